Source: an optimization exercise on an open RTL-to-GDS flow (aim: small area and a short achievable clock period). Production flows keep margins and buffers that such runs may drop. Where RTL was checked, it was by simulation tests only, not by an equivalence proof against the original. Order is by start time. A run may have started before the one above it ended, and the first run may already hold edits. The series may have gaps, and a smaller design here may also do less where the tests do not look. The RTL of run 2 was laid out without a check of its function.

==> flow/design.v <==
package ej32_pkg;
    typedef enum logic [1:0] {
        OP_NOP  = 2'b00,
        OP_PUSH = 2'b01,
        OP_POP  = 2'b10,
        OP_PICK = 2'b11
    } stack_ops;
    localparam int EJ32_DEPTH = 64;
    localparam int EJ32_DSZ   = 32;
endpackage
module ej32_stack_rf
#(
    parameter int DEPTH = ej32_pkg::EJ32_DEPTH,
    parameter int DSZ   = ej32_pkg::EJ32_DSZ,
    parameter int AW    = $clog2(DEPTH)
) (
    input  logic           clk,
    input  logic           i_we,
    input  logic [AW-1:0]  i_waddr,
    input  logic [DSZ-1:0] i_wdata,
    input  logic [AW-1:0]  i_raddr,
    output logic [DSZ-1:0] o_rdata
);
    logic [DSZ-1:0] r_mem [DEPTH-1];
    always_ff @(posedge clk) begin
        if (i_we) begin
            r_mem[i_waddr] <= i_wdata;
        end
    end
    assign o_rdata = r_mem[i_raddr];
endmodule
module ej32_dstack
#(
    parameter int DEPTH = ej32_pkg::EJ32_DEPTH,
    parameter int DSZ   = ej32_pkg::EJ32_DSZ
) (
    input  logic                     clk,
    input  logic                     rst,
    input  logic [1:0]               op,
    input  logic [DSZ-1:0]           vi,
    output logic [DSZ-1:0]           s,
    output logic [$clog2(DEPTH):0]   sp,
    output logic                     empty,
    output logic                     full,
    output logic                     ovf,
    output logic                     udf
);
    localparam int AW = $clog2(DEPTH);
    localparam logic [AW:0] SP_FULL = (AW+1)'(DEPTH);
    localparam logic [AW:0] SP_ONE  = (AW+1)'(1);
    localparam logic [AW:0] SP_TWO  = (AW+1)'(2);
    logic [DSZ-1:0] r_tos;
    logic [AW:0]    r_sp;
    logic           r_ovf;
    logic           r_udf;
    ej32_pkg::stack_ops       w_op;
    logic [AW:0]    w_n;
    logic           w_empty;
    logic           w_full;
    logic [AW:0]    w_raddr_wide;
    logic [AW:0]    w_waddr_wide;
    logic [DSZ-1:0] w_rdata;
    logic           w_we;
    logic           w_do_push;
    logic [DSZ-1:0] w_push_val;
    logic [DSZ-1:0] w_tos_nxt;
    logic [AW:0]    w_sp_nxt;
    logic           w_ovf_nxt;
    logic           w_udf_nxt;
    assign w_op    = ej32_pkg::stack_ops'(op);
    assign w_n     = {1'b0, vi[AW-1:0]};
    assign w_empty = (r_sp == '0);
    assign w_full  = (r_sp == SP_FULL);
    assign w_raddr_wide = (w_op == ej32_pkg::OP_POP) ? (r_sp - SP_TWO) : (r_sp - SP_ONE - w_n);
    assign w_waddr_wide = r_sp - SP_ONE;
    ej32_stack_rf #(
        .DEPTH (DEPTH),
        .DSZ   (DSZ),
        .AW    (AW)
    ) u_rf (
        .clk     (clk),
        .i_we    (w_we),
        .i_waddr (w_waddr_wide[AW-1:0]),
        .i_wdata (r_tos),
        .i_raddr (w_raddr_wide[AW-1:0]),
        .o_rdata (w_rdata)
    );
    always_comb begin
        w_tos_nxt  = r_tos;
        w_sp_nxt   = r_sp;
        w_ovf_nxt  = r_ovf;
        w_udf_nxt  = r_udf;
        w_we       = 1'b0;
        w_do_push  = 1'b0;
        w_push_val = vi;
        case (w_op)
            ej32_pkg::OP_PUSH: begin
                if (w_full) w_ovf_nxt = 1'b1;
                else        w_do_push = 1'b1;
            end
            ej32_pkg::OP_POP: begin
                if (w_empty) begin
                    w_udf_nxt = 1'b1;
                end else if (r_sp == SP_ONE) begin
                    w_tos_nxt = '0;
                    w_sp_nxt  = '0;
                end else begin
                    w_tos_nxt = w_rdata;
                    w_sp_nxt  = r_sp - SP_ONE;
                end
            end
            ej32_pkg::OP_PICK: begin
                if (w_n >= r_sp) begin
                    w_udf_nxt = 1'b1;
                end else if (w_full) begin
                    w_ovf_nxt = 1'b1;
                end else begin
                    w_do_push  = 1'b1;
                    w_push_val = (w_n == '0) ? r_tos : w_rdata;
                end
            end
            default: ;
        endcase
        if (w_do_push) begin
            w_we      = !w_empty;
            w_tos_nxt = w_push_val;
            w_sp_nxt  = r_sp + SP_ONE;
        end
    end
    always_ff @(posedge clk or posedge rst) begin
        if (rst) begin
            r_tos <= '0;
            r_sp  <= '0;
            r_ovf <= 1'b0;
            r_udf <= 1'b0;
        end else begin
            r_tos <= w_tos_nxt;
            r_sp  <= w_sp_nxt;
            r_ovf <= w_ovf_nxt;
            r_udf <= w_udf_nxt;
        end
    end
    assign s     = r_tos;
    assign sp    = r_sp;
    assign empty = w_empty;
    assign full  = w_full;
    assign ovf   = r_ovf;
    assign udf   = r_udf;
endmodule
==> flow/run.sh <==
#!/bin/bash
# synth_recipe.tcl (not shown) runs the flow's synth.tcl, then flattens the netlist and writes it again
# the make line also repeats each setting of config.mk as NAME=value (left out here)
make -C /OpenROAD-flow-scripts/flow DESIGN_CONFIG=/design/flow/config.mk WORK_HOME=/design/flow/orfs CLKGATE_MAP_FILE= SYNTH_SCRIPT=/design/flow/synth_recipe.tcl finish
==> flow/config.mk <==
export PLATFORM = sky130hd
export DESIGN_NAME = ej32_dstack
export DESIGN_NICKNAME = ej32_dstack
export VERILOG_FILES = /design/flow/design.v
export SDC_FILE = /design/flow/constraint.sdc
export NUM_CORES = 4
export LEC_CHECK = 0
export CAP_MARGIN = 20
export CORE_MARGIN = 2
export CORE_UTILIZATION = 40
export SLEW_MARGIN = 20
==> flow/constraint.sdc <==
create_clock -name core_clock -period 5.0 [get_ports {clk}]
set_input_delay 1.0000 -clock core_clock [delete_from_list [all_inputs] [get_ports {clk}]]
set_output_delay 1.0000 -clock core_clock [all_outputs]
set_load 0.01 [all_outputs]
==> results.json, run 1 <==
{
  "cts_tree": "built",
  "numCtsBuffers": 196,
  "postRouteAntennaNets": 0,
  "first_pass_iters": 5,
  "initial_core_util": 0.401,
  "synth_edf_count": 2016,
  "clock.fmax_ghz": 0.218,
  "critical_path_class": "reg -> reg",
  "die_h_um": 454,
  "post_cts_buffers": 0,
  "gp_congestion": 0.904,
  "holdWs_ns": 0.487,
  "grt-ovfl-total": 0,
  "cts_resized": 0,
  "grt_use_total": 0.236,
  "antenna_found_initial": 24,
  "cap_viol_max_count": 0,
  "wl_per_cell_um": 30.0,
  "hpwlAfterDp_um": 153000,
  "tightest_slew_ns": 1.14,
  "maxSlewHeadroom": 0.238,
  "drt_iter0_drc": 6021,
  "skew_ns": 0.0333,
  "setup_tns_ns": 0,
  "chipWidth_um": 454,
  "nets": 5389,
  "areaGrowthSynthToFinish_pct": 17.7,
  "vias_per_cell": 5.83,
  "vias": 47700,
  "nFillCells": 17000,
  "fin_util": 0.472,
  "layout_common_cells": "edfxtp_1, nand2_1, a21oi_1",
  "cp_max_fo": 10,
  "setup_viol": 0,
  "endpoint_kind": "flip-flop",
  "clockBufferDepth": 3,
  "syn_area_sq_um": 80900,
  "yosysWarningCount": 2,
  "finalHoldViolations": 0,
  "grt_pass1_wl_um": 346000,
  "netlist_instances": 4944,
  "htreeDepth": 4,
  "critPathLaunch": "r_sp[1]",
  "dieArea_sq_um": 206000,
  "fp.coreArea_sq_um": 202000,
  "drc": 0,
  "routed_wl_um": 245000,
  "grt_pass1_vias": 46500,
  "cts_hold_buf": 0,
  "async_flop_share": 0.0199,
  "ys_ff_latch": 2057,
  "cp.arrival_ns": 5.24,
  "regToRegStartpoint": "r_sp[1]",
  "cts_root_buf": "clkbuf_16",
  "yosysTopAreaCell": "edfxtp_1",
  "ys_types": 61,
  "period_needed_ns": 4.58,
  "clkLatencyLatePin_ns": 0.83,
  "grt_max_degree": 72,
  "crit_path_start_kind": "flip-flop",
  "cts_sinks": 2057,
  "synthTopCellsByArea": "edfxtp_1, mux4_2, nand2_1",
  "layout_commonest_cell": "edfxtp_1",
  "num_io_pins": 79,
  "io_buffers": 78,
  "final_cell_count_no_fill": 8182,
  "path_clk_slew_ns": 0.06,
  "rows": 165,
  "synthFlopType": "edfxtp_1",
  "syn_area_per_cell_sq_um": 16.4,
  "required_ns": 5.66,
  "slew_violations": 0,
  "outcome": "timing/DRC/antenna clean",
  "drive_gt1_frac": 0.197,
  "seq_area_frac_synth": 0.761,
  "period_share": 0.917,
  "yosysTopAreaCellShare": 0.748,
  "hold_path_class": "in -> async",
  "dp.cells": 7809,
  "grt_setup_unrepaired": "false"
}
## cell type report
type / count / area (sq um) / share of cell area
Inverter: 21 / 78.8 / 0.000828
Antenna cell: 8 / 20.0 / 0.000210
Clock inverter: 112 / 1070 / 0.0113
Tap cell: 2672 / 3340 / 0.0351
Timing Repair Buffer: 520 / 5640 / 0.0592
Clock buffer: 253 / 5280 / 0.0555
Sequential cell: 2057 / 61600 / 0.647
Multi-Input combinational cell: 2539 / 18200 / 0.191
## logic make-up (layout without fill, tap and decap cells)
group	after synthesis	count (layout)	synth area share
flip-flops	2057	2057	0.761
AND/OR/NAND/NOR	1407	1407	0.0734
AO/OA/AOI/OAI	805	805	0.0639
buffers and inverters	348	906	0.0219
multiplexers	296	296	0.0755
adder cells (fa/ha/maj)	18	18	0.00288
XOR/XNOR	13	13	0.00158
other	0	8	0
## critical path, stage by stage (launching register included)
cell and delay, ns:
dfrtp_1 0.54, inv_1 0.21, ha_1 0.29, xnor2_1 0.29
inv_1 0.20, ha_1 0.26, or2_2 0.29, o22ai_1 0.14
xnor2_1 0.23, o21a_4 0.40, buf_4 0.29, a221oi_1 0.07
or3_1 0.34, a21oi_1 0.69, o31ai_1 0.14
## cell usage after synthesis, types with 3 or more instances
library cell	instances
o41ai_1	5
buf_2	98
or2_2	3
nor3_1	5
a21o_1	4
dfrtp_1	41
o211ai_1	9
mux2i_1	42
o22ai_1	33
inv_1	21
xnor2_1	11
a32oi_1	3
or3_1	31
ha_1	17
buf_6	25
buf_4	30
a211oi_1	4
nor2b_1	5
buf_1	25
nand3_1	175
a211o_1	31
clkbuf_1	146
nand4_1	5
o31a_1	24
and2_1	7
nor2_1	78
a31oi_1	92
o21a_1	3
o21ai_0	43
o31ai_1	26
nand2_1	980
and3_1	82
nor4_1	29
mux4_2	251
nand2b_1	4
edfxtp_1	2016
a21oi_1	349
a221oi_1	96
o221ai_1	26
a22oi_1	43
## layer usage
metal / wire, um / vias to the layer above / track usage
li1: - / 20100 / -
met1: 94800 / 24800 / 0.313
met2: 116000 / 2381 / 0.376
met3: 22400 / 430 / 0.0495
met4: 11600 / 6 / 0.102
met5: 34 / - / 0
## through the flow
step	instance area, sq um	setup slack [ns]
finish	95200	0.417
global route	95200	0.164
CTS	95200	0.468
detailed placement	88800	0.0944
global placement	88800	0.108
floorplan	80900	0.545
## registers in the layout, summed over array words and instances (netlist names)
name,cells
r_udf,1
r_ovf,1
r_tos,32
u_rf.r_mem,2016
r_sp,7
## worst paths after layout
path	endpoint	slack (ns)	cells after the start
max	r_tos[16]	0.42	14
min	r_sp[4]	0.49	2
max reg2reg	r_tos[16]	0.42	14
min reg2reg	r_udf	0.49	1
max in group asynchronous	r_tos[6]	3.53	3
min in group core_clock	r_udf	0.49	1
Power of run 1 is not shown: the default activity estimate is doubtful for this run.
==> run 2, diff against run 1 <==
==> flow/design.v (replaced) <==
package ej32_pkg;
    typedef enum logic [1:0] {
        OP_NOP  = 2'b00,
        OP_PUSH = 2'b01,
        OP_POP  = 2'b10,
        OP_PICK = 2'b11
    } stack_ops;
    localparam int EJ32_DEPTH = 64;
    localparam int EJ32_DSZ   = 32;
endpackage
module ej32_stack_rf
#(
    parameter int DEPTH = ej32_pkg::EJ32_DEPTH,
    parameter int DSZ   = ej32_pkg::EJ32_DSZ
) (
    input  logic             clk,
    input  logic [DEPTH-2:0] i_wsel,
    input  logic [DEPTH-2:0] i_wkeep,
    input  logic [DSZ-1:0]   i_wdata,
    input  logic [7:0]       i_rlo,      
    input  logic [7:0]       i_rhi,      
    output logic [DSZ-1:0]   o_rdata
);
    logic [DSZ-1:0] w_row [DEPTH];
    logic [DSZ-1:0] w_grp [8];
    for (genvar i = 0; i < DEPTH-1; i++) begin : g_row
        logic [DSZ-1:0] r_row;
        always_ff @(posedge clk) begin
            r_row <= ({DSZ{i_wsel[i]}} & i_wdata) | ({DSZ{i_wkeep[i]}} & r_row);
        end
        assign w_row[i] = r_row;
    end
    assign w_row[DEPTH-1] = '0;
    always_comb begin
        for (int g = 0; g < 8; g++) begin
            w_grp[g] = '0;
            for (int l = 0; l < 8; l++) begin
                w_grp[g] = w_grp[g] | ({DSZ{i_rlo[l]}} & w_row[8*g+l]);
            end
        end
        o_rdata = '0;
        for (int g = 0; g < 8; g++) begin
            o_rdata = o_rdata | ({DSZ{i_rhi[g]}} & w_grp[g]);
        end
    end
endmodule
module ej32_dstack
#(
    parameter int DEPTH = ej32_pkg::EJ32_DEPTH,
    parameter int DSZ   = ej32_pkg::EJ32_DSZ
) (
    input  logic                     clk,
    input  logic                     rst,
    input  logic [1:0]               op,
    input  logic [DSZ-1:0]           vi,
    output logic [DSZ-1:0]           s,
    output logic [$clog2(DEPTH):0]   sp,
    output logic                     empty,
    output logic                     full,
    output logic                     ovf,
    output logic                     udf
);
    localparam int AW = $clog2(DEPTH);
    logic [DSZ-1:0] r_tos;
    logic [AW:0]    r_sp;
    logic [7:0]     r_lo;        
    logic [7:0]     r_hi;        
    logic           r_ovf;
    logic           r_udf;
    logic           w_push, w_pop, w_pick;
    logic [AW-1:0]  w_n;
    logic           w_empty;
    logic           w_full;
    logic [2:0]     w_b, w_a;    
    logic [7:0]     w_b_oh, w_a_oh;
    logic [7:0]     w_rlo, w_rhi0, w_rhi;
    logic           w_borrow, w_agt, w_aeq;
    logic [DEPTH-2:0] w_wsel;
    logic [DEPTH-2:0] w_wkeep;
    logic [DSZ-1:0] w_rdata;
    logic           w_pick_bad;
    logic           w_pick0;
    logic           w_load_vi, w_load_rd, w_inc, w_dec;
    assign w_push  = (op == ej32_pkg::OP_PUSH);
    assign w_pop   = (op == ej32_pkg::OP_POP);
    assign w_pick  = (op == ej32_pkg::OP_PICK);
    assign w_n     = vi[AW-1:0];
    assign w_empty = (r_sp == '0);
    assign w_full  = r_sp[AW];
    assign w_b = w_pop ? 3'd1 : w_n[2:0];
    assign w_a = w_pop ? 3'd0 : w_n[5:3];
    always_comb begin
        for (int k = 0; k < 8; k++) begin
            w_b_oh[k] = (w_b == 3'(k));
            w_a_oh[k] = (w_a == 3'(k));
        end
        w_borrow = 1'b0;
        w_agt    = 1'b0;
        w_aeq    = 1'b0;
        for (int j = 0; j < 8; j++) begin
            w_rlo[j]  = 1'b0;
            w_rhi0[j] = 1'b0;
            for (int k = 0; k < 8; k++) begin
                w_rlo[j]  = w_rlo[j]  | (w_b_oh[k] & r_lo[(k+j)%8]);
                w_rhi0[j] = w_rhi0[j] | (w_a_oh[k] & r_hi[(k+j)%8]);
                if (k > j) begin
                    w_borrow = w_borrow | (w_b_oh[k] & r_lo[j]);
                    w_agt    = w_agt    | (w_a_oh[k] & r_hi[j]);
                end
            end
            w_aeq = w_aeq | (w_a_oh[j] & r_hi[j]);
        end
        for (int j = 0; j < 8; j++) begin
            w_rhi[j] = w_borrow ? w_rhi0[(j+1)%8] : w_rhi0[j];
        end
    end
    always_comb begin
        for (int i = 0; i < DEPTH-1; i++) begin
            w_wsel[i]  = r_hi[i/8] & r_lo[i%8];
            w_wkeep[i] = (r_sp[AW-1:0] != AW'(i+1));
        end
    end
    ej32_stack_rf #(
        .DEPTH (DEPTH),
        .DSZ   (DSZ)
    ) u_rf (
        .clk     (clk),
        .i_wsel  (w_wsel),
        .i_wkeep (w_wkeep),
        .i_wdata (r_tos),
        .i_rlo   (w_rlo),
        .i_rhi   (w_rhi),
        .o_rdata (w_rdata)
    );
    assign w_pick_bad = w_empty || w_agt || (w_aeq && w_borrow);
    assign w_pick0    = (w_n == '0);
    assign w_load_vi  = w_push && !w_full;
    assign w_load_rd  = (w_pop && !w_empty) || (w_pick && !w_pick_bad && !w_full && !w_pick0);
    assign w_inc      = (w_push && !w_full) || (w_pick && !w_pick_bad && !w_full);
    assign w_dec      = w_pop && !w_empty;
    always_ff @(posedge clk or posedge rst) begin
        if (rst) begin
            r_tos <= '0;
            r_sp  <= '0;
            r_lo  <= 8'h80;
            r_hi  <= 8'h80;
            r_ovf <= 1'b0;
            r_udf <= 1'b0;
        end else begin
            if (w_load_vi)      r_tos <= vi;
            else if (w_load_rd) r_tos <= w_rdata;
            if (w_inc) begin
                r_sp <= r_sp + 1'b1;
                r_lo <= {r_lo[6:0], r_lo[7]};
                if (r_lo[7]) r_hi <= {r_hi[6:0], r_hi[7]};
            end else if (w_dec) begin
                r_sp <= r_sp - 1'b1;
                r_lo <= {r_lo[0], r_lo[7:1]};
                if (r_lo[0]) r_hi <= {r_hi[0], r_hi[7:1]};
            end
            if (op[0] && w_full)                             r_ovf <= 1'b1;
            if ((w_pop && w_empty) || (w_pick && w_pick_bad)) r_udf <= 1'b1;
        end
    end
    assign s     = r_tos;
    assign sp    = r_sp;
    assign empty = w_empty;
    assign full  = w_full;
    assign ovf   = r_ovf;
    assign udf   = r_udf;
endmodule
--- a/flow/config.mk
+++ b/flow/config.mk
@@ -9,3 +9,5 @@
 export CORE_MARGIN = 2
 export CORE_UTILIZATION = 40
+export CTS_BUF_LIST = sky130_fd_sc_hd__clkbuf_8
+export SETUP_SLACK_MARGIN = 2.0
 export SLEW_MARGIN = 20
==> run 2 against run 1 <==
Synthesized cell count is 39% higher. Worst hold slack worse by 0.16 ns. Wire length is 38% higher. Highest routed layer unchanged.
==> results.json, run 2 <==
{
  "synthXorXnorAreaFrac": 0.000687,
  "grt_setup_unrepaired": "true",
  "yosysTopAreaCellShare": 0.528,
  "synth_edf_count": 0,
  "finalHoldViolations": 0,
  "syn_area_sq_um": 76500,
  "antenna_found_initial": 9,
  "drc": 0,
  "routed_wl_um": 338000,
  "synth.most_common_cell": "a22o_1",
  "cts_root_buf": "clkbuf_8",
  "tightest_slew_ns": 1.18,
  "layout_common_cells": "a22o_1, dfxtp_1, buf_4",
  "required_ns": 5.92,
  "synth_comb_area_leader": "compound AO/OA/AOI/OAI gates",
  "die_h_um": 441,
  "endpoint_kind": "flip-flop",
  "slew_violations": 0,
  "layout_setup_ws_ns": 1.20,
  "async_flop_share": 0.0275,
  "cap_viol_max_count": 0,
  "skew_ns": 0.0722,
  "gp_congestion": 0.948,
  "seq_area_frac_synth": 0.546,
  "worstHoldPathCells": 2,
  "grt-ovfl-total": 0,
  "synth_simple_gate_area_frac": 0.0255,
  "fp.coreArea_sq_um": 190000,
  "hpwlAfterDp_um": 193000,
  "crit_path_start_kind": "flip-flop",
  "drt_iter0_drc": 9715,
  "synth_compound_area_frac": 0.372,
  "outcome": "timing/DRC/antenna clean",
  "clock.fmax_ghz": 0.263,
  "r2r-end": "r_tos[27]",
  "grt_pass1_vias": 64800,
  "nets": 7092,
  "dieArea_sq_um": 195000,
  "place_ws_ns": -0.710,
  "ff2ff_path_depth": 13,
  "maxSlewHeadroom": 0.212,
  "cp.arrival_ns": 4.73,
  "dp.cells": 9068,
  "nFillCells": 16900,
  "netlist_top_cells_count": "a22o_1, dfxtp_1, clkbuf_1",
  "ys_types": 69,
  "areaGrowthSynthToFinish_pct": 21.4,
  "synthAdderAreaFrac": 0.000164,
  "final_cell_count_no_fill": 9831,
  "path_clk_slew_ns": 0.06,
  "grt_max_degree": 65,
  "largest_reg_flops": 2016,
  "ys_ff_latch": 2073,
  "r2r_slack_ns": 1.20,
  "clkLatencyLatePin_ns": 1.08,
  "synth.area.mux_share": 0.00507,
  "min-delay-start": "op[0]",
  "numCtsBuffers": 350,
  "hold_end": "r_ovf",
  "largestRegisters": "u_rf.g_row.r_row: 2016 flops, r_tos: 32 flops",
  "synthTopCellsByArea": "dfxtp_1, a22o_1, a22oi_1",
  "top_register": "u_rf.g_row.r_row",
  "rows": 160,
  "layout_commonest_cell": "a22o_1",
  "critical_path_class": "reg -> reg",
  "vias": 68300,
  "cts_sinks": 2073,
  "grt_use_total": 0.333,
  "htreeDepth": 5,
  "initial_core_util": 0.402,
  "cp_max_fo": 6,
  "num_io_pins": 79,
  "cts_tree": "built",
  "io_buffers": 78,
  "chipWidth_um": 441,
  "wl_per_cell_um": 34.4,
  "period_share": 0.760,
  "grt_pass1_wl_um": 479000,
  "yosysWarningCount": 4,
  "drive_gt1_frac": 0.208,
  "synthFlopType": "dfxtp_1",
  "vias_per_cell": 6.95,
  "period_needed_ns": 3.80,
  "regToRegStartpoint": "r_lo[2]",
  "clockBufferDepth": 4,
  "first_pass_iters": 7,
  "yosysTopAreaCell": "dfxtp_1",
  "netlist_instances": 6881,
  "hold_path_class": "in -> reg",
  "postRouteAntennaNets": 0,
  "setup_viol": 0,
  "syn_area_per_cell_sq_um": 11.1
}
run 2: cell types whose count changed in the layout (fill, tap and decap cells not counted), moves of 164 or more:
| cell | change |
|---|---|
| edfxtp_1 | -2016 |
| clkbuf_16 | -195 |
| a22oi_1 | +478 |
| dfxtp_1 | +2016 |
| buf_4 | +227 |
| clkbuf_8 | +423 |
| a22o_1 | +2253 |
| mux4_2 | -250 |
| a21oi_1 | -342 |
| nand3_1 | -164 |
| nand2_1 | -887 |
run 2: what timing repair did:
action                                  4_1_cts  5_1_grt
gates resized for setup                     237      199
setup buffers                                81       53
endpoints found under the setup margin       98       57
pin swaps                                    44       66
hold buffers                                  0        0
gates cloned                                  7        5
run 2: logic make-up (layout without fill, tap and decap cells):
kind of cell	after synthesis	after routing
other	0	7
adders and majority gates	1	1
AOI/OAI and AO/OA	3411	3411
DFF	2073	2073
and+or+nand+nor	368	368
muxes	35	35
buffers and inverters	987	1419
xor gates and xnor gates	6	6
run 2: through the flow:
| step | setup TNS [ns] | area (sq um) | utilization | hold WS, ns |
|---|---|---|---|---|
| 6_report | 0 | 92900 | 0.489 | 0.326 |
| 5_1_grt | 0 | 92800 | 0.489 | 0.329 |
| 4_1_cts | 0 | 91000 | 0.479 | 0.314 |
| 3_5_place_dp | -3.24 | 82100 | 0.432 | 0.457 |
| 3_3_place_gp | -3.63 | 82100 | 0.432 | 0.441 |
| 2_1_floorplan | 0 | 76500 | - | 0.448 |
run 2: final cells by class:
type | instances | area, sq um | area share
sequential | 2073 | 41900 | 0.451
multi-input combinational | 3821 | 32800 | 0.354
timing repair buffer | 799 | 7900 | 0.0851
clock buffer | 431 | 5930 | 0.0639
tap | 2511 | 3140 | 0.0338
clock inverter | 179 | 1110 | 0.0120
inverter | 10 | 38.8 | 0.000418
antenna | 7 | 17.5 | 0.000189
run 2: metal layers:
layer	wire length (um)	part of all wire	track usage	up-vias
met4	25300	0.075	0.228	4
met5	20	0.000059	0	-
met2	143000	0.42	0.485	4959
met3	40100	0.12	0.0876	1028
li1	-	-	-	27800
met1	130000	0.38	0.430	34600
run 2: how the worst max path moves through the flow:
stage	startpoint	to	cells after the start
2_1_floorplan	vi[0]	r_sp[6]	16
3_3_place_gp	vi[0]	r_tos[27]	14
3_5_place_dp	vi[0]	r_tos[27]	14
4_1_cts	r_lo[2]	r_tos[24]	15
5_1_grt	r_lo[2]	r_tos[27]	13
6_report	r_lo[2]	r_tos[27]	13
run 2: worst max-delay path, cell delays in order (launching register included):
cell and delay [ns]:
dfrtp_2 0.49, mux2i_4 0.22, o32ai_4 0.10, or4_4 0.55, a2111oi_4 0.23, buf_6 0.19
buf_12 0.15, mux2i_4 0.36, buf_12 0.21, buf_8 0.12, a31oi_4 0.07, nor4_4 0.56
nand4_1 0.20, o221a_2 0.17
Power of run 2 is not shown: the default activity estimate is doubtful for this run.
==> run 3, diff against run 2 <==
==> flow/design.v (replaced) <==
package ej32_pkg;
    typedef enum logic [1:0] {
        OP_NOP  = 2'b00,
        OP_PUSH = 2'b01,
        OP_POP  = 2'b10,
        OP_PICK = 2'b11
    } stack_ops;
    localparam int EJ32_DEPTH = 64;
    localparam int EJ32_DSZ   = 32;
endpackage
module ej32_stack_rf
#(
    parameter int DEPTH = ej32_pkg::EJ32_DEPTH,
    parameter int DSZ   = ej32_pkg::EJ32_DSZ
) (
    input  logic                clk,
    input  logic [DEPTH-2:0]    i_wsel,
    input  logic [DEPTH-2:0]    i_wkeep,
    input  logic [DSZ-1:0]      i_wdata,
    input  logic [3:0][7:0]     i_rpos,     
    output logic [7:0][DSZ-1:0] o_grp
);
    logic [7:0][7:0][DSZ-1:0] w_row;       
    for (genvar i = 0; i < DEPTH-1; i++) begin : g_row
        logic [DSZ-1:0] r_row;
        always_ff @(posedge clk) begin
            r_row <= ({DSZ{i_wsel[i]}} & i_wdata) | ({DSZ{i_wkeep[i]}} & r_row);
        end
        assign w_row[i/8][i%8] = r_row;
    end
    assign w_row[7][7] = '0;
    for (genvar g = 0; g < 8; g++) begin : g_grp
        ej32_sel_or #(.N(8), .DSZ(DSZ)) u_pos (
            .i_sel  (i_rpos[g/2]),
            .i_data (w_row[g]),
            .o_data (o_grp[g])
        );
    end
endmodule
module ej32_sel_or
#(
    parameter int N   = 8,
    parameter int DSZ = ej32_pkg::EJ32_DSZ
) (
    input  logic [N-1:0]          i_sel,
    input  logic [N-1:0][DSZ-1:0] i_data,
    output logic [DSZ-1:0]        o_data
);
    always_comb begin
        o_data = '0;
        for (int k = 0; k < N; k++) begin
            o_data = o_data | ({DSZ{i_sel[k]}} & i_data[k]);
        end
    end
endmodule
module ej32_sel_or_x
#(
    parameter int N   = 8,
    parameter int DSZ = ej32_pkg::EJ32_DSZ
) (
    input  logic [N-1:0]          i_sel,
    input  logic [N-1:0][DSZ-1:0] i_data,
    input  logic [DSZ-1:0]        i_extra,
    output logic [DSZ-1:0]        o_data
);
    always_comb begin
        o_data = i_extra;
        for (int k = 0; k < N; k++) begin
            o_data = o_data | ({DSZ{i_sel[k]}} & i_data[k]);
        end
    end
endmodule
module ej32_rot8 (
    input  logic [7:0] i_oh,
    input  logic [7:0] i_reg,
    output logic [7:0] o_rot
);
    always_comb begin
        for (int j = 0; j < 8; j++) begin
            o_rot[j] = 1'b0;
            for (int k = 0; k < 8; k++) begin
                o_rot[j] = o_rot[j] | (i_oh[k] & i_reg[(k+j)%8]);
            end
        end
    end
endmodule
module ej32_dstack
#(
    parameter int DEPTH = ej32_pkg::EJ32_DEPTH,
    parameter int DSZ   = ej32_pkg::EJ32_DSZ
) (
    input  logic                     clk,
    input  logic                     rst,
    input  logic [1:0]               op,
    input  logic [DSZ-1:0]           vi,
    output logic [DSZ-1:0]           s,
    output logic [$clog2(DEPTH):0]   sp,
    output logic                     empty,
    output logic                     full,
    output logic                     ovf,
    output logic                     udf
);
    localparam int AW = $clog2(DEPTH);
    logic [DSZ-1:0] r_tos;
    logic [AW:0]    r_sp;
    logic [7:0]     r_lo;        
    logic [7:0]     r_lo_le;     
    logic [7:0]     r_hi;        
    logic [7:0]     r_hi_le;     
    logic           r_empty;     
    logic           r_ovf;
    logic           r_udf;
    logic           w_push, w_pop, w_pick;
    logic [AW-1:0]  w_n;
    logic [7:0]     w_b_oh, w_a_oh;    
    logic [3:0][7:0] w_rpos;     
    logic [7:0]     w_rhi0, w_rhi;
    logic           w_borrow, w_agt, w_aeq;
    logic [DEPTH-2:0] w_wsel;
    logic [DEPTH-2:0] w_wkeep;
    logic [7:0][DSZ-1:0] w_grp;
    logic [7:0]     w_tsel;
    logic [DSZ-1:0] w_tother;
    logic [DSZ-1:0] w_tos_nxt;
    logic           w_pick_bad;
    logic           w_pick0;
    logic           w_load_vi, w_load_rf, w_inc, w_dec;
    assign w_push  = (op == ej32_pkg::OP_PUSH);
    assign w_pop   = (op == ej32_pkg::OP_POP);
    assign w_pick  = (op == ej32_pkg::OP_PICK);
    assign w_n     = vi[AW-1:0];
    always_comb begin
        for (int k = 0; k < 8; k++) begin
            w_b_oh[k] = op[0] ? (w_n[2:0] == 3'(k)) : (k == 1);
            w_a_oh[k] = op[0] ? (w_n[5:3] == 3'(k)) : (k == 0);
        end
        w_borrow = 1'b0;
        w_agt    = 1'b0;
        w_aeq    = 1'b0;
        for (int j = 0; j < 8; j++) begin
            w_rhi0[j] = 1'b0;
            for (int k = 0; k < 8; k++) begin
                w_rhi0[j] = w_rhi0[j] | (w_a_oh[k] & r_hi[(k+j)%8]);
            end
            w_borrow = w_borrow | (w_b_oh[j] & ~r_lo_le[j]);
            w_agt    = w_agt    | (w_a_oh[j] & ~r_hi_le[j]);
            w_aeq    = w_aeq    | (w_a_oh[j] & r_hi[j]);
        end
        for (int j = 0; j < 8; j++) begin
            w_rhi[j] = w_borrow ? w_rhi0[(j+1)%8] : w_rhi0[j];
        end
    end
    for (genvar c = 0; c < 4; c++) begin : g_rpos
        ej32_rot8 u_rot (
            .i_oh  (w_b_oh),
            .i_reg (r_lo),
            .o_rot (w_rpos[c])
        );
    end
    always_comb begin
        for (int i = 0; i < DEPTH-1; i++) begin
            w_wsel[i]  = r_hi[i/8] & r_lo[i%8];
            w_wkeep[i] = (r_sp[AW-1:0] != AW'(i+1));
        end
    end
    ej32_stack_rf #(
        .DEPTH (DEPTH),
        .DSZ   (DSZ)
    ) u_rf (
        .clk     (clk),
        .i_wsel  (w_wsel),
        .i_wkeep (w_wkeep),
        .i_wdata (r_tos),
        .i_rpos  (w_rpos),
        .o_grp   (w_grp)
    );
    assign w_pick_bad = r_empty || w_agt || (w_aeq && w_borrow);
    assign w_pick0    = (w_n == '0);
    assign w_load_vi  = w_push && !r_sp[AW];
    assign w_load_rf  = (w_pop && !r_empty) || (w_pick && !w_pick_bad && !r_sp[AW] && !w_pick0);
    assign w_inc      = (w_push && !r_sp[AW]) || (w_pick && !w_pick_bad && !r_sp[AW]);
    assign w_dec      = w_pop && !r_empty;
    always_comb begin
        for (int g = 0; g < 8; g++) begin
            w_tsel[g] = w_load_rf & w_rhi[g];
        end
        w_tother = ({DSZ{w_load_vi}} & vi) | ({DSZ{!w_load_vi && !w_load_rf}} & r_tos);
    end
    ej32_sel_or_x #(.N(8), .DSZ(DSZ)) u_tos (
        .i_sel   (w_tsel),
        .i_data  (w_grp),
        .i_extra (w_tother),
        .o_data  (w_tos_nxt)
    );
    always_ff @(posedge clk or posedge rst) begin
        if (rst) begin
            r_tos   <= '0;
            r_sp    <= '0;
            r_lo    <= 8'h80;
            r_lo_le <= 8'hff;
            r_hi    <= 8'h80;
            r_hi_le <= 8'hff;
            r_empty <= 1'b1;
            r_ovf   <= 1'b0;
            r_udf   <= 1'b0;
        end else begin
            r_tos <= w_tos_nxt;
            if (w_inc) begin
                r_sp    <= r_sp + 1'b1;
                r_lo    <= {r_lo[6:0], r_lo[7]};
                r_lo_le <= r_lo[7] ? 8'h01 : {r_lo_le[6:0], 1'b1};
                if (r_lo[7]) begin
                    r_hi    <= {r_hi[6:0], r_hi[7]};
                    r_hi_le <= r_hi[7] ? 8'h01 : {r_hi_le[6:0], 1'b1};
                end
                r_empty <= 1'b0;
            end else if (w_dec) begin
                r_sp    <= r_sp - 1'b1;
                r_lo    <= {r_lo[0], r_lo[7:1]};
                r_lo_le <= r_lo[0] ? 8'hff : {1'b0, r_lo_le[7:1]};
                if (r_lo[0]) begin
                    r_hi    <= {r_hi[0], r_hi[7:1]};
                    r_hi_le <= r_hi[0] ? 8'hff : {1'b0, r_hi_le[7:1]};
                end
                r_empty <= (r_sp == (AW+1)'(1));
            end
            if (op[0] && r_sp[AW])                            r_ovf <= 1'b1;
            if ((w_pop && r_empty) || (w_pick && w_pick_bad)) r_udf <= 1'b1;
        end
    end
    assign s     = r_tos;
    assign sp    = r_sp;
    assign empty = r_empty;
    assign full  = r_sp[AW];
    assign ovf   = r_ovf;
    assign udf   = r_udf;
endmodule
==> flow/flow/run.sh (new file) <==
#!/bin/bash
# The standard layout, except that the port buffers are plain buffers (buf_4, which the
# resizer may then size within the buf family) rather than the flow's default delay buffers.
# make's full output goes to make.log here; each ORFS step also keeps its own log under orfs/logs.
set -euo pipefail
bash standard.sh BUFFER_PORTS_ARGS="-buffer_cell sky130_fd_sc_hd__buf_4" finish > make.log 2>&1
==> flow/standard.sh (new file) <==
#!/bin/bash
# synth_recipe.tcl (not shown) runs the flow's synth.tcl, then flattens the netlist and writes it again
# the make line also repeats each setting of config.mk as NAME=value (left out here)
make -C /OpenROAD-flow-scripts/flow DESIGN_CONFIG=/design/flow/config.mk WORK_HOME=/design/flow/orfs CLKGATE_MAP_FILE= SYNTH_SCRIPT=/design/flow/synth_recipe.tcl "${@:-finish}"
--- a/flow/config.mk
+++ b/flow/config.mk
@@ -9,5 +9,7 @@
 export CORE_MARGIN = 2
 export CORE_UTILIZATION = 40
-export CTS_BUF_LIST = sky130_fd_sc_hd__clkbuf_8
-export SETUP_SLACK_MARGIN = 2.0
+export CTS_CLUSTER_DIAMETER = 80
+export CTS_CLUSTER_SIZE = 22
+export SETUP_SLACK_MARGIN = 2.3
 export SLEW_MARGIN = 20
+export SYNTH_HIERARCHICAL = 1
removed: flow/run.sh
==> run 3 against run 2 <==
Global-route usage down 1.3 points. Register-to-register slack gained 0.37 ns. Non-clock buffer count down 104. Die area grew 7.2%. Wire length rose by 6.7%. Final cell count is 0.14% higher. Critical endpoint is now r_tos[28]. Largest cell class unchanged.
==> results.json, run 3 <==
{
  "hpwlAfterDp_um": 189000,
  "maxSlewHeadroom": 0.191,
  "drc": 0,
  "largestRegisters": "u_rf.g_row.r_row: 2016 flops, r_tos: 32 flops",
  "syn_area_sq_um": 82000,
  "fp.coreArea_sq_um": 204000,
  "async_flop_share": 0.0354,
  "dp.cells": 9385,
  "grt_max_degree": 75,
  "htreeDepth": 3,
  "largest_reg_flops": 2016,
  "grt_setup_unrepaired": "true",
  "num_io_pins": 79,
  "seq_area_frac_synth": 0.515,
  "ff2ff_path_depth": 9,
  "syn_area_per_cell_sq_um": 11.4,
  "yosysTopAreaCell": "dfxtp_1",
  "synthTopCellsByArea": "dfxtp_1, a22o_1, a22oi_1",
  "io_buffers": 78,
  "routed_wl_um": 361000,
  "grt_pass1_wl_um": 496000,
  "ys_types": 69,
  "grt-ovfl-total": 0,
  "cts_hold_buf": 0,
  "dieArea_sq_um": 209000,
  "cts_tree": "built",
  "die_h_um": 457,
  "multi_input_area_sq_um": 34800,
  "critical_path_class": "in -> reg",
  "setup_viol": 0,
  "crit_path_start_kind": "input port",
  "cp_max_fo": 10,
  "chipWidth_um": 457,
  "vias": 70600,
  "clkLatencyLatePin_ns": 0.79,
  "synth.most_common_cell": "a22o_1",
  "nets": 7135,
  "vias_per_cell": 7.17,
  "period_needed_ns": 3.44,
  "grt_use_total": 0.320,
  "seq_area_sq_um": 42400,
  "clock.fmax_ghz": 0.291,
  "layout_commonest_cell": "a22o_1",
  "synthFlopType": "dfxtp_1",
  "finalHoldViolations": 0,
  "synth_edf_count": 0,
  "outcome": "timing/DRC/antenna clean",
  "numCtsBuffers": 111,
  "layout_setup_ws_ns": 1.56,
  "cap_viol_max_count": 0,
  "place_ws_ns": 0.411,
  "areaGrowthSynthToFinish_pct": 12.5,
  "yosysWarningCount": 11,
  "path_clk_slew_ns": 0.09,
  "netlist_top_cells_count": "a22o_1, dfxtp_1, a22oi_1",
  "postRouteAntennaNets": 0,
  "wl_per_cell_um": 36.7,
  "slew_violations": 0,
  "drive_gt1_frac": 0.178,
  "grt_pass1_vias": 64600,
  "setup_tns_ns": 0,
  "ys_ff_latch": 2090,
  "rows": 166,
  "clockBufferDepth": 3,
  "cts_sinks": 2090,
  "layout_common_cells": "a22o_1, dfxtp_1, a22oi_1",
  "first_pass_iters": 10,
  "final_cell_count_no_fill": 9845,
  "cts_root_buf": "clkbuf_16",
  "hold_path_class": "in -> async",
  "antenna_found_initial": 17,
  "skew_ns": 0.0483,
  "top_register": "u_rf.g_row.r_row",
  "period_share": 0.688,
  "tightest_slew_ns": 1.21,
  "yosysTopAreaCellShare": 0.492,
  "endpoint_kind": "flip-flop",
  "cp.arrival_ns": 4.06,
  "initial_core_util": 0.402,
  "nFillCells": 18300,
  "gp_congestion": 0.955,
  "required_ns": 5.62,
  "netlist_instances": 7201,
  "drt_iter0_drc": 11600
}
[run 3: cell types whose count changed in the layout (fill, tap and decap cells not counted), moves of 123 or more]
| cell | delta |
|---|---|
| a22oi_1 | +432 |
| clkbuf_8 | -426 |
| nand4_1 | +270 |
| a22o_1 | -223 |
| a31oi_1 | -201 |
| a22oi_2 | +193 |
| a221oi_1 | -179 |
| clkbuf_16 | +128 |
| inv_1 | -123 |
[run 3: critical path, stage by stage]
cell and delay, ns:
buf_12 0.10, nand2b_4 0.21, nor2_4 0.10, buf_4 0.15, a22oi_2 0.20, nand4_1 0.24, buf_12 0.22, buf_12 0.16
a22oi_2 0.16, nand4_1 0.30, a222oi_1 1.03, nand3_1 0.18
[run 3: cells by family (layout without fill, tap and decap cells)]
family / Yosys count / in the layout / synth area share
flip-flops: 2090 / 2090 / 0.515
XOR/XNOR: 5 / 5 / 0.000534
AO/OA/AOI/OAI: 3432 / 3432 / 0.348
multiplexers: 30 / 30 / 0.00392
AND/OR/NAND/NOR: 674 / 680 / 0.0460
other: 1 / 52 / 0.0000457
buffers and inverters: 964 / 863 / 0.0856
adder cells (fa/ha/maj): 5 / 5 / 0.000763
[run 3: timing repair]
item,in CTS,in global routing
pin swaps,95,166
gates resized for setup,280,230
gates cloned,47,25
setup endpoints to repair,283,113
setup buffers,152,60
[run 3: final timing paths]
check | from | to | slack (ns)
worst max register to register | r_lo[2] | r_tos[28] | 1.57
max in group asynchronous | rst | r_tos[26] | 4.18
worst min-delay path | rst | r_ovf | 0.29
worst max-delay path | vi[0] | r_tos[28] | 1.56
worst min register to register | r_ovf | r_ovf | 0.46
min in group core_clock | r_ovf | r_ovf | 0.46
[run 3: cell type report]
class                   instances  area share
flip-flops and latches       2090       0.459
multi-input cells            4184       0.377
repair buffers                695      0.0912
well taps                    2688      0.0365
clock buffers                 129      0.0314
clock inverters                27     0.00380
diodes                         20    0.000542
inverters                      12    0.000529
[run 3: per-stage QoR]
stage           util  area, sq um  hold slack (ns)
2_1_floorplan      -        82500            0.440
3_3_place_gp   0.406        82900            0.444
3_5_place_dp   0.406        82900            0.448
4_1_cts        0.441        90100            0.326
5_1_grt        0.452        92200            0.339
6_report       0.452        92300            0.286
[run 3: modules after synthesis (local to each module, per instance), excerpt]
module	copies in the design	area [sq um]	cells
ej32_dstack	1	5470	686
ej32_rot8	4	464	56
[run 3: metal layers]
metal / wire length, um / GRT usage / share of wire
met4: 24200 / 0.185 / 0.067
met3: 49400 / 0.106 / 0.14
met2: 150000 / 0.458 / 0.41
met1: 137000 / 0.419 / 0.38
met5: 187 / 0.00253 / 0.00052
Power of run 3 is not shown: the default activity estimate is doubtful for this run.
==> run 4, diff against run 3 <==
--- a/flow/design.v
+++ b/flow/design.v
@@ -54,18 +54,16 @@
     end
 endmodule
-module ej32_sel_or_x
-#(
-    parameter int N   = 8,
+module ej32_or_n
+#(
+    parameter int N   = 2,
     parameter int DSZ = ej32_pkg::EJ32_DSZ
 ) (
-    input  logic [N-1:0]          i_sel,
     input  logic [N-1:0][DSZ-1:0] i_data,
-    input  logic [DSZ-1:0]        i_extra,
     output logic [DSZ-1:0]        o_data
 );
     always_comb begin
-        o_data = i_extra;
+        o_data = '0;
         for (int k = 0; k < N; k++) begin
-            o_data = o_data | ({DSZ{i_sel[k]}} & i_data[k]);
+            o_data = o_data | i_data[k];
         end
     end
@@ -103,4 +101,5 @@
     localparam int AW = $clog2(DEPTH);
     logic [DSZ-1:0] r_tos;
+    logic [DSZ-1:0] r_tos_w;     
     logic [AW:0]    r_sp;
     logic [7:0]     r_lo;        
@@ -122,4 +121,5 @@
     logic [7:0]     w_tsel;
     logic [DSZ-1:0] w_tother;
+    logic [DSZ-1:0] w_rd;
     logic [DSZ-1:0] w_tos_nxt;
     logic           w_pick_bad;
@@ -171,5 +171,5 @@
         .i_wsel  (w_wsel),
         .i_wkeep (w_wkeep),
-        .i_wdata (r_tos),
+        .i_wdata (r_tos_w),
         .i_rpos  (w_rpos),
         .o_grp   (w_grp)
@@ -187,10 +187,16 @@
         w_tother = ({DSZ{w_load_vi}} & vi) | ({DSZ{!w_load_vi && !w_load_rf}} & r_tos);
     end
-    ej32_sel_or_x #(.N(8), .DSZ(DSZ)) u_tos (
-        .i_sel   (w_tsel),
-        .i_data  (w_grp),
-        .i_extra (w_tother),
-        .o_data  (w_tos_nxt)
+    ej32_sel_or #(.N(8), .DSZ(DSZ)) u_rd (
+        .i_sel  (w_tsel),
+        .i_data (w_grp),
+        .o_data (w_rd)
     );
+    ej32_or_n #(.N(2), .DSZ(DSZ)) u_tos (
+        .i_data ({w_rd, w_tother}),
+        .o_data (w_tos_nxt)
+    );
+    always_ff @(posedge clk) begin
+        r_tos_w <= w_tos_nxt;
+    end
     always_ff @(posedge clk or posedge rst) begin
         if (rst) begin
==> run 4 against run 3 <==
Core utilization decreased by 0.068 points. Clock skew decreased by 0.0014 ns. Worst setup slack improved by 0.063 ns. First-iteration DRC count decreased by 5.4%. Synthesized area increased by 0.65%. Synthesized cell count increased by 0.14%. Flip-flop and latch count increased by 32. Sequential share of layout area increased by 0.58 points. Count of clock-buffer cells in the layout increased by 11. Design area increased by 0.15%. Fmax increased by 1.9%. Final cell count increased by 0.39%. Largest cell class unchanged. Highest routed layer unchanged.
==> results.json, run 4 <==
{
  "path_clk_slew_ns": 0.10,
  "synthFlopType": "dfxtp_1",
  "worst-path-buf-inv": 8,
  "syn_area_sq_um": 82500,
  "drt_iter0_drc": 11000,
  "vias_per_cell": 7.13,
  "place_ws_ns": 0.0554,
  "critPathMostFrequentCell": "buf_12",
  "clkLatencyLatePin_ns": 0.84,
  "dieArea_sq_um": 210000,
  "ys_ff_latch": 2122,
  "hold_path_class": "in -> async",
  "netlist_instances": 7211,
  "fin_util": 0.451,
  "postRouteAntennaNets": 0,
  "largestRegisters": "u_rf.g_row.r_row: 2016 flops, r_tos: 32 flops, r_tos_w: 32 flops",
  "num_io_pins": 79,
  "synthTopCellsByArea": "dfxtp_1, a22o_1, a22oi_1",
  "async_flop_share": 0.0349,
  "setup_viol": 0,
  "yosysTopAreaCellShare": 0.497,
  "ff2ff_path_depth": 13,
  "cts_hold_buf": 0,
  "cts_root_buf": "clkbuf_16",
  "use_met3": 0.104,
  "final_cell_count_no_fill": 9883,
  "htreeDepth": 3,
  "slew_violations": 0,
  "dp.cells": 9416,
  "drive_gt1_frac": 0.172,
  "yosysTopAreaCell": "dfxtp_1",
  "wl_per_cell_um": 35.5,
  "numCtsBuffers": 113,
  "first_pass_iters": 7,
  "cts_tree": "built",
  "endpoint_kind": "flip-flop",
  "synthAdderAreaFrac": 0.000758,
  "rows": 166,
  "seq_area_frac_synth": 0.519,
  "vias": 70500,
  "layout_commonest_cell": "a22o_1",
  "r2r_slack_ns": 1.65,
  "synthXorXnorAreaFrac": 0.000318,
  "skew_ns": 0.0469,
  "synth.area.mux_share": 0.00264,
  "nets": 7178,
  "hpwlAfterDp_um": 188000,
  "synth_edf_count": 0,
  "ys_types": 69,
  "regToRegStartpoint": "r_lo[3]",
  "finalHoldViolations": 0,
  "fp.coreArea_sq_um": 205000,
  "synth_comb_area_leader": "compound AO/OA/AOI/OAI gates",
  "use_met1": 0.409,
  "crit_path_start_kind": "input port",
  "grt_use_total": 0.316,
  "die_h_um": 458,
  "chipWidth_um": 458,
  "critical_path_class": "in -> reg",
  "synth_simple_gate_area_frac": 0.0464,
  "routed_wl_um": 351000,
  "syn_area_per_cell_sq_um": 11.4,
  "required_ns": 5.72,
  "grt_pass1_vias": 65900,
  "netlist_top_cells_count": "a22o_1, dfxtp_1, a22oi_1",
  "grt_pass1_wl_um": 493000,
  "slowest_delay_ns": 0.67,
  "layout_setup_ws_ns": 1.62,
  "io_buffers": 78,
  "synth_compound_area_frac": 0.345,
  "busiest_layer": "met2",
  "outcome": "timing/DRC/antenna clean",
  "gp_congestion": 0.953,
  "period_needed_ns": 3.38,
  "cp.arrival_ns": 4.10,
  "drc": 0,
  "cp.depth": 17,
  "top_register": "u_rf.g_row.r_row",
  "cp_max_fo": 7,
  "cts_sinks": 2122,
  "setup_tns_ns": 0,
  "cap_viol_max_count": 0,
  "r2r-end": "r_tos[7]",
  "largest_reg_flops": 2016,
  "yosysWarningCount": 11,
  "areaGrowthSynthToFinish_pct": 11.9,
  "tightest_slew_ns": 1.20,
  "grt-ovfl-total": 0,
  "met2_usage": 0.451,
  "grt_max_degree": 65,
  "clock.fmax_ghz": 0.296,
  "worst_path_max_delay_cell": "a22oi_2",
  "clockBufferDepth": 3,
  "path_cells": "buf_12 -> nand2b_4 -> buf_12 -> nor3_4 -> buf_4 -> a22oi_2 -> nand4_1 -> buf_12 -> buf_6 -> buf_12 -> buf_8 -> a22oi_2 -> nand4_1 -> a22oi_2 -> buf_4 -> nand4_1 -> or2_1",
  "cpLargestDelayFamily": "buffers and inverters",
  "layout_common_cells": "a22o_1, dfxtp_1, a22oi_1",
  "grt_setup_unrepaired": "true",
  "antenna_found_initial": 25,
  "period_share": 0.676,
  "initial_core_util": 0.403,
  "maxSlewHeadroom": 0.198
}
==> run 4: cell types whose count changed in the layout (fill, tap and decap cells not counted), moves of 33 or more <==
| cell | delta |
|---|---|
| nand2_1 | -63 |
| a22oi_1 | +125 |
| o21ai_0 | -52 |
| nand4_1 | +33 |
| buf_4 | +39 |
==> run 4: worst max-delay path by stage <==
| stage | startpoint | endpoint | slack (ns) |
|---|---|---|---|
| after global routing | vi[2] | r_tos[12] | 1.68 |
| after CTS | vi[0] | r_tos[7] | 1.82 |
| after detailed placement | vi[1] | r_tos[7] | 0.06 |
| after global placement | vi[1] | r_tos[7] | 0.10 |
| final | vi[0] | r_tos[7] | 1.62 |
| after floorplan | vi[0] | r_tos[10] | 1.56 |
==> run 4: layout make-up <==
| cell class | instances | area, sq um |
|---|---|---|
| Inverter | 6 | 27.5 |
| Multi-Input combinational cell | 4163 | 34300 |
| Tap cell | 2688 | 3360 |
| Sequential cell | 2122 | 43000 |
| Antenna cell | 10 | 25.0 |
| Clock inverter | 23 | 254 |
| Clock buffer | 140 | 3020 |
| Timing Repair Buffer | 731 | 8460 |
| Fill cell | 18700 | 112000 |
==> run 4: cell families (layout without fill, tap and decap cells) <==
| family | after synthesis | in the layout |
|---|---|---|
| compound gates | 3443 | 3443 |
| fa+ha+maj | 5 | 5 |
| mux | 21 | 21 |
| flops | 2122 | 2122 |
| other cells | 1 | 42 |
| simple gates | 656 | 659 |
| buf+inv | 960 | 900 |
| xor+xnor | 3 | 3 |
==> run 4: layer usage <==
layer | vias to the layer above | wire (um) | share of wire
met4 | 26 | 25800 | 0.073
met1 | 35200 | 134000 | 0.38
met5 | - | 203 | 0.00058
met3 | 1204 | 45700 | 0.13
met2 | 5579 | 146000 | 0.42
li1 | 28500 | - | -
==> run 4: repair_timing <==
item / 4_1_cts / 5_1_grt
setup buffers: 193 / 46
gates cloned: 40 / 15
pin swaps: 131 / 148
gates resized for setup: 278 / 178
endpoints found under the setup margin: 101 / 87
==> run 4: metrics by stage <==
stage          instance area, sq um  hold WS (ns)
2_1_floorplan                 82900         0.440
3_3_place_gp                  83300         0.452
3_5_place_dp                  83300         0.453
4_1_cts                       90800         0.382
5_1_grt                       92400         0.406
6_report                      92400         0.365
==> run 4: per-module statistics from Yosys, one instance, submodules excluded, excerpt <==
module       times used  flip-flops and latches
ej32_dstack           1                     106
ej32_rot8             4                       0
==> run 4: worst register-to-register path, delay by kind of cell, from the launching register on <==
family,cells,cell delay [ns]
AO/OA/AOI/OAI,3,1.01
AND/OR/NAND/NOR,4,0.71
buffers and inverters,6,1.02
flip-flops,1,0.51
Power of run 4 is not shown: the default activity estimate is doubtful for this run.
==> run 5, diff against run 4 <==
--- a/flow/config.mk
+++ b/flow/config.mk
@@ -8,5 +8,5 @@
 export CAP_MARGIN = 20
 export CORE_MARGIN = 2
-export CORE_UTILIZATION = 40
+export CORE_UTILIZATION = 55
 export CTS_CLUSTER_DIAMETER = 80
 export CTS_CLUSTER_SIZE = 22
==> run 5 against run 4 <==
Critical path depth decreased by 2. Die area decreased by 27%. First-iteration DRC count increased by 2.0%. Flip-flop and latch count unchanged. Still clean. Count of clock-buffer cells in the layout increased by 2. Worst setup slack got worse by 0.31 ns. Clock skew decreased by 0.013 ns. Synthesized cell count unchanged. Global-route usage increased by 12 points. Core utilization increased by 15 points.
==> results.json, run 5 <==
{
  "slew_violations": 0,
  "cts_sinks": 2122,
  "clock.fmax_ghz": 0.271,
  "nets": 7034,
  "htreeDepth": 3,
  "top_register": "u_rf.g_row.r_row",
  "syn_area_per_cell_sq_um": 11.4,
  "netlist_top_cells_count": "a22o_1, dfxtp_1, a22oi_1",
  "areaGrowthSynthToFinish_pct": 8.92,
  "grt_pass1_vias": 64400,
  "tightest_slew_ns": 1.23,
  "seq_area_frac_synth": 0.519,
  "cp_max_fo": 32,
  "busiest_layer": "met2",
  "endpoint_kind": "flip-flop",
  "grt_max_degree": 65,
  "nFillCells": 12100,
  "netlist_instances": 7211,
  "wl_per_cell_um": 38.7,
  "grt_use_total": 0.437,
  "yosysWarningCount": 11,
  "holdWs_ns": 0.232,
  "drt_iter0_drc": 11200,
  "yosysTopAreaCellShare": 0.497,
  "grt_setup_unrepaired": "true",
  "hpwlAfterDp_um": 184000,
  "first_pass_iters": 9,
  "use_met1": 0.582,
  "ys_types": 69,
  "io_buffers": 78,
  "hold_path_class": "in -> async",
  "setup_tns_ns": 0,
  "drc": 0,
  "rows": 142,
  "required_ns": 5.69,
  "antenna_found_initial": 17,
  "crit_path_start_kind": "input port",
  "period_needed_ns": 3.69,
  "largest_reg_flops": 2016,
  "synthFlopType": "dfxtp_1",
  "ff2ff_path_depth": 12,
  "synthTopCellsByArea": "dfxtp_1, a22o_1, a22oi_1",
  "syn_area_sq_um": 82500,
  "period_share": 0.737,
  "layout_common_cells": "a22o_1, dfxtp_1, a22oi_1",
  "use_met3": 0.171,
  "finalHoldViolations": 0,
  "layout_setup_ws_ns": 1.31,
  "layout_commonest_cell": "a22o_1",
  "initial_core_util": 0.552,
  "clockBufferDepth": 3,
  "critical_path_class": "in -> reg",
  "yosysTopAreaCell": "dfxtp_1",
  "vias": 69900,
  "die_h_um": 391,
  "cts_tree": "built",
  "cap_viol_max_count": 0,
  "dieArea_sq_um": 153000,
  "grt_pass1_wl_um": 489000,
  "cp.arrival_ns": 4.37,
  "skew_ns": 0.0339,
  "met2_usage": 0.607,
  "numCtsBuffers": 114,
  "chipWidth_um": 391,
  "ys_ff_latch": 2122,
  "synth_edf_count": 0,
  "async_flop_share": 0.0349,
  "setup_viol": 0,
  "gp_congestion": 1.01,
  "grt-ovfl-total": 0,
  "fp.coreArea_sq_um": 149000,
  "slowest_delay_ns": 0.58,
  "path_cells": "buf_12 -> nand2b_4 -> nor2_2 -> buf_12 -> a22oi_1 -> nand4_1 -> buf_4 -> buf_12 -> buf_16 -> a22oi_2 -> nand4_1 -> a22oi_2 -> buf_4 -> nand4_1 -> or2_1",
  "place_ws_ns": 0.172,
  "path_clk_slew_ns": 0.10,
  "cts_hold_buf": 0,
  "outcome": "timing/DRC/antenna clean",
  "routed_wl_um": 351000,
  "num_io_pins": 79,
  "drive_gt1_frac": 0.155,
  "clkLatencyLatePin_ns": 0.80,
  "worst_path_max_delay_cell": "a22oi_2",
  "cts_root_buf": "clkbuf_16",
  "largestRegisters": "u_rf.g_row.r_row: 2016 flops, r_tos: 32 flops, r_tos_w: 32 flops",
  "maxSlewHeadroom": 0.182,
  "vias_per_cell": 7.70,
  "postRouteAntennaNets": 0
}
run 5: cell counts after synthesis:
No cell type changed its count.
run 5: cell type report:
| class | count | area (sq um) | share of cell area |
|---|---|---|---|
| Sequential cell | 2122 | 42900 | 0.478 |
| Timing Repair Buffer | 587 | 6650 | 0.0740 |
| Multi-Input combinational cell | 4162 | 34200 | 0.380 |
| Clock inverter | 32 | 439 | 0.00488 |
| Clock buffer | 142 | 3130 | 0.0348 |
| Antenna cell | 5 | 12.5 | 0.000139 |
| Tap cell | 2016 | 2520 | 0.0281 |
| Inverter | 6 | 26.3 | 0.000292 |
run 5: what timing repair did:
| item | 4_1_cts | 5_1_grt |
|---|---|---|
| setup buffers | 110 | 32 |
| resized for setup | 278 | 121 |
| setup endpoints to repair | 214 | 209 |
| pin swaps | 125 | 107 |
| gates cloned | 43 | 12 |
run 5: per-module statistics from Yosys, one instance, submodules excluded, excerpt:
module	flip-flops and latches	cells inside	area, sq um
ej32_rot8	0	56	464
ej32_dstack	106	664	5970
run 5: metal layers:
layer,vias to the layer above,part of all wire,wire length [um]
li1,28100,-,-
met1,35300,0.39,136000
met2,5330,0.40,141000
met3,1109,0.15,51900
met4,28,0.062,21600
met5,-,0.0016,560
run 5: cell families after synthesis:
logic type / Yosys count / share of synthesized area
compound gates: 3443 / 0.345
xor+xnor: 3 / 0.000318
fa+ha+maj: 5 / 0.000758
buf+inv: 960 / 0.0850
flops: 2122 / 0.519
mux: 21 / 0.00264
other cells: 1 / 0.0000454
simple gates: 656 / 0.0464
run 5: worst paths after layout:
path	start	end	slack (ns)
max	op[0]	r_tos[22]	1.31
min in group core_clock	u_rf.g_row[53].r_row[30]	u_rf.g_row[53].r_row[30]	0.48
min	rst	r_lo[6]	0.23
max reg2reg	r_lo[2]	r_tos[22]	1.35
max in group asynchronous	rst	r_tos[27]	3.83
min reg2reg	u_rf.g_row[53].r_row[30]	u_rf.g_row[53].r_row[30]	0.48
run 5: stage by stage:
stage,instances,instance area [sq um],util
finish,9072,89900,0.602
global route,9067,89900,0.602
detailed placement,8695,82000,0.549
global placement,8695,82000,0.549
CTS,9022,88800,0.594
floorplan,7242,82900,-
run 5: critical path: cells and delay by family:
kind	cells	cell delay, ns
AOI/OAI and AO/OA	3	0.97
and+or+nand+nor	6	1.31
buffers and inverters	6	1.05
Power of run 5 is not shown: the default activity estimate is doubtful for this run.
==> run 6, diff against run 5 <==
--- a/flow/config.mk
+++ b/flow/config.mk
@@ -8,8 +8,8 @@
 export CAP_MARGIN = 20
 export CORE_MARGIN = 2
-export CORE_UTILIZATION = 55
+export CORE_UTILIZATION = 40
 export CTS_CLUSTER_DIAMETER = 80
 export CTS_CLUSTER_SIZE = 22
-export SETUP_SLACK_MARGIN = 2.3
+export SETUP_SLACK_MARGIN = 1.8
 export SLEW_MARGIN = 20
 export SYNTH_HIERARCHICAL = 1
==> run 6 against run 5 <==
Synthesized area is the same. Global-route usage down 13 points. Clock skew increased by 0.016 ns. Die area rose by 37%. Still clean. Critical path depth shrank 2. Non-clock buffer count grew 109. Via count increased by 0.47%. Wire length increased by 0.68%. Sequential share of layout area shrank 0.67 points. Worst setup slack better by 0.13 ns. Final cell count grew 8.4%. Design area rose by 1.5%.
==> results.json, run 6 <==
{
  "outcome": "timing/DRC/antenna clean",
  "cts_sinks": 2122,
  "rows": 166,
  "vias": 70200,
  "required_ns": 5.67,
  "drc": 0,
  "synthTopCellsByArea": "dfxtp_1, a22o_1, a22oi_1",
  "path_clk_slew_ns": 0.10,
  "ys_types": 69,
  "layout_setup_ws_ns": 1.45,
  "gp_congestion": 0.951,
  "hold_path_class": "in -> async",
  "fin_util": 0.445,
  "setup_tns_ns": 0,
  "htreeDepth": 3,
  "async_flop_share": 0.0349,
  "postRouteAntennaNets": 0,
  "drt_iter0_drc": 11300,
  "yosysTopAreaCell": "dfxtp_1",
  "wl_per_cell_um": 35.9,
  "netlist_instances": 7211,
  "syn_area_per_cell_sq_um": 11.4,
  "grt_pass1_wl_um": 484000,
  "vias_per_cell": 7.14,
  "clockBufferDepth": 3,
  "ys_ff_latch": 2122,
  "fin_area_sq_um": 91200,
  "layout_common_cells": "a22o_1, dfxtp_1, a22oi_1",
  "cts_root_buf": "clkbuf_16",
  "cap_viol_max_count": 0,
  "cp_max_fo": 16,
  "routed_wl_um": 353000,
  "placed_area_sq_um": 82600,
  "areaGrowthSynthToFinish_pct": 10.5,
  "dieArea_sq_um": 210000,
  "initial_core_util": 0.403,
  "layout_commonest_cell": "a22o_1",
  "endpoint_kind": "flip-flop",
  "largest_reg_flops": 2016,
  "clock.fmax_ghz": 0.282,
  "chipWidth_um": 458,
  "slowest_delay_ns": 0.67,
  "antenna_found_initial": 12,
  "io_buffers": 78,
  "seq_area_frac_synth": 0.519,
  "synth_edf_count": 0,
  "skew_ns": 0.0502,
  "nets": 7141,
  "yosysTopAreaCellShare": 0.497,
  "netlist_top_cells_count": "a22o_1, dfxtp_1, a22oi_1",
  "period_share": 0.710,
  "period_needed_ns": 3.55,
  "finalHoldViolations": 0,
  "critPathMostFrequentCell": "buf_12",
  "grt-ovfl-total": 0,
  "place_ws_ns": -0.262,
  "die_h_um": 458,
  "path_cells": "or3_4 -> a211oi_4 -> or4_4 -> a211oi_4 -> a21oi_4 -> buf_12 -> buf_4 -> nor3_4 -> buf_12 -> buf_12 -> a22oi_2 -> nand4_1 -> or2_1",
  "cts_tree": "built",
  "worst_path_max_delay_cell": "a22oi_2",
  "tightest_slew_ns": 1.09,
  "grt_max_degree": 65,
  "synthFlopType": "dfxtp_1",
  "cts_hold_buf": 0,
  "yosysWarningCount": 11,
  "grt_setup_unrepaired": "true",
  "slew_violations": 0,
  "cp.arrival_ns": 4.22,
  "crit_path_start_kind": "flip-flop",
  "maxSlewHeadroom": 0.276,
  "critical_path_class": "reg -> reg",
  "setup_viol": 0,
  "top_register": "u_rf.g_row.r_row",
  "drive_gt1_frac": 0.162,
  "clkLatencyLatePin_ns": 0.82,
  "num_io_pins": 79,
  "hpwlAfterDp_um": 182000,
  "syn_area_sq_um": 82500,
  "first_pass_iters": 9,
  "largestRegisters": "u_rf.g_row.r_row: 2016 flops, r_tos: 32 flops, r_tos_w: 32 flops",
  "grt_pass1_vias": 64400,
  "grt_use_total": 0.309,
  "fp.coreArea_sq_um": 205000,
  "numCtsBuffers": 109
}
-- run 6: cell types whose count changed in the layout (fill, tap and decap cells not counted), moves of 6 or more --
cell / change
buf_6: +39
dfrtp_2: -8
and2_1: +6
clkbuf_1: +7
buf_16: -11
buf_12: -8
bufbuf_16: +6
clkbuf_16: +6
and2_2: -6
buf_4: +78
buf_8: -7
-- run 6: critical path, delay by kind of cell (launching register included) --
kind	cells	cell delay, ns
AND/OR/NAND/NOR	5	1.09
flip-flops	1	0.39
AO/OA/AOI/OAI	4	1.30
buffers and inverters	4	0.60
-- run 6: cell families after synthesis --
logic type	synth area share
buffers and inverters	0.0850
multiplexers	0.00264
XOR/XNOR	0.000318
AO/OA/AOI/OAI	0.345
flip-flops	0.519
adder cells (fa/ha/maj)	0.000758
AND/OR/NAND/NOR	0.0464
other	0.0000454
-- run 6: modules after synthesis, one instance, submodules excluded, excerpt --
module | cell area, sq um | times used
ej32_dstack | 5970 | 1
ej32_rot8 | 464 | 4
-- run 6: timing repair --
action,in CTS,in global routing
gates resized for setup,184,199
endpoints found under the setup margin,77,64
setup buffers,146,108
pin swaps,79,127
gates cloned,40,32
-- run 6: area by class of cell --
type | count | area, sq um
Antenna cell | 6 | 15.0
Clock inverter | 12 | 179
Clock buffer | 139 | 2960
Timing Repair Buffer | 696 | 7580
Tap cell | 2688 | 3360
Sequential cell | 2122 | 43000
Multi-Input combinational cell | 4165 | 34100
Inverter | 6 | 30.0
Fill cell | 18600 | 114000
-- run 6: worst paths after layout --
check / from / endpoint / slack (ns) / cells past startpoint
max: r_lo_le[0] / r_tos[2] / 1.45 / 13
min: rst / r_lo[2] / 0.28 / 2
max reg2reg: r_lo_le[0] / r_tos[2] / 1.45 / 13
min reg2reg: u_rf.g_row[36].r_row[30] / u_rf.g_row[36].r_row[30] / 0.48 / 1
max in group asynchronous: rst / r_tos[6] / 3.41 / 3
min in group core_clock: u_rf.g_row[36].r_row[30] / u_rf.g_row[36].r_row[30] / 0.48 / 1
-- run 6: layer usage --
metal / track usage / up-vias / routed length [um]
met5: 0 / - / 102
met4: 0.199 / 16 / 26600
met3: 0.0816 / 1079 / 44700
met2: 0.450 / 5456 / 147000
met1: 0.405 / 35300 / 134000
li1: - / 28400 / -
-- run 6: stage by stage --
stage / cells / hold slack (ns)
after floorplan: 7242 / 0.440
after global placement: 9348 / 0.452
after detailed placement: 9350 / 0.453
after CTS: 9687 / 0.253
after global routing: 9828 / 0.320
final: 9834 / 0.281
Power of run 6 is not shown: the default activity estimate is doubtful for this run.
==> run 7, diff against run 6 <==
--- a/flow/config.mk
+++ b/flow/config.mk
@@ -8,8 +8,8 @@
 export CAP_MARGIN = 20
 export CORE_MARGIN = 2
-export CORE_UTILIZATION = 40
+export CORE_UTILIZATION = 45
 export CTS_CLUSTER_DIAMETER = 80
 export CTS_CLUSTER_SIZE = 22
-export SETUP_SLACK_MARGIN = 1.8
+export SETUP_SLACK_MARGIN = 2.3
 export SLEW_MARGIN = 20
 export SYNTH_HIERARCHICAL = 1
==> run 7 against run 6 <==
Still clean on timing, DRC and antenna. Flip-flop and latch count unchanged. Count of clock-buffer cells in the layout decreased by 3. Critical path depth decreased by 3. Clock skew increased by 0.0073 ns. Via count increased by 0.51%. Core utilization increased by 5.9 points.
==> results.json, run 7 <==
{
  "syn_area_per_cell_sq_um": 11.4,
  "period_needed_ns": 3.48,
  "netlist_instances": 7211,
  "worst_path_max_delay_cell": "a22oi_2",
  "grt-ovfl-total": 0,
  "htreeDepth": 3,
  "synth_edf_count": 0,
  "critical_path_class": "reg -> reg",
  "setup_tns_ns": 0,
  "cp.arrival_ns": 4.20,
  "antenna_found_initial": 23,
  "drive_gt1_frac": 0.181,
  "routed_wl_um": 352000,
  "num_io_pins": 79,
  "grt_setup_unrepaired": "true",
  "gp_congestion": 1.02,
  "fp.coreArea_sq_um": 183000,
  "maxSlewHeadroom": 0.209,
  "drt_iter0_drc": 11300,
  "drc": 0,
  "nets": 7213,
  "clockBufferDepth": 3,
  "vias": 70600,
  "hold_path_class": "in -> async",
  "synthFlopType": "dfxtp_1",
  "required_ns": 5.72,
  "seq_area_frac_synth": 0.519,
  "clock.fmax_ghz": 0.288,
  "initial_core_util": 0.452,
  "yosysTopAreaCellShare": 0.497,
  "synthXorXnorAreaFrac": 0.000318,
  "dp.cells": 9116,
  "ys_types": 69,
  "largest_reg_flops": 2016,
  "cpLargestDelayFamily": "simple AND/OR/NAND/NOR gates",
  "yosysWarningCount": 11,
  "grt_pass1_wl_um": 479000,
  "slowest_delay_ns": 0.67,
  "skew_ns": 0.0575,
  "wl_per_cell_um": 36.6,
  "endpoint_kind": "flip-flop",
  "rows": 157,
  "placed_area_sq_um": 82900,
  "cp_max_fo": 32,
  "cts_sinks": 2122,
  "syn_area_sq_um": 82500,
  "top_register": "u_rf.g_row.r_row",
  "fin_area_sq_um": 92200,
  "cts_tree": "built",
  "synthTopCellsByArea": "dfxtp_1, a22o_1, a22oi_1",
  "finalHoldViolations": 0,
  "slew_violations": 0,
  "die_h_um": 432,
  "postRouteAntennaNets": 0,
  "synthAdderAreaFrac": 0.000758,
  "io_buffers": 78,
  "final_cell_count_no_fill": 9614,
  "layout_commonest_cell": "a22o_1",
  "holdWs_ns": 0.282,
  "netlist_top_cells_count": "a22o_1, dfxtp_1, a22oi_1",
  "synth_comb_area_leader": "compound AO/OA/AOI/OAI gates",
  "grt_use_total": 0.346,
  "cts_root_buf": "clkbuf_16",
  "path_cells": "buf_12 -> a22oi_2 -> nand4_1 -> buf_12 -> buf_12 -> a22oi_1 -> nand4_1 -> a22oi_2 -> nand4_1 -> or2_1",
  "vias_per_cell": 7.34,
  "areaGrowthSynthToFinish_pct": 11.7,
  "grt_pass1_vias": 64400,
  "synth.area.mux_share": 0.00264,
  "first_pass_iters": 8,
  "worst-path-buf-inv": 3,
  "numCtsBuffers": 113,
  "cts_hold_buf": 0,
  "grt_max_degree": 65,
  "ys_ff_latch": 2122,
  "largestRegisters": "u_rf.g_row.r_row: 2016 flops, r_tos: 32 flops, r_tos_w: 32 flops",
  "synth_simple_gate_area_frac": 0.0464,
  "async_flop_share": 0.0349,
  "yosysTopAreaCell": "dfxtp_1",
  "hpwlAfterDp_um": 185000,
  "period_share": 0.695,
  "layout_common_cells": "a22o_1, dfxtp_1, a22oi_1",
  "chipWidth_um": 432,
  "tightest_slew_ns": 1.19,
  "nFillCells": 15900,
  "outcome": "timing/DRC/antenna clean",
  "clkLatencyLatePin_ns": 0.84,
  "cap_viol_max_count": 0,
  "dieArea_sq_um": 187000,
  "synth_compound_area_frac": 0.345,
  "setup_viol": 0,
  "path_clk_slew_ns": 0.09,
  "r2r_slack_ns": 1.52,
  "crit_path_start_kind": "flip-flop"
}
==> run 7: cell count changes in the layout (fill, tap and decap cells not counted), sizes merged, moves of 2 or more <==
cell    change
buf        +73
bufbuf      -8
inv         +7
clkinv      +4
bufinv      +3
clkbuf      +3
diode       +3
nor2        -2
==> run 7: kinds of logic (layout without fill, tap and decap cells) <==
| logic type | after synthesis | after routing |
|---|---|---|
| AOI/OAI and AO/OA | 3443 | 3443 |
| DFF | 2122 | 2122 |
| buffers and inverters | 960 | 936 |
| and+or+nand+nor | 656 | 658 |
| muxes | 21 | 21 |
| adders and majority gates | 5 | 5 |
| xor gates and xnor gates | 3 | 3 |
| other | 1 | 41 |
==> run 7: area by class of cell <==
type / instances / area (sq um) / area share
Sequential cell: 2122 / 43000 / 0.466
Tap cell: 2385 / 2980 / 0.0324
Clock inverter: 27 / 379 / 0.00411
Antenna cell: 9 / 22.5 / 0.000244
Clock buffer: 136 / 3000 / 0.0325
Inverter: 6 / 26.3 / 0.000285
Multi-Input combinational cell: 4162 / 34400 / 0.373
Timing Repair Buffer: 767 / 8400 / 0.0911
==> run 7: through the flow <==
stage,setup WS (ns),util
final,1.52,0.505
after global routing,1.62,0.504
after CTS,1.78,0.489
after detailed placement,0.251,0.454
after global placement,0.245,0.454
after floorplan,1.56,-
==> run 7: final timing paths <==
path | startpoint | to | depth (start not counted)
setup reg to reg | r_lo[5] | r_tos[29] | 10
hold reg to reg | u_rf.g_row[9].r_row[17] | u_rf.g_row[9].r_row[17] | 1
min in group core_clock | u_rf.g_row[9].r_row[17] | u_rf.g_row[9].r_row[17] | 1
hold / removal | rst | r_tos[31] | 2
max in group asynchronous | rst | r_tos[3] | 3
setup / recovery | r_lo[5] | r_tos[29] | 10
==> run 7: metal layers <==
layer  part of all wire  track usage
met5            0.00062            0
met4              0.062        0.183
met3               0.13       0.0957
met2               0.41        0.491
met1               0.39        0.475
==> run 7: per-module statistics from Yosys (local to each module, per instance), excerpt <==
module,flops+latches,area (sq um),times used
ej32_dstack,106,5970,1
ej32_rot8,0,464,4
==> run 7: what timing repair did <==
item | 4_1_cts | 5_1_grt
cloned | 27 | 36
setup buffers | 131 | 132
hold endpoints to repair | 0 | 0
resized for setup | 236 | 250
setup endpoints to repair | 331 | 153
pin swaps | 107 | 194
Power of run 7 is not shown: the default activity estimate is doubtful for this run.

afterwards: timing with drivers on the ports:
In the flow no input, the clock included, has a driving cell. The finished layouts below were timed again as built, in two steps. Step 1: set_driving_cell puts a clkbuf_16 on clk and a buf_2 on each other input, an assumption about the parent block. Step 2 also shifts input and output timing later by t, the mid clock arrival at the registers, as if the neighbouring blocks saw the same clock. a / b / c = no drivers / after step 1 / after step 2; a / b = the first two.
run	t (ns)	setup slack, ns	latest minus earliest clock arrival (ns)	worst register clock-pin slew, ns	worst data-port slew with drivers (ns)
run 1	0.905	0.417 / 0.417 / 0.047	0.035 / 0.035	0.07 / 0.07	0.06
run 2	1.140	1.199 / 1.199 / 0.141	0.087 / 0.088	0.07 / 0.07	0.06
run 3	0.865	1.558 / 1.574 / 0.714	0.063 / 0.063	0.10 / 0.10	0.08
run 4	0.916	1.621 / 1.581 / 0.665	0.048 / 0.048	0.10 / 0.10	0.14
run 5	0.871	1.315 / 1.224 / 0.354	0.037 / 0.037	0.10 / 0.10	0.21
run 6	0.895	1.449 / 1.378 / 0.483	0.052 / 0.051	0.10 / 0.10	0.26
run 7	0.903	1.524 / 1.444 / 0.542	0.067 / 0.067	0.10 / 0.10	0.35
After both steps setup and hold are still met in every run listed. For run 2, which loses most, drivers alone change the setup slack by 0.000 ns; drivers and shift together by -1.058 ns.
